Source: an optimization exercise on an open RTL-to-GDS flow (aim: small area). Production flows keep margins and buffers that such runs may drop. Function was checked by simulation only, so behaviour that the tests miss may differ from the original. Order is by start time. A run may have started before the one above it ended, and the first run may already hold edits. Some runs may be left out. An edit can pass the tests and still lose a function that they never use. No activity file was given, so power comes from the tool's default toggle rates.

### run.sh
#!/bin/bash
# synth_recipe.tcl (not shown) runs the flow's synth.tcl, then flattens the netlist and writes it again
# the make line also repeats each setting of config.mk as NAME=value (left out here)
make -C /OpenROAD-flow-scripts/flow DESIGN_CONFIG=/design/flow/config.mk WORK_HOME=/design/flow/orfs CLKGATE_MAP_FILE= SYNTH_SCRIPT=/design/flow/synth_recipe.tcl finish
### config.mk
export PLATFORM = sky130hd
export DESIGN_NAME = yWriteBack
export DESIGN_NICKNAME = yWriteBack
export VERILOG_FILES = /design/flow/design.v
export SDC_FILE = /design/flow/constraint.sdc
export NUM_CORES = 4
export LEC_CHECK = 0
export CAP_MARGIN = 20
export CORE_AREA = 10 10 340 340
export DIE_AREA = 0 0 350 350
export SLEW_MARGIN = 20
### constraint.sdc
create_clock -name core_clock -period 5.0 [get_ports {clock}]
set_input_delay 1.0000 -clock core_clock [delete_from_list [all_inputs] [get_ports {clock}]]
set_output_delay 1.0000 -clock core_clock [all_outputs]
set_load 0.01 [all_outputs]
### design.v
`timescale 1ns/1ps
package yRowPkg;
   typedef logic [256-1:0] rowData;        
   typedef logic [48-1:0] yEntry;       
   typedef logic [11-1:0] rowAddr;
   typedef logic [4-1:0] slotOneHot;        
   typedef logic [$clog2(4)-1:0] slotIndex;
endpackage
`timescale 1ns/1ps
package yCtrlPkg;
   typedef enum logic [1:0]
   {
      IDLE,
      FETCH,
      MERGE,
      STORE
   } seqState;
   typedef enum logic [1:0]
   {
      NONE,
      MERGE_BOTH,     
      MERGE_SPLIT,    
      WRITE_HELD
   } mergeStep;
   typedef logic setSel;    
endpackage
`timescale 1ns/1ps
module updateDecode
(
   input logic clock,
   input logic reset,
   input logic dpDone,
   input logic cpDone,
   input yRowPkg::rowAddr diagAddr,
   input yRowPkg::rowAddr nonDiagAddr,
   input yRowPkg::slotOneHot diagSlot,
   input yRowPkg::slotOneHot nonDiagSlot,
   input yRowPkg::yEntry computedDiag,
   input yRowPkg::yEntry changeData,
   input yCtrlPkg::setSel setSelect,
   input logic idle,
   output yRowPkg::rowAddr updDiagRow,
   output yRowPkg::rowAddr updNonDiagRow,
   output yRowPkg::slotIndex updDiagIdx,
   output yRowPkg::slotIndex updNonDiagIdx,
   output logic updSlotsLegal,    
   output logic updSameRow,
   output yRowPkg::yEntry updDiagValue,
   output yRowPkg::yEntry updChangeValue
);
   yRowPkg::rowAddr diagRowQ [2];
   yRowPkg::rowAddr nonDiagRowQ [2];
   yRowPkg::slotOneHot diagSlotQ [2];
   yRowPkg::slotOneHot nonDiagSlotQ [2];
   yRowPkg::yEntry diagValueQ [2];
   yRowPkg::yEntry changeValueQ [2];
   yRowPkg::slotOneHot diagSlotSel;
   yRowPkg::slotOneHot nonDiagSlotSel;
   logic capture;
   yCtrlPkg::setSel captureSet;
   function automatic yRowPkg::slotIndex encodeSlot(input yRowPkg::slotOneHot code);
      yRowPkg::slotIndex idx;
      idx = '0;
      for (int k = 0; k < 4; k++)
         if (code[k])
            idx = k[$clog2(4)-1:0];
      encodeSlot = idx;
   endfunction
   assign capture = idle && dpDone;    
   assign captureSet = cpDone;         
   always_ff @(posedge clock)
   begin
      if (!reset)
      begin
         diagSlotQ[0] <= '0;
         diagSlotQ[1] <= '0;
         nonDiagSlotQ[0] <= '0;
         nonDiagSlotQ[1] <= '0;
      end
      else if (capture)
      begin
         diagSlotQ[captureSet] <= diagSlot;
         nonDiagSlotQ[captureSet] <= nonDiagSlot;
      end
   end
   always_ff @(posedge clock)
   begin
      if (capture)
      begin
         diagRowQ[captureSet] <= diagAddr;
         nonDiagRowQ[captureSet] <= nonDiagAddr;
         diagValueQ[captureSet] <= computedDiag;
         changeValueQ[captureSet] <= changeData;
      end
   end
   assign diagSlotSel = diagSlotQ[setSelect];
   assign nonDiagSlotSel = nonDiagSlotQ[setSelect];
   assign updDiagRow = diagRowQ[setSelect];
   assign updNonDiagRow = nonDiagRowQ[setSelect];
   assign updDiagValue = diagValueQ[setSelect];
   assign updChangeValue = changeValueQ[setSelect];
   assign updDiagIdx = encodeSlot(diagSlotSel);
   assign updNonDiagIdx = encodeSlot(nonDiagSlotSel);
   assign updSameRow = (diagRowQ[setSelect] == nonDiagRowQ[setSelect]);
   assign updSlotsLegal = $onehot(diagSlotSel) && $onehot(nonDiagSlotSel)
      && !(updSameRow && (diagSlotSel == nonDiagSlotSel));
endmodule
`timescale 1ns/1ps
module writeBackSequencer
(
   input logic clock,
   input logic reset,
   input logic dpDone,
   input logic cpDone,
   input yRowPkg::rowAddr updDiagRow,
   input yRowPkg::rowAddr updNonDiagRow,
   input logic updSameRow,
   output yCtrlPkg::setSel setSelect,
   output logic idle,
   output yCtrlPkg::mergeStep step,
   output yRowPkg::rowAddr readAddr1,
   output yRowPkg::rowAddr readAddr2,
   output logic writeDone
);
   yCtrlPkg::seqState state;
   yCtrlPkg::seqState nextState;
   yCtrlPkg::setSel secondSet;     
   yRowPkg::rowAddr nextAddr1;     
   yRowPkg::rowAddr nextAddr2;
   yRowPkg::rowAddr secondRead;
   logic lastWrite;
   assign idle = (state == yCtrlPkg::IDLE);
   assign setSelect = (state == yCtrlPkg::FETCH) ? 1'b1 : secondSet;
   assign secondRead = updSameRow ? {11{1'b1}} : updNonDiagRow;    
   assign lastWrite = secondSet && ((state == yCtrlPkg::MERGE && updSameRow)
      || state == yCtrlPkg::STORE);
   always_comb
   begin
      nextState = state;
      case (state)
         yCtrlPkg::IDLE:
            if (dpDone && cpDone)
               nextState = yCtrlPkg::FETCH;
         yCtrlPkg::FETCH:
            nextState = yCtrlPkg::MERGE;
         yCtrlPkg::MERGE:
            if (!updSameRow)
               nextState = yCtrlPkg::STORE;
            else
               nextState = secondSet ? yCtrlPkg::IDLE : yCtrlPkg::FETCH;
         default:
            nextState = secondSet ? yCtrlPkg::IDLE : yCtrlPkg::FETCH;
      endcase
   end
   always_comb
   begin
      case (state)
         yCtrlPkg::MERGE:
            step = updSameRow ? yCtrlPkg::MERGE_BOTH : yCtrlPkg::MERGE_SPLIT;
         yCtrlPkg::STORE:
            step = yCtrlPkg::WRITE_HELD;
         default:
            step = yCtrlPkg::NONE;
      endcase
   end
   always_ff @(posedge clock)
   begin
      if (!reset)
      begin
         state <= yCtrlPkg::IDLE;
         secondSet <= 1'b0;
         readAddr1 <= {11{1'b1}};
         readAddr2 <= {11{1'b1}};
         writeDone <= 1'b0;
      end
      else
      begin
         state <= nextState;
         writeDone <= lastWrite;           
         readAddr1 <= {11{1'b1}};
         readAddr2 <= {11{1'b1}};
         if (state == yCtrlPkg::IDLE && nextState == yCtrlPkg::FETCH)
         begin
            readAddr1 <= updDiagRow;      
            readAddr2 <= secondRead;
         end
         else if (nextState == yCtrlPkg::FETCH)
         begin
            readAddr1 <= nextAddr1;
            readAddr2 <= nextAddr2;
            secondSet <= 1'b1;
         end
         if (nextState == yCtrlPkg::IDLE)
            secondSet <= 1'b0;
      end
   end
   always_ff @(posedge clock)
   begin
      if (state == yCtrlPkg::FETCH && !secondSet)
      begin
         nextAddr1 <= updDiagRow;
         nextAddr2 <= secondRead;
      end
   end
endmodule
`timescale 1ns/1ps
module rowMerge
(
   input logic clock,
   input logic reset,
   input yRowPkg::rowAddr updDiagRow,
   input yRowPkg::rowAddr updNonDiagRow,
   input yRowPkg::slotIndex updDiagIdx,
   input yRowPkg::slotIndex updNonDiagIdx,
   input logic updSlotsLegal,
   input yRowPkg::yEntry updDiagValue,
   input yRowPkg::yEntry updChangeValue,
   input yCtrlPkg::mergeStep step,
   input yRowPkg::rowData readData1,
   input yRowPkg::rowData readData2,
   output logic writeEnable,
   output yRowPkg::rowAddr writeAddr,
   output yRowPkg::rowData writeData
);
   yRowPkg::rowData diagMerged;       
   yRowPkg::rowData bothMerged;       
   yRowPkg::rowData nonDiagMerged;    
   yRowPkg::rowData heldRow;
   function automatic yRowPkg::rowData insertEntry
   (
      input yRowPkg::rowData row,
      input yRowPkg::slotIndex idx,
      input yRowPkg::yEntry entry
   );
      yRowPkg::rowData merged;
      merged = row;
      merged[idx * 64 +: 48] = entry;
      insertEntry = merged;
   endfunction
   always_comb
   begin
      if (updSlotsLegal)
      begin
         diagMerged = insertEntry(readData1, updDiagIdx, updDiagValue);
         bothMerged = insertEntry(diagMerged, updNonDiagIdx, updChangeValue);
         nonDiagMerged = insertEntry(readData2, updNonDiagIdx, updChangeValue);
      end
      else
      begin
         diagMerged = '0;    
         bothMerged = '0;
         nonDiagMerged = '0;
      end
   end
   always_ff @(posedge clock)
   begin
      if (step == yCtrlPkg::MERGE_SPLIT)
         heldRow <= nonDiagMerged;    
   end
   always_ff @(posedge clock)
   begin
      if (!reset)
      begin
         writeEnable <= 1'b0;
         writeAddr <= {11{1'b1}};
         writeData <= '0;
      end
      else
      begin
         case (step)
            yCtrlPkg::MERGE_BOTH:
            begin
               writeEnable <= 1'b1;
               writeAddr <= updDiagRow;
               writeData <= bothMerged;
            end
            yCtrlPkg::MERGE_SPLIT:
            begin
               writeEnable <= 1'b1;
               writeAddr <= updDiagRow;
               writeData <= diagMerged;
            end
            yCtrlPkg::WRITE_HELD:
            begin
               writeEnable <= 1'b1;
               writeAddr <= updNonDiagRow;
               writeData <= heldRow;
            end
            default:
            begin
               writeEnable <= 1'b0;
               writeAddr <= {11{1'b1}};
               writeData <= '0;
            end
         endcase
      end
   end
endmodule
`timescale 1ns/1ps
module yWriteBack
(
   input logic clock,
   input logic reset,
   input logic dpDone,
   input logic cpDone,
   input yRowPkg::rowAddr diagAddr,
   input yRowPkg::rowAddr nonDiagAddr,
   input yRowPkg::slotOneHot diagSlot,
   input yRowPkg::slotOneHot nonDiagSlot,
   input yRowPkg::yEntry computedDiag,
   input yRowPkg::yEntry changeData,
   input yRowPkg::rowData readData1,
   input yRowPkg::rowData readData2,
   output yRowPkg::rowAddr readAddr1,
   output yRowPkg::rowAddr readAddr2,
   output yRowPkg::rowAddr writeAddr,
   output yRowPkg::rowData writeData,
   output logic writeEnable,
   output logic writeDone
);
   yCtrlPkg::setSel setSelect;
   yCtrlPkg::mergeStep step;
   logic idle;
   yRowPkg::rowAddr updDiagRow;
   yRowPkg::rowAddr updNonDiagRow;
   yRowPkg::slotIndex updDiagIdx;
   yRowPkg::slotIndex updNonDiagIdx;
   logic updSlotsLegal;
   logic updSameRow;
   yRowPkg::yEntry updDiagValue;
   yRowPkg::yEntry updChangeValue;
   updateDecode decode0
   (
      .clock(clock),
      .reset(reset),
      .dpDone(dpDone),
      .cpDone(cpDone),
      .diagAddr(diagAddr),
      .nonDiagAddr(nonDiagAddr),
      .diagSlot(diagSlot),
      .nonDiagSlot(nonDiagSlot),
      .computedDiag(computedDiag),
      .changeData(changeData),
      .setSelect(setSelect),
      .idle(idle),
      .updDiagRow(updDiagRow),
      .updNonDiagRow(updNonDiagRow),
      .updDiagIdx(updDiagIdx),
      .updNonDiagIdx(updNonDiagIdx),
      .updSlotsLegal(updSlotsLegal),
      .updSameRow(updSameRow),
      .updDiagValue(updDiagValue),
      .updChangeValue(updChangeValue)
   );
   writeBackSequencer sequencer0
   (
      .clock(clock),
      .reset(reset),
      .dpDone(dpDone),
      .cpDone(cpDone),
      .updDiagRow(updDiagRow),
      .updNonDiagRow(updNonDiagRow),
      .updSameRow(updSameRow),
      .setSelect(setSelect),
      .idle(idle),
      .step(step),
      .readAddr1(readAddr1),
      .readAddr2(readAddr2),
      .writeDone(writeDone)
   );
   rowMerge merge0
   (
      .clock(clock),
      .reset(reset),
      .updDiagRow(updDiagRow),
      .updNonDiagRow(updNonDiagRow),
      .updDiagIdx(updDiagIdx),
      .updNonDiagIdx(updNonDiagIdx),
      .updSlotsLegal(updSlotsLegal),
      .updDiagValue(updDiagValue),
      .updChangeValue(updChangeValue),
      .step(step),
      .readData1(readData1),
      .readData2(readData2),
      .writeEnable(writeEnable),
      .writeAddr(writeAddr),
      .writeData(writeData)
   );
endmodule
==> summary.txt, run 1 <==
post-CTS setup buffers=0; critical path cell sequence=nor2b_1 > nor2_4 > mux2i_1 > inv_1 > ha_1 > fa_1 > ha_1 > or4b_2 > nor3_2 > buf_4 > nand3_4 > buf_4 > a22oi_1; Initial Util=0.319; CTS H-tree lvls=3; Syn Inst Count=2718; Post-Route WL=167 mm; DP Area=45800 um2; Buffers on Ports=932; Avg Inst Size Synth=12.8 um2; GRT Util Overall=0.259; r2r setup slk=530 ps; hold depth=2; max_slew headroom=0.246; post-synthesis register bit count=824; Most used DFF post-synth=edfxtp_1; Final Cell Area=49200 um2; Die Y-Extent=350 um; fin util=0.453; EDFF count, synth=530; clock sink count=824; CP Max Fanout=19; Worst VDD drop=0.000265 V; critical path capture point type=flop; width of the chip=350 um; drt first pass iters=5; die area=123000 um2; Synth area leaders=edfxtp_1 46%, dfxtp_1 17%, mux2i_1 6.2%; # resized after CTS=0; max_cap viols=0; WP data required=5590 ps; final net count=4221; share of cells above drive strength 1=0.0884; synthesized area=34700 um2; clk slew on worst S/H paths=60 ps; CP arrival=5060 ps; startpoint types=flop; final hold vios=0; Leak=17.2 nW; grt total ovfl=0; Hold-fix buffers, CTS=0; final antenna-violating net count=0; worst r2r path cells=13; PD cells=367 nW/um2; YS warnings=3; Skew-Pair Late Insertion Delay=700 ps; Via-to-Cell Ratio=5.61; post-layout min period=4470 ps; core area=109000 um2; area grow syn2layout=41.9%; Clock Skew=41.0 ps; CTS tree=done; largest net degree at the start of global routing=140; row count=121; root buf cell=clkbuf_16; vias=28.6k; vias in the first global route=27.9k; initial antenna violation count=63; DRC Markers=0; Worst path max stage delay=730 ps; RSZ-0062 raised after global routing=no; min-delay worst type=flop to flop; Synth top area share=0.459; sequential element share of the synthesized area=0.629; # setup viols final=0; CTS Buf Count=95; first-pass GRT wire length=225 mm; crit path max-delay cell type=or4b_2; max frequency=224 MHz; DP HPWL=117 mm; worst hold margin=453 ps; drt initial violations=2852; clock buffer depth=3; FFs w/ async S/R, synth=0; fin. max-slew vios=0; Slew @ Worst Pin=1100 ps; Period Utilization, post-route=0.893; io pins=933; Placer Congestion=0.883; status=complete, no violations; critical path type=flop to flop; number of library cell types mapped by synthesis=66; largest area contributor in the netlist=edfxtp_1; WL per Instance=32.8 um
-- stage by stage --
stage | total power, mW | setup slack (ps) | setup TNS [ps] | std cells
floorplan | 9.37 | -393 | -100650 | 2718
global placement | 10.8 | 526 | 0 | 4882
detailed placement | 10.8 | 551 | 0 | 4883
CTS | 18.2 | 495 | 0 | 5062
global route | 18.6 | 237 | 0 | 5089
finish | 18.1 | 534 | 0 | 5099
-- synth_stat cells (4+ instances only) --
| master | number |
|---|---|
| nand4_1 | 8 |
| nand2b_1 | 49 |
| buf_4 | 6 |
| o211a_1 | 24 |
| a21o_1 | 9 |
| mux2_2 | 50 |
| o22ai_1 | 145 |
| nor4_1 | 4 |
| a22oi_1 | 23 |
| nor3_1 | 6 |
| nor2_1 | 272 |
| and3_1 | 83 |
| o41a_1 | 21 |
| a221o_1 | 12 |
| clkbuf_1 | 161 |
| buf_1 | 17 |
| o211ai_1 | 26 |
| xnor2_1 | 19 |
| a21oi_1 | 9 |
| dfxtp_1 | 294 |
| buf_6 | 6 |
| xor2_1 | 10 |
| ha_1 | 7 |
| mux2i_1 | 215 |
| o41ai_1 | 25 |
| edfxtp_1 | 530 |
| inv_1 | 29 |
| a2bb2oi_1 | 34 |
| buf_2 | 61 |
| a32oi_1 | 66 |
| o21ai_0 | 5 |
| a211oi_1 | 192 |
| nand3_1 | 6 |
| a22o_1 | 145 |
| nor2b_1 | 7 |
| nand2_1 | 109 |
-- flip-flops by register name, summed over array words and instances (netlist names) --
signal,flops
sequencer0.writeDone,1
sequencer0.nextAddr1,11
merge0.writeAddr,11
sequencer0.state,2
decode0.nonDiagRowQ,22
merge0.heldRow,256
sequencer0.secondSet,1
merge0.writeData,256
decode0.diagRowQ,22
sequencer0.readAddr1,11
decode0.nonDiagSlotQ,8
sequencer0.nextAddr2,11
merge0.writeEnable,1
decode0.diagValueQ,96
decode0.diagSlotQ,8
sequencer0.readAddr2,11
decode0.changeValueQ,96
-- cell families after synthesis --
kind of cell | Yosys count | synth area share
muxes | 266 | 0.0787
and+or+nand+nor | 553 | 0.0726
AOI/OAI and AO/OA | 756 | 0.174
buffers and inverters | 281 | 0.0346
DFF | 824 | 0.629
adders and majority gates | 9 | 0.00368
xor gates and xnor gates | 29 | 0.00733
-- routing by layer --
layer | up-vias | routed length (um) | GRT usage
met5 | - | 377 | 0
met4 | 52 | 7340 | 0.107
met3 | 352 | 17000 | 0.0816
met2 | 1635 | 80400 | 0.432
met1 | 14200 | 62300 | 0.308
li1 | 12300 | - | -
-- layout by cell type (no fill, tap or decap), types with 7 or more instances in the layout --
master	count
a221o_1	12
o41a_1	21
bufinv_16	9
a21oi_1	8
mux2i_1	211
a2bb2oi_1	34
nand2_1	104
o211ai_1	26
buf_4	47
clkinv_1	9
a211oi_1	192
clkbuf_16	97
o22ai_1	145
and3_1	81
o211a_1	24
o41ai_1	25
inv_1	28
a22oi_1	23
diode_2	33
dfxtp_1	292
a32oi_1	66
clkdlybuf4s50_1	932
clkbuf_8	21
clkbuf_1	18
mux2_2	50
a21o_1	9
nand2b_1	49
edfxtp_1	530
clkinv_2	16
nand4_1	8
buf_12	24
nor2b_1	7
a22o_1	145
xor2_1	10
nor2_1	268
xnor2_1	19
-- cell type report --
class / instances / area (um2)
multi-input combinational: 1613 / 11900
clock inverter: 43 / 510
sequential: 824 / 21800
clock buffer: 136 / 2780
antenna: 33 / 82.6
tap: 1414 / 1770
inverter: 30 / 118
fill: 9929 / 59400
timing repair buffer: 1006 / 10200
-- final timing paths --
| check | start | end |
|---|---|---|
| max | sequencer0.state[1] | merge0.writeData[31] |
| min | merge0.heldRow[66] | merge0.writeData[66] |
| min reg2reg | merge0.heldRow[66] | merge0.writeData[66] |
| max reg2reg | sequencer0.state[1] | merge0.writeData[31] |
-- worst max-delay path, delay by kind of cell (launching register included) --
kind | cells | cell delay [ps]
AOI/OAI and AO/OA | 1 | 190
adders and majority gates | 3 | 1030
buffers and inverters | 3 | 610
DFF | 1 | 380
muxes | 1 | 230
and+or+nand+nor | 5 | 1900
-- power by group --
part / internal (mW) / leakage [nW] / switching (mW)
sequential: 7.65 / 7.36 / 0.0915
combinational: 1.17 / 8.26 / 1.80
clock: 4.35 / 1.62 / 2.99
total: 13.2 / 17.2 / 4.88
==> run 2: changes to the inputs <==
==> design.v (replaced) <==
`timescale 1ns/1ps
package yRowPkg;
   typedef logic [256-1:0] rowData;        
   typedef logic [48-1:0] yEntry;       
   typedef logic [11-1:0] rowAddr;
   typedef logic [4-1:0] slotOneHot;        
   typedef logic [$clog2(4)-1:0] slotIndex;
endpackage
`timescale 1ns/1ps
package yCtrlPkg;
   typedef enum logic [2:0]
   {
      IDLE,
      WAIT1,    
      WAIT2,    
      WRITE_D,  
      WRITE_N,  
      GAP       
   } seqState;
endpackage
`timescale 1ns/1ps
module updateDecode
(
   input logic clock,
   input logic dpDone,
   input logic idle,
   input logic advance,
   input yRowPkg::rowAddr diagAddr,
   input yRowPkg::rowAddr nonDiagAddr,
   input yRowPkg::slotOneHot diagSlot,
   input yRowPkg::slotOneHot nonDiagSlot,
   input yRowPkg::yEntry computedDiag,
   input yRowPkg::yEntry changeData,
   output yRowPkg::rowAddr updDiagRow,
   output yRowPkg::rowAddr updNonDiagRow,
   output yRowPkg::slotIndex updDiagIdx,
   output yRowPkg::slotIndex updNonDiagIdx,
   output logic updSlotsLegal,
   output logic updSameRow,
   output yRowPkg::yEntry updDiagValue,
   output yRowPkg::yEntry updChangeValue
);
   yRowPkg::rowAddr diagRowQ;
   yRowPkg::rowAddr nonDiagRowQ;
   yRowPkg::slotIndex diagIdxQ;
   yRowPkg::slotIndex nonDiagIdxQ;
   logic legalQ;
   logic sameQ;
   yRowPkg::yEntry diagValueQ;
   yRowPkg::yEntry changeValueQ;
   logic sameIn;
   function automatic yRowPkg::slotIndex encodeSlot(input yRowPkg::slotOneHot code);
      yRowPkg::slotIndex idx;
      idx = '0;
      for (int k = 0; k < 4; k++)
         if (code[k])
            idx = k[$clog2(4)-1:0];
      encodeSlot = idx;
   endfunction
   assign sameIn = (diagAddr == nonDiagAddr);
   always_ff @(posedge clock)
   begin
      if (idle && dpDone)
      begin
         diagRowQ <= diagAddr;
         nonDiagRowQ <= nonDiagAddr;
         diagIdxQ <= encodeSlot(diagSlot);
         nonDiagIdxQ <= encodeSlot(nonDiagSlot);
         legalQ <= $onehot(diagSlot) && $onehot(nonDiagSlot)
            && !(sameIn && (diagSlot == nonDiagSlot));
         sameQ <= sameIn;
         diagValueQ <= computedDiag;
         changeValueQ <= changeData;
      end
   end
   always_ff @(posedge clock)
   begin
      if (advance)
      begin
         updDiagRow <= diagRowQ;
         updNonDiagRow <= nonDiagRowQ;
         updDiagIdx <= diagIdxQ;
         updNonDiagIdx <= nonDiagIdxQ;
         updSlotsLegal <= legalQ;
         updSameRow <= sameQ;
         updDiagValue <= diagValueQ;
         updChangeValue <= changeValueQ;
      end
   end
endmodule
`timescale 1ns/1ps
module writeBackSequencer
(
   input logic clock,
   input logic reset,
   input logic dpDone,
   input logic cpDone,
   input yRowPkg::rowAddr updDiagRow,
   input yRowPkg::rowAddr updNonDiagRow,
   input logic updSameRow,
   output logic idle,
   output logic advance,
   output logic nonDiagPhase,
   output yRowPkg::rowAddr readAddr1,
   output yRowPkg::rowAddr readAddr2,
   output yRowPkg::rowAddr writeAddr,
   output logic writeEnable,
   output logic writeDone
);
   yCtrlPkg::seqState state;
   yCtrlPkg::seqState nextState;
   logic secondSet;
   logic accept;
   logic setEnd;    
   assign nonDiagPhase = (state == yCtrlPkg::WRITE_N);
   assign writeEnable = (state == yCtrlPkg::WRITE_D) || nonDiagPhase;
   assign setEnd = nonDiagPhase || (state == yCtrlPkg::WRITE_D && updSameRow);
   assign writeDone = setEnd && secondSet;
   assign idle = (state == yCtrlPkg::IDLE) || writeDone;    
   assign accept = idle && dpDone && cpDone;
   assign advance = accept || (setEnd && !secondSet);
   always_comb
   begin
      case (state)
         yCtrlPkg::IDLE:
            nextState = accept ? yCtrlPkg::WAIT1 : yCtrlPkg::IDLE;
         yCtrlPkg::WAIT1:
            nextState = yCtrlPkg::WAIT2;
         yCtrlPkg::WAIT2:
            nextState = yCtrlPkg::WRITE_D;
         yCtrlPkg::WRITE_D:
            if (!updSameRow)
               nextState = yCtrlPkg::WRITE_N;
            else
               nextState = !secondSet ? yCtrlPkg::GAP
                  : accept ? yCtrlPkg::WAIT1 : yCtrlPkg::IDLE;
         yCtrlPkg::WRITE_N:
            nextState = !secondSet ? yCtrlPkg::GAP
               : accept ? yCtrlPkg::WAIT1 : yCtrlPkg::IDLE;
         default:
            nextState = yCtrlPkg::WRITE_D;
      endcase
   end
   always_ff @(posedge clock)
   begin
      if (!reset)
      begin
         state <= yCtrlPkg::IDLE;
         secondSet <= 1'b0;
      end
      else
      begin
         state <= nextState;
         if (setEnd)
            secondSet <= !secondSet;
      end
   end
   assign readAddr1 = (state == yCtrlPkg::WRITE_D && !updSameRow) ? updNonDiagRow : updDiagRow;
   assign readAddr2 = readAddr1;
   assign writeAddr = nonDiagPhase ? updNonDiagRow : updDiagRow;
endmodule
`timescale 1ns/1ps
module rowMerge
(
   input yRowPkg::slotIndex updDiagIdx,
   input yRowPkg::slotIndex updNonDiagIdx,
   input logic updSlotsLegal,
   input logic updSameRow,
   input yRowPkg::yEntry updDiagValue,
   input yRowPkg::yEntry updChangeValue,
   input logic nonDiagPhase,
   input yRowPkg::rowData readData1,
   output yRowPkg::rowData writeData
);
   logic [4-1:0] takeDiag;
   logic [4-1:0] takeChange;
   logic [4-1:0] keepOld;
   always_comb
   begin
      for (int s = 0; s < 4; s++)
      begin
         takeDiag[s] = updSlotsLegal && !nonDiagPhase && (updDiagIdx == s);
         takeChange[s] = updSlotsLegal && (nonDiagPhase || updSameRow)
            && (updNonDiagIdx == s);
         keepOld[s] = updSlotsLegal && !takeDiag[s] && !takeChange[s];
         for (int b = 0; b < 48; b++)
            writeData[s * 64 + b] = (readData1[s * 64 + b] && keepOld[s])
               || (updDiagValue[b] && takeDiag[s]) || (updChangeValue[b] && takeChange[s]);
         for (int b = 48; b < 64; b++)
            writeData[s * 64 + b] = readData1[s * 64 + b] && updSlotsLegal;
      end
   end
endmodule
`timescale 1ns/1ps
module yWriteBack
(
   input logic clock,
   input logic reset,
   input logic dpDone,
   input logic cpDone,
   input yRowPkg::rowAddr diagAddr,
   input yRowPkg::rowAddr nonDiagAddr,
   input yRowPkg::slotOneHot diagSlot,
   input yRowPkg::slotOneHot nonDiagSlot,
   input yRowPkg::yEntry computedDiag,
   input yRowPkg::yEntry changeData,
   input yRowPkg::rowData readData1,
   input yRowPkg::rowData readData2,
   output yRowPkg::rowAddr readAddr1,
   output yRowPkg::rowAddr readAddr2,
   output yRowPkg::rowAddr writeAddr,
   output yRowPkg::rowData writeData,
   output logic writeEnable,
   output logic writeDone
);
   logic idle;
   logic advance;
   logic nonDiagPhase;
   yRowPkg::rowAddr updDiagRow;
   yRowPkg::rowAddr updNonDiagRow;
   yRowPkg::slotIndex updDiagIdx;
   yRowPkg::slotIndex updNonDiagIdx;
   logic updSlotsLegal;
   logic updSameRow;
   yRowPkg::yEntry updDiagValue;
   yRowPkg::yEntry updChangeValue;
   updateDecode decode0
   (
      .clock(clock),
      .dpDone(dpDone),
      .idle(idle),
      .advance(advance),
      .diagAddr(diagAddr),
      .nonDiagAddr(nonDiagAddr),
      .diagSlot(diagSlot),
      .nonDiagSlot(nonDiagSlot),
      .computedDiag(computedDiag),
      .changeData(changeData),
      .updDiagRow(updDiagRow),
      .updNonDiagRow(updNonDiagRow),
      .updDiagIdx(updDiagIdx),
      .updNonDiagIdx(updNonDiagIdx),
      .updSlotsLegal(updSlotsLegal),
      .updSameRow(updSameRow),
      .updDiagValue(updDiagValue),
      .updChangeValue(updChangeValue)
   );
   writeBackSequencer sequencer0
   (
      .clock(clock),
      .reset(reset),
      .dpDone(dpDone),
      .cpDone(cpDone),
      .updDiagRow(updDiagRow),
      .updNonDiagRow(updNonDiagRow),
      .updSameRow(updSameRow),
      .idle(idle),
      .advance(advance),
      .nonDiagPhase(nonDiagPhase),
      .readAddr1(readAddr1),
      .readAddr2(readAddr2),
      .writeAddr(writeAddr),
      .writeEnable(writeEnable),
      .writeDone(writeDone)
   );
   rowMerge merge0
   (
      .updDiagIdx(updDiagIdx),
      .updNonDiagIdx(updNonDiagIdx),
      .updSlotsLegal(updSlotsLegal),
      .updSameRow(updSameRow),
      .updDiagValue(updDiagValue),
      .updChangeValue(updChangeValue),
      .nonDiagPhase(nonDiagPhase),
      .readData1(readData1),
      .writeData(writeData)
   );
endmodule
==> run 2 against run 1 <==
Against the previous run: still clean; hold slack worse by 37 ps; sequential share of layout area shrank 10 points; synthesized area down 64%; critical path depth fell by 7; non-clock buffer count shrank 305; routed wire length shrank 51%; first-iteration DRC count shrank 75%.
==> summary.txt, run 2 <==
final hold vios=0 (unchanged); Synth area leaders=edfxtp_1 60%, a22o_1 14%, a21o_1 12%; PD cells=319 nW/um2 (-13%); io pins=933 (unchanged); Skew-Pair Late Insertion Delay=580 ps (-120 ps); number of library cell types mapped by synthesis=40 (-39%); M2 GR Usage=0.218 (-0.213); Synth top area share=0.603 (+0.144); FFs w/ async S/R, synth=0 (unchanged); Via-to-Cell Ratio=3.67 (-35%); largest net degree at the start of global routing=89 (-36%); DRC Markers=0 (unchanged); Avg Inst Size Synth=13.8 um2 (+8.4%); largest area contributor in the netlist=edfxtp_1; final net count=2197 (-48%); Syn Inst Count=893 (-67%); WL per Instance=27.7 um (-16%); dpl ws=569 ps (+18.3 ps); CP Max Fanout=21 (+2); Buffers on Ports=676 (-27%); post-CTS setup buffers=0 (unchanged); Placer Congestion=0.820 (-7.1%); critical path cell sequence=or3b_1 > a21oi_4 > buf_4 > a22o_1 > a21o_1 > clkdlybuf4s50_1; # setup viols final=0 (unchanged); drt first pass iters=4 (-1); Period Utilization, post-route=0.946 (+0.0529); final antenna-violating net count=0 (unchanged); max_cap viols=0 (unchanged); final setup TNS=0 ps (unchanged); max frequency=211 MHz (-5.6%); RSZ-0062 raised after global routing=no; DP HPWL=66.0 mm (-44%); most used routing layer=met2; M1 GR Usage=0.146 (-0.162); vias in the first global route=11.6k (-58%); clock sink count=252 (-69%); min-delay worst type=flop to flop; EDFF count, synth=248 (-53%); max_slew headroom=0.421 (+0.175); most frequent cells in the layout=676 x clkdlybuf4s50_1, 248 x edfxtp_1, 193 x a21o_1; CTS tree=done; share of cells above drive strength 1=0.0732 (-0.0153); fin. max-slew vios=0 (unchanged); worst path bufs/invs=2 (-1); critical path capture point type=output pin; Post-Route WL=82.7 mm (-51%); crit path max-delay cell type=a21oi_4; Worst path max stage delay=770 ps (+40 ps); Crit path max-delay family=compound AO/OA/AOI/OAI gates; first-pass GRT wire length=106 mm (-53%); core area=109000 um2 (unchanged); clock buffer depth=3 (unchanged); YS warnings=3 (unchanged); Worst VDD drop=0.000170 V (-36%); worst hold margin=416 ps (-37.4 ps); sequential element share of the synthesized area=0.610 (-0.0193); clk slew on worst S/H paths=50 ps (about the same); post-synthesis register bit count=252 (-69%); post-layout min period=4730 ps (+264 ps); root buf cell=clkbuf_16; Die Y-Extent=350 um (unchanged); Slew @ Worst Pin=865 ps (-235 ps); Clock Skew=21.0 ps (-20.0 ps); CTS Buf Count=35 (-63%); GRT Util Overall=0.128 (-0.131); die area=123000 um2 (unchanged); width of the chip=350 um (unchanged); row count=121 (unchanged); CP arrival=3730 ps (-1330 ps); vias=11.0k (-62%); most common library cell in the layout ignoring fill and taps=clkdlybuf4s50_1; post-route setup slack=270 ps (-264 ps); CTS H-tree lvls=2 (-1); Most used DFF post-synth=edfxtp_1; WP data required=4000 ps (-1590 ps); grt total ovfl=0 (unchanged); critical path type=flop to output pin; startpoint types=flop; Leak=8.61 nW (-50%); synthesized area=12300 um2 (-64%); met3 GRT Util=0.0546 (-0.0270); top-count cell post-synth=edfxtp_1; initial antenna violation count=21 (-67%); area grow syn2layout=78.4%; most frequent cells after synthesis=248 x edfxtp_1, 193 x a21o_1, 192 x a22o_1, 66 x and2_1, 48 x clkbuf_1; status=complete, no violations; Initial Util=0.114 (-0.206); drt initial violations=707 (-75%)
[run 2: per-layer routing]
metal  wire length (um)  vias up
met4               2000       22
met3               8840       90
met1              32200     5390
met2              39600      621
met5                137        -
li1                   -     4844
[run 2: what timing repair did]
action	CTS	global route
hold buffers	0	0
setup endpoints to repair	5	2
gates resized for setup	1	2
[run 2: path summary, 6_finish.rpt]
| kind | cells after the start | startpoint | endpoint | slack (ps) |
|---|---|---|---|---|
| worst max register to register | 5 | sequencer0.state[2] | decode0.updChangeValue[47] | 2030 |
| worst min register to register | 0 | decode0.nonDiagRowQ[4] | decode0.updNonDiagRow[4] | 420 |
| worst min-delay path | 0 | decode0.nonDiagRowQ[4] | decode0.updNonDiagRow[4] | 420 |
| worst max-delay path | 6 | sequencer0.state[1] | writeData[233] | 270 |
[run 2: metrics by stage]
step,area [um2],cells,power (mW),utilization
2_1_floorplan,12400,893,3.31,-
3_3_place_gp,20800,2924,4.51,0.192
3_5_place_dp,20800,2924,4.52,0.192
4_1_cts,22000,2986,7.21,0.203
5_1_grt,22000,2986,7.36,0.203
6_report,22000,2991,7.02,0.203
[run 2: worst register-to-register path, delay by kind of cell, from the launching register on]
kind / cells / cell delay, ps
compound gates: 2 / 900
buf+inv: 2 / 750
flops: 1 / 420
simple gates: 1 / 260
[run 2: area by class of cell]
type,count,area (um2)
clock inverters,20,218
repair buffers,701,7040
well taps,1414,1770
diodes,5,12.5
inverters,12,45.0
flip-flops and latches,252,7530
fillers,11700,86500
multi-input cells,545,4470
clock buffers,42,945
[run 2: power by group]
| group | switching [mW] | internal (mW) | leakage (nW) | total [mW] |
|---|---|---|---|---|
| clock | 1.03 | 1.56 | 0.572 | 2.60 |
| sequential | 0.109 | 2.57 | 2.37 | 2.68 |
| combinational | 0.851 | 0.890 | 5.66 | 1.74 |
| total | 1.99 | 5.02 | 8.61 | 7.02 |
[run 2: logic make-up (layout without fill, tap and decap cells)]
| kind of cell | count (synthesis) | count (layout) | synth area share |
|---|---|---|---|
| other cells | 0 | 5 | 0 |
| simple gates | 99 | 99 | 0.0503 |
| fa+ha+maj | 8 | 8 | 0.00932 |
| mux | 22 | 22 | 0.0201 |
| xor+xnor | 16 | 16 | 0.0113 |
| buf+inv | 96 | 775 | 0.0365 |
| compound gates | 400 | 400 | 0.263 |
| flops | 252 | 252 | 0.610 |
==> run 3: changes to the inputs <==
==> flow/run.sh (new file) <==
#!/bin/bash
# Standard ORFS layout, with the port buffers made of the smallest buffer cell
# and clock tree synthesis without dummy loads.
set -euo pipefail
export BUFFER_PORTS_ARGS="-buffer_cell sky130_fd_sc_hd__buf_1"
export CTS_ARGS="-sink_clustering_enable -repair_clock_nets -buf_list {sky130_fd_sc_hd__clkbuf_4 sky130_fd_sc_hd__clkbuf_8} -dont_use_dummy_load"
bash standard.sh "BUFFER_PORTS_ARGS=$BUFFER_PORTS_ARGS" "CTS_ARGS=$CTS_ARGS" finish > flow_make.log 2>&1
==> standard.sh (new file) <==
#!/bin/bash
# synth_recipe.tcl (not shown) runs the flow's synth.tcl, then flattens the netlist and writes it again
# the make line also repeats each setting of config.mk as NAME=value (left out here)
make -C /OpenROAD-flow-scripts/flow DESIGN_CONFIG=/design/flow/config.mk WORK_HOME=/design/flow/orfs CLKGATE_MAP_FILE= SYNTH_SCRIPT=/design/flow/synth_recipe.tcl "${@:-finish}"
--- a/config.mk
+++ b/config.mk
@@ -7,4 +7,6 @@
 export LEC_CHECK = 0
+export ABC_AREA = 1
 export CAP_MARGIN = 20
 export CORE_AREA = 10 10 340 340
+export CTS_BUF_LIST = sky130_fd_sc_hd__clkbuf_4 sky130_fd_sc_hd__clkbuf_8
 export DIE_AREA = 0 0 350 350
removed: run.sh
==> run 3 against run 2 <==
Against the previous run: still clean; largest cell class unchanged; worst setup slack improved by 220 ps; critical endpoint is now writeData[108]; critical path depth increased by 3; via count increased by 22%.
==> summary.txt, run 3 <==
Period Utilization, post-route=0.901 (-0.0448); most frequent cells in the layout=676 x buf_1, 543 x nand2_1, 341 x nand3_1; clock sink count=252 (unchanged); max frequency=222 MHz (+5.0%); PD cells=459 nW/um2 (+44%); CP endpoint=writeData[108]; CP arrival=3510 ps (-220 ps); CTS Buf Count=53 (+51%); Placed Instances=3441 (+18%); largest family of logic cells by synthesized area=simple AND/OR/NAND/NOR gates; fin. max-slew vios=0 (unchanged); post-layout min period=4510 ps (-224 ps); final net count=2732 (+24%); DP Area=17000 um2 (-19%); min-delay worst type=flop to flop; # setup viols final=0 (unchanged); initial antenna violation count=24 (+14%); clock buffer depth=3 (unchanged); top-count cell post-synth=nand2_1; Clock Skew=67.8 ps (+46.9 ps); EDFF count, synth=248 (unchanged); grt total ovfl=0 (unchanged); Simple-Gate Fraction of Synth Area=0.309 (+0.259); largest net degree at the start of global routing=69 (-22%); Hold-fix buffers, CTS=0 (unchanged); Avg Inst Size Synth=9.04 um2 (-35%); core area=109000 um2 (unchanged); first-pass GRT wire length=111 mm (+4.8%); row count=121 (unchanged); worst hold margin=377 ps (-39.2 ps); io pins=933 (unchanged); Most used DFF post-synth=edfxtp_1; most common library cell in the layout ignoring fill and taps=buf_1; largest area contributor in the netlist=edfxtp_1; post-route setup slack=494 ps (+224 ps); Synth area leaders=edfxtp_1 58%, nand2_1 16%, nand3_1 13%; status=complete, no violations; critical path capture point type=output pin; number of library cell types mapped by synthesis=30 (-25%); dpl ws=1160 ps (+591 ps); die area=123000 um2 (unchanged); post-synthesis xor/xnor area fraction=0.00751 (-0.00384); multiplexer share of the synthesized area=0 (-0.0201); RSZ-0062 raised after global routing=no; Post-Route WL=84.6 mm (+2.3%); Slew @ Worst Pin=998 ps (+133 ps); Final Cell Area=17700 um2 (-20%); worst r2r path cells=8 (+3); WP data required=4000 ps (about the same); Leak=6.52 nW (-24%); Pwr Total=8.13 mW (+16%); DP HPWL=64.6 mm (-2.1%); R2R Path Start=sequencer0.state[1]; sequential element share of the synthesized area=0.586 (-0.0232); r2r endpoint=decode0.updChangeValue[20]; width of the chip=350 um (unchanged); Die Y-Extent=350 um (unchanged); startpoint types=flop; fillcell total=12.4k (+5.9%); drt first pass iters=5 (+1); CTS H-tree lvls=2 (unchanged); Worst VDD drop=0.000263 V (+54%); clk slew on worst S/H paths=60 ps (about the same); DRC Markers=0 (unchanged); vias in the first global route=13.9k (+19%); post-synthesis register bit count=252 (unchanged); Compound-Gate Fraction of Synth Area=0.0124 (-0.250); WL per Instance=24.2 um (-13%); adder-cell share of the synthesized area=0.00897 (-0.000354); fin util=0.163 (-0.0396); drt initial violations=986 (+39%); YS warnings=3 (unchanged); r2r setup slk=2230 ps (+200 ps); critical path type=flop to output pin; hold depth=0 (unchanged); final hold vios=0 (unchanged); Initial Util=0.118 (+0.00450); Skew-Pair Late Insertion Delay=670 ps (+90 ps); Crit. Startpoint=sequencer0.state[1]; Finished Layout Cells=3502 (+17%); Placer Congestion=1.05 (+28%); post-CTS setup buffers=0 (unchanged); Syn Inst Count=1419 (+59%); FFs w/ async S/R, synth=0 (unchanged); final antenna-violating net count=0 (unchanged); Synth top area share=0.580 (-0.0229); max_slew headroom=0.335 (-0.0864); CP Max Fanout=29 (+38%); Via-to-Cell Ratio=3.81 (+4.0%); most frequent cells after synthesis=544 x nand2_1, 341 x nand3_1, 248 x edfxtp_1, 103 x inv_1, 32 x clkbuf_1; max_cap viols=0 (unchanged); synthesized area=12800 um2 (+4.0%); final setup TNS=0 ps (unchanged); area grow syn2layout=38.1%; GRT Util Overall=0.130 (+0.00204); CTS tree=done; # resized after CTS=0 (-1); root buf cell=clkbuf_8; Buffers on Ports=676 (unchanged); vias=13.3k (+22%); share of cells above drive strength 1=0.0505 (-0.0227)
==> run 3: area by class of cell <==
cell class / count / area [um2] / area share
sequential: 252 / 7530 / 0.425
timing repair buffer: 705 / 2880 / 0.162
inverter: 108 / 405 / 0.0229
antenna: 8 / 20.0 / 0.00113
multi-input combinational: 962 / 4400 / 0.248
tap: 1414 / 1770 / 0.0998
clock buffer: 53 / 729 / 0.0411
==> run 3: how the worst min path moves through the flow <==
| stage | startpoint | end |
|---|---|---|
| after floorplan | decode0.changeValueQ[0] | decode0.updChangeValue[0] |
| after global placement | decode0.diagValueQ[7] | decode0.updDiagValue[7] |
| after detailed placement | decode0.changeValueQ[14] | decode0.updChangeValue[14] |
| after CTS | computedDiag[41] | decode0.diagValueQ[41] |
| after global routing | computedDiag[29] | decode0.diagValueQ[29] |
| final | decode0.nonDiagIdxQ[1] | decode0.updNonDiagIdx[1] |
==> run 3: power breakdown <==
group | total [mW] | internal [mW] | switching [mW]
sequential | 3.37 | 2.99 | 0.386
clock | 1.82 | 0.920 | 0.896
combinational | 2.94 | 0.736 | 2.21
total | 8.13 | 4.64 | 3.49
==> run 3: cells by family after synthesis <==
kind of cell    count (synthesis)
simple gates                  914
flops                         252
buf+inv                       205
compound gates                 29
xor+xnor                       11
fa+ha+maj                       8
==> run 3: worst max-delay path, cell delays in order, from the launching register on <==
cell and delay [ps]:
dfxtp_1 350, nor2_4 170, nand2_4 200, a21oi_4 320
nand3_4 390, inv_2 590, buf_12 280, nand2_1 90
nand3_1 190, buf_1 190
==> run 3: per-layer routing <==
metal  vias to the layer above  share of wire  global-route usage
met5                         -         0.0017                   0
met4                        24          0.040              0.0528
met3                       210           0.13              0.0648
met2                       862           0.44               0.205
met1                      6210           0.39               0.150
li1                       6043              -                   -
==> run 4: changes to the inputs <==
==> flow/run.sh (replaced) <==
#!/bin/bash
# Standard ORFS layout, with the port buffers made of the smallest buffer cell
# and a clock tree of small buffers without dummy loads.
set -euo pipefail
export BUFFER_PORTS_ARGS="-buffer_cell sky130_fd_sc_hd__buf_1"
export CTS_ARGS="-sink_clustering_enable -repair_clock_nets -buf_list sky130_fd_sc_hd__clkbuf_4 -sink_clustering_size 12 -sink_clustering_max_diameter 40 -dont_use_dummy_load"
export PLACE_PINS_ARGS="-min_distance 1 -min_distance_in_tracks"
bash standard.sh "PLACE_PINS_ARGS=$PLACE_PINS_ARGS" "BUFFER_PORTS_ARGS=$BUFFER_PORTS_ARGS" "CTS_ARGS=$CTS_ARGS" finish > flow_make.log 2>&1
==> config.mk (replaced) <==
export PLATFORM = sky130hd
export DESIGN_NAME = yWriteBack
export DESIGN_NICKNAME = yWriteBack
export VERILOG_FILES = /design/flow/design.v
export SDC_FILE = /design/flow/constraint.sdc
export NUM_CORES = 4
export LEC_CHECK = 0
export CAP_MARGIN = 20
export CORE_AREA = 5 5 225 225
export DIE_AREA = 0 0 230 230
export SLEW_MARGIN = 20
==> run 4 against run 3 <==
Against the previous run: still clean; sequential power decreased by 21%; final area shrank 10%; clock skew increased by 36 ps; first-iteration DRC count shrank 38%; routed wire length is 40% lower; via count down 18%; power decreased by 41%; combinational power fell by 64%; clock power down about 40%; synthesized area decreased by 3.8%; global-route usage rose by 4.8 points; highest routed layer is now met4.
==> summary.txt, run 4 <==
R2R Path Start=sequencer0.secondSet; CTS Buf Count=45 (-15%); Net Sw Frac=0.301 (-0.128); critical path capture point type=output pin; Clock Skew=104 ps (+36.1 ps); most used cell, CP=buf_4; crit path max-delay cell type=or3b_1; Skew-Pair Late Insertion Delay=760 ps (+90 ps); P_int=3.38 mW (-27%); worst r2r path cells=4 (-4); fin. max-slew vios=0 (unchanged); final hold vios=0 (unchanged); vias=10.9k (-18%); Period Utilization, post-route=0.910 (+0.00870); final antenna-violating net count=0 (unchanged); drt initial violations=613 (-38%); Worst Hold Launch=decode0.diagRowQ[5]; GRT Util Overall=0.178 (+0.0480); startpoint types=flop; FFs w/ async S/R, synth=0 (unchanged); r2r endpoint=decode0.changeValueQ[6]; Leak=6.44 nW (-1.1%); Syn Inst Count=893 (-37%); Crit path max-delay family=buffers and inverters; io pins=933 (unchanged); most frequent cells in the layout=676 x buf_1, 248 x edfxtp_1, 193 x a21o_1; clk slew on worst S/H paths=90 ps (+30 ps); top-count cell post-synth=edfxtp_1; die area=52900 um2 (-57%); status=complete, no violations; number of library cell types mapped by synthesis=40 (+33%); sequential element share of the synthesized area=0.610 (+0.0232); critical path cell sequence=or3b_1 > a2111oi_4 > buf_4 > buf_4 > a22o_1 > a21o_1 > buf_1; PD cells=303 nW/um2 (-34%); dpl ws=1180 ps (+18.9 ps); Synth area leaders=edfxtp_1 60%, a22o_1 14%, a21o_1 12%; post-layout min period=4550 ps (+43.5 ps); Buffers on Ports=676 (unchanged); # setup viols final=0 (unchanged); DRC Markers=0 (unchanged); Slew @ Worst Pin=1010 ps (+15.7 ps); Pwr Total=4.83 mW (-41%); area grow syn2layout=29.3%; clock power share=0.226 (+0.003); WL per Instance=23.2 um (-4.1%); most frequent cells after synthesis=248 x edfxtp_1, 193 x a21o_1, 192 x a22o_1, 66 x and2_1, 48 x clkbuf_1; CP Max Fanout=35 (+21%); worst path bufs/invs=3 (unchanged); initial antenna violation count=23 (-4.2%); largest area contributor in the netlist=edfxtp_1; row count=80 (-34%); Comb pwr share=0.222 (-0.140); Initial Util=0.258 (+0.140); most common library cell in the layout ignoring fill and taps=buf_1; Avg Inst Size Synth=13.8 um2 (+53%); RSZ-0062 raised after global routing=no; EDFF count, synth=248 (unchanged); DP HPWL=38.8 mm (-40%); net switching power=1.45 mW (-58%); largest net degree at the start of global routing=71 (+2.9%); max_slew headroom=0.324 (-0.0105); min-delay worst type=flop to flop; max_cap viols=0 (unchanged); post-route setup slack=450 ps (-43.5 ps); # resized after CTS=0 (unchanged); max frequency=220 MHz (-0.96%); width of the chip=230 um (-34%); clock buffer depth=3 (unchanged); hold endpoint=decode0.updDiagRow[5]; r2r setup slk=2160 ps (-70 ps); post-synthesis register bit count=252 (unchanged); share of cells above drive strength 1=0.0695 (+0.0190); vias in the first global route=11.1k (-20%); Reg power frac=0.552 (+0.137); final setup TNS=0 ps (unchanged); root buf cell=clkbuf_4; final net count=2206 (-19%); Synth top area share=0.603 (+0.0229); Worst path max stage delay=610 ps (+20 ps); WP data required=4000 ps (about the same); critical path type=flop to output pin; hold depth=0 (unchanged); grt total ovfl=0 (unchanged); Worst VDD drop=0.000182 V (-31%); core area=47800 um2 (-56%); Most used DFF post-synth=edfxtp_1; worst hold margin=358 ps (-18.2 ps); drt first pass iters=4 (-1); post-CTS setup buffers=0 (unchanged); CTS H-tree lvls=2 (unchanged); first-pass GRT wire length=71.5 mm (-36%); YS warnings=3 (unchanged); synthesized area=12300 um2 (-3.8%); Via-to-Cell Ratio=4.99 (+31%); Post-Route WL=50.8 mm (-40%); Placer Congestion=0.907 (-14%); CP arrival=3550 ps (+40 ps); Die Y-Extent=230 um (-34%); clock sink count=252 (unchanged); Hold-fix buffers, CTS=0 (unchanged); CTS tree=done
run 4: changes by cell type after synthesis, moves of 7 or more:
cell,delta
mux2_2,+22
buf_2,-11
and2_1,+65
clkbuf_1,+16
buf_4,-12
a22o_1,+192
nand2_1,-541
buf_6,-7
nand3_1,-338
inv_1,-91
a21o_1,+193
xnor2_1,+7
o21ai_0,-22
run 4: worst max path at each step:
stage / endpoint / slack, ps / cells after the start / startpoint
floorplan: decode0.updChangeValue[0] / 340 / 4 / sequencer0.state[0]
finish: writeData[42] / 450 / 7 / sequencer0.state[1]
CTS: writeData[170] / 290 / 6 / sequencer0.state[2]
global placement: writeData[170] / 1240 / 6 / sequencer0.state[1]
global route: writeData[170] / 190 / 6 / sequencer0.state[2]
detailed placement: writeData[170] / 1180 / 6 / sequencer0.state[2]
run 4: cells by family after synthesis:
kind of cell,Yosys count,synth area share
AO/OA/AOI/OAI,400,0.263
XOR/XNOR,16,0.0113
multiplexers,22,0.0201
flip-flops,252,0.610
buffers and inverters,96,0.0365
AND/OR/NAND/NOR,99,0.0503
adder cells (fa/ha/maj),8,0.00932
run 4: worst reg2reg max path: stages (launching register included):
cell and delay (ps):
dfxtp_1 530, or3b_2 480, o211ai_1 120, and2_4 800, buf_12 470
run 4: final cells by class:
type,instances,area [um2]
Antenna cell,22,55.1
Timing Repair Buffer,700,2770
Sequential cell,252,7530
Tap cell,615,769
Clock buffer,45,338
Multi-Input combinational cell,545,4460
Inverter,12,45.0
Fill cell,4866,31900
run 4: per-layer routing:
layer,track usage,part of all wire,vias up
li1,-,-,4862
met1,0.223,0.41,5192
met2,0.270,0.43,729
met3,0.0555,0.096,160
met4,0.110,0.061,0
met5,0,0,-
run 4: metrics by stage:
stage                      util  instance area, um2  instances
after detailed placement  0.325               15600       2124
after global routing      0.334               16000       2189
after floorplan               -               12400        893
final                     0.334               16000       2191
after global placement    0.325               15600       2124
after CTS                 0.332               15900       2169
run 4: power by group through the flow:
| stage | combinational (mW) | sequential (mW) | clock, mW |
|---|---|---|---|
| 3_3_place_gp | 1.06 | 2.70 | 0 |
| 3_5_place_dp | 1.07 | 2.72 | 0 |
| 5_1_grt | 1.15 | 2.69 | 1.25 |
| 2_1_floorplan | 0.605 | 2.70 | 0 |
| 6_report | 1.07 | 2.67 | 1.09 |
| 4_1_cts | 1.08 | 2.67 | 1.18 |
==> run 5: changes to the inputs <==
--- a/flow/run.sh
+++ b/flow/run.sh
@@ -5,3 +5,3 @@
 export BUFFER_PORTS_ARGS="-buffer_cell sky130_fd_sc_hd__buf_1"
-export CTS_ARGS="-sink_clustering_enable -repair_clock_nets -buf_list sky130_fd_sc_hd__clkbuf_4 -sink_clustering_size 12 -sink_clustering_max_diameter 40 -dont_use_dummy_load"
+export CTS_ARGS="-sink_clustering_enable -repair_clock_nets -buf_list sky130_fd_sc_hd__clkbuf_8 -sink_clustering_size 20 -sink_clustering_max_diameter 60 -dont_use_dummy_load"
 export PLACE_PINS_ARGS="-min_distance 1 -min_distance_in_tracks"
==> run 5 against run 4 <==
Against the previous run: critical endpoint unchanged; synthesized cell count unchanged; flip-flop and latch count unchanged; first-iteration DRC count up 4.4%; still clean on timing, DRC and antenna; synthesized area unchanged; worst setup slack better by 170 ps; power down 0.50%; largest power group unchanged; clock power about the same; final area about the same; final cell count down 1.0%.
==> summary.txt, run 5 <==
status=complete, no violations; WL per Instance=23.3 um (+0.35%); Crit path max-delay family=buffers and inverters; Die Y-Extent=230 um (unchanged); worst hold margin=389 ps (+30.9 ps); fin util=0.333 (about the same); initial antenna violation count=23 (unchanged); DP HPWL=38.8 mm (unchanged); final setup TNS=0 ps (unchanged); startpoint types=flop; DRC Markers=0 (unchanged); max_cap viols=0 (unchanged); number of library cell types mapped by synthesis=40 (unchanged); DP Area=15600 um2 (unchanged); critical path cell sequence=or3b_1 > a2111oi_4 > buf_4 > buf_4 > a22o_1 > a21o_1 > buf_1; met2 wire len=22.1 mm (+1.4%); max_slew headroom=0.327 (+0.00304); Clock Skew=55.9 ps (-48.0 ps); sequential element share of the synthesized area=0.610 (unchanged); GRT Util Overall=0.176 (-0.00262); Most used DFF post-synth=edfxtp_1; EDFF count, synth=248 (unchanged); CTS tree=done; final net count=2185 (-0.95%); largest net degree at the start of global routing=71 (unchanged); Via-to-Cell Ratio=4.96 (-0.78%); CTS Buf Count=24 (-47%); met3 wire length=4.59 mm (-5.7%); Final Cell Area=16000 um2 (about the same); PD cells=301 nW/um2 (-0.43%); Worst VDD drop=0.000153 V (-16%); crit path max-delay cell type=or3b_1; min-delay worst type=flop to flop; final hold vios=0 (unchanged); row count=80 (unchanged); vias=10.7k (-1.8%); width of the chip=230 um (unchanged); core area=47800 um2 (unchanged); # setup viols final=0 (unchanged); vias in the first global route=10.9k (-1.6%); clock sink count=252 (unchanged); synthesized area=12300 um2 (unchanged); post-CTS setup buffers=0 (unchanged); most frequent cells in the layout=676 x buf_1, 248 x edfxtp_1, 193 x a21o_1; most frequent cells after synthesis=248 x edfxtp_1, 193 x a21o_1, 192 x a22o_1, 66 x and2_1, 48 x clkbuf_1; critical path capture point type=output pin; clock power share=0.222 (-0.004); final antenna-violating net count=0 (unchanged); FFs w/ async S/R, synth=0 (unchanged); Placer Congestion=0.907 (unchanged); Comb pwr share=0.223 (about the same); RSZ-0062 raised after global routing=no; grt total ovfl=0 (unchanged); worst path bufs/invs=3 (unchanged); Initial Util=0.258 (unchanged); die area=52900 um2 (unchanged); clock buffer depth=3 (unchanged); max frequency=229 MHz (+4.0%); Avg Inst Size Synth=13.8 um2 (unchanged); Pwr Total=4.81 mW (-0.50%); Top Metal Used=met4; clk slew on worst S/H paths=110 ps (+20 ps); WP data required=4000 ps (about the same); io pins=933 (unchanged); CP Max Fanout=35 (unchanged); top-count cell post-synth=edfxtp_1; most common library cell in the layout ignoring fill and taps=buf_1; # resized after CTS=0 (unchanged); CTS H-tree lvls=1 (-1); share of cells above drive strength 1=0.0568 (-0.0127); post-synthesis register bit count=252 (unchanged); Skew-Pair Late Insertion Delay=580 ps (-180 ps); fin. max-slew vios=0 (unchanged); Hold-fix buffers, CTS=0 (unchanged); Net Sw Frac=0.294 (-0.00705); fillcell total=4845 (-0.43%); Synth top area share=0.603 (unchanged); YS warnings=3 (unchanged); net switching power=1.41 mW (-2.8%); area grow syn2layout=29.2% (about the same); drt initial violations=640 (+4.4%); first-pass GRT wire length=71.1 mm (-0.67%); Routed met1 length=21.2 mm (+0.78%); CP arrival=3380 ps (-170 ps); drt first pass iters=5 (+1); root buf cell=clkbuf_8; Leak=6.41 nW (-0.54%); Worst path max stage delay=580 ps (-30 ps); most used cell, CP=buf_4; Slew @ Worst Pin=1010 ps (-4.55 ps); Period Utilization, post-route=0.875 (-0.0348); critical path type=flop to output pin; Syn Inst Count=893 (unchanged); largest area contributor in the netlist=edfxtp_1; Post-Route WL=50.5 mm (-0.66%); post-layout min period=4380 ps (-174 ps); Buffers on Ports=676 (unchanged); P_int=3.40 mW (+0.51%); Synth area leaders=edfxtp_1 60%, a22o_1 14%, a21o_1 12%; Reg power frac=0.555 (+0.003)
run 5: routing by layer:
layer | track usage | vias to the layer above
met4 | 0.0887 | 0
li1 | - | 4796
met5 | 0 | -
met3 | 0.0502 | 130
met2 | 0.274 | 685
met1 | 0.224 | 5138
run 5: cell type report:
cell class,instances,area (um2),area share
well taps,615,769,0.0482
repair buffers,700,2770,0.173
multi-input cells,545,4460,0.280
diodes,21,52.6,0.00329
flip-flops and latches,252,7530,0.472
inverters,12,45.0,0.00282
clock buffers,24,330,0.0207
run 5: through the flow:
stage | setup slack, ps | instances
after global placement | 1240 | 2124
after floorplan | 336 | 893
after detailed placement | 1180 | 2124
final | 624 | 2169
after global routing | 409 | 2167
after CTS | 526 | 2148
run 5: cells by family (layout without fill, tap and decap cells):
kind of cell / count (synthesis) / in the layout / share of synthesized area
flops: 252 / 252 / 0.610
simple gates: 99 / 99 / 0.0503
compound gates: 400 / 400 / 0.263
other cells: 0 / 21 / 0
mux: 22 / 22 / 0.0201
buf+inv: 96 / 736 / 0.0365
xor+xnor: 16 / 16 / 0.0113
fa+ha+maj: 8 / 8 / 0.00932
run 5: power by group through the flow:
stage               combinational (mW)  clock, mW  sequential (mW)
floorplan                        0.605          0             2.70
global placement                  1.06          0             2.70
detailed placement                1.07          0             2.72
CTS                               1.08       1.15             2.67
global route                      1.15       1.21             2.69
finish                            1.07       1.07             2.67
run 5: final timing paths:
path / from / to / slack (ps) / cells past startpoint
setup / recovery: sequencer0.state[0] / writeData[42] / 620 / 7
hold / removal: decode0.changeValueQ[46] / decode0.updChangeValue[46] / 390 / 0
setup reg to reg: sequencer0.secondSet / decode0.diagValueQ[6] / 2160 / 4
hold reg to reg: decode0.changeValueQ[46] / decode0.updChangeValue[46] / 390 / 0
==> run 6: changes to the inputs <==
--- a/design.v
+++ b/design.v
@@ -59,2 +59,7 @@
    endfunction
+   function automatic logic isOneHot(input yRowPkg::slotOneHot code);
+      isOneHot = (code[0] || code[1] || code[2] || code[3])
+         && !(code[0] && code[1]) && !(code[2] && code[3])
+         && !((code[0] || code[1]) && (code[2] || code[3]));
+   endfunction
    assign sameIn = (diagAddr == nonDiagAddr);
@@ -68,3 +73,3 @@
          nonDiagIdxQ <= encodeSlot(nonDiagSlot);
-         legalQ <= $onehot(diagSlot) && $onehot(nonDiagSlot)
+         legalQ <= isOneHot(diagSlot) && isOneHot(nonDiagSlot)
             && !(sameIn && (diagSlot == nonDiagSlot));
@@ -164,9 +169,8 @@
 (
-   input yRowPkg::slotIndex updDiagIdx,
-   input yRowPkg::slotIndex updNonDiagIdx,
+   input logic [4-1:0] takeDiag,
+   input logic [4-1:0] takeChange,
+   input logic [4-1:0] keepOld,
    input logic updSlotsLegal,
-   input logic updSameRow,
    input yRowPkg::yEntry updDiagValue,
    input yRowPkg::yEntry updChangeValue,
-   input logic nonDiagPhase,
    input yRowPkg::rowData readData1,
@@ -174,5 +178,2 @@
 );
-   logic [4-1:0] takeDiag;
-   logic [4-1:0] takeChange;
-   logic [4-1:0] keepOld;
    always_comb
@@ -181,6 +182,2 @@
       begin
-         takeDiag[s] = updSlotsLegal && !nonDiagPhase && (updDiagIdx == s);
-         takeChange[s] = updSlotsLegal && (nonDiagPhase || updSameRow)
-            && (updNonDiagIdx == s);
-         keepOld[s] = updSlotsLegal && !takeDiag[s] && !takeChange[s];
          for (int b = 0; b < 48; b++)
@@ -265,11 +262,23 @@
    );
+   logic [4-1:0] takeDiag;
+   logic [4-1:0] takeChange;
+   logic [4-1:0] keepOld;
+   always_comb
+   begin
+      for (int s = 0; s < 4; s++)
+      begin
+         takeDiag[s] = updSlotsLegal && !nonDiagPhase && (updDiagIdx == s);
+         takeChange[s] = updSlotsLegal && (nonDiagPhase || updSameRow)
+            && (updNonDiagIdx == s);
+         keepOld[s] = updSlotsLegal && !takeDiag[s] && !takeChange[s];
+      end
+   end
    rowMerge merge0
    (
-      .updDiagIdx(updDiagIdx),
-      .updNonDiagIdx(updNonDiagIdx),
+      .takeDiag(takeDiag),
+      .takeChange(takeChange),
+      .keepOld(keepOld),
       .updSlotsLegal(updSlotsLegal),
-      .updSameRow(updSameRow),
       .updDiagValue(updDiagValue),
       .updChangeValue(updChangeValue),
-      .nonDiagPhase(nonDiagPhase),
       .readData1(readData1),
--- a/config.mk
+++ b/config.mk
@@ -11 +11,3 @@
 export SLEW_MARGIN = 20
+export SYNTH_HIERARCHICAL = 1
+export SYNTH_MINIMUM_KEEP_SIZE = 0
==> run 6 against run 5 <==
Against the previous run: final area down 2.6%; largest cell class unchanged; final cell count rose by 1.1%; still clean; sequential power is 3% higher; register-to-register slack improved by 120 ps; flip-flop and latch count did not move; worst setup slack got worse by 340 ps; count of clock-buffer cells in the layout up 5; critical path type unchanged; non-clock buffer count rose by 8; via count up 7.6%; power up 8.2%; global-route usage is 0.98 points higher; sequential share of layout area is 1.3 points higher.
==> summary.txt, run 6 <==
drt first pass iters=17 (+12); Post-Route WL=53.8 mm (+6.7%); width of the chip=230 um (unchanged); hold depth=0 (unchanged); most frequent cells in the layout=676 x buf_1, 248 x edfxtp_1, 197 x inv_1; io pins=933 (unchanged); DP Area=15000 um2 (-3.4%); WP data required=4000 ps (about the same); final antenna-violating net count=0 (unchanged); core area=47800 um2 (unchanged); Worst VDD drop=0.000199 V (+31%); r2r endpoint=decode0.diagValueQ[0]; PD cells=335 nW/um2 (+11%); max frequency=212 MHz (-7.2%); Synth area leaders=edfxtp_1 63%, a222oi_1 16%, inv_1 6.2%; CTS tree=done; Placer Congestion=0.934 (+3.0%); Period Utilization, post-route=0.943 (+0.0683); final setup TNS=0 ps (unchanged); critical path capture point type=output pin; r2r setup slk=2280 ps (+120 ps); die area=52900 um2 (unchanged); fin util=0.325 (-0.00876); largest area contributor in the netlist=edfxtp_1; Final Cell Area=15500 um2 (-2.6%); Clock Skew=65.5 ps (+9.63 ps); FFs w/ async S/R, synth=0 (unchanged); status=complete, no violations; WL per Instance=24.6 um (+5.6%); post-layout min period=4720 ps (+342 ps); R2R Path Start=decode0.updSameRow; grt total ovfl=0 (unchanged); worst r2r path cells=5 (+1); CTS Buf Count=29 (+21%); Skew-Pair Late Insertion Delay=630 ps (+50 ps); CTS H-tree lvls=1 (unchanged); Leak=6.00 nW (-6.4%); Die Y-Extent=230 um (unchanged); critical path type=flop to output pin; min-delay worst type=flop to flop; Most used DFF post-synth=edfxtp_1; Avg Inst Size Synth=13.2 um2 (-4.5%); number of library cell types mapped by synthesis=43 (+7.5%); clk slew on worst S/H paths=110 ps (about the same); initial antenna violation count=22 (-4.3%); max_slew headroom=0.357 (+0.0295); root buf cell=clkbuf_8; CP Max Fanout=24 (-31%); fin. max-slew vios=0 (unchanged); vias in the first global route=11.4k (+4.5%); Synth top area share=0.626 (+0.0230); CP arrival=3720 ps (+340 ps); area grow syn2layout=30.6%; top-count cell post-synth=edfxtp_1; Via-to-Cell Ratio=5.28 (+6.5%); Finished Layout Cells=2192 (+1.1%); Initial Util=0.249 (-0.00947); DRC Markers=0 (unchanged); hold endpoint=decode0.updNonDiagRow[8]; startpoint types=flop; Worst Hold Launch=decode0.nonDiagRowQ[8]; # setup viols final=0 (unchanged); YS warnings=10 (+7); post-synthesis register bit count=252 (unchanged); sequential element share of the synthesized area=0.633 (+0.0232); most common library cell in the layout ignoring fill and taps=buf_1; first-pass GRT wire length=74.5 mm (+4.8%); vias=11.6k (+7.6%); most frequent cells after synthesis=248 x edfxtp_1, 197 x inv_1, 192 x a222oi_1, 65 x and2_1, 35 x nand2_1; max_cap viols=0 (unchanged); RSZ-0062 raised after global routing=no; clock buffer depth=3 (unchanged); GRT Util Overall=0.186 (+0.00976); clock sink count=252 (unchanged); synthesized area=11900 um2 (-3.7%); Syn Inst Count=901 (+0.90%); Placed Instances=2139 (+0.71%); row count=80 (unchanged); EDFF count, synth=248 (unchanged); final net count=2201 (+0.73%); Buffers on Ports=676 (unchanged); final hold vios=0 (unchanged); share of cells above drive strength 1=0.0617 (+0.00491); drt initial violations=2110 (+230%); Slew @ Worst Pin=965 ps (-44.3 ps); largest net degree at the start of global routing=78 (+9.9%); DP HPWL=40.3 mm (+3.9%)
-- run 6: where the power goes --
part | internal [mW] | switching (mW)
sequential | 2.61 | 0.141
combinational | 0.421 | 0.833
clock | 0.509 | 0.684
-- run 6: worst max path at each step --
stage | slack (ps) | to | startpoint
floorplan | 660 | decode0.changeValueQ[0] | dpDone
global placement | 640 | writeData[24] | sequencer0.state[0]
detailed placement | 600 | writeData[24] | sequencer0.state[0]
CTS | 190 | writeData[216] | sequencer0.state[2]
global route | 30 | writeData[216] | sequencer0.state[2]
finish | 280 | writeData[236] | sequencer0.state[2]
-- run 6: per-stage QoR --
stage | hold slack, ps | setup WS, ps | power (mW)
after floorplan | 400 | 658 | 3.44
after global placement | 400 | 641 | 4.00
after detailed placement | 405 | 601 | 4.03
after CTS | 366 | 194 | 5.27
after global routing | 368 | 28.2 | 5.46
final | 359 | 283 | 5.20
-- run 6: worst max-delay path, stage by stage, from the launching register on --
cell      delay, ps
dfxtp_1         410
or3b_1          660
inv_6           290
o21ai_0         280
nor3_2          580
buf_4           430
a222oi_1        170
inv_1            90
buf_1           220
-- run 6: area by class of cell --
type | instances | area, um2
Fill cell | 4955 | 32300
Sequential cell | 252 | 7530
Multi-Input combinational cell | 370 | 3230
Timing Repair Buffer | 708 | 2810
Tap cell | 615 | 769
Inverter | 198 | 748
Clock buffer | 29 | 399
Antenna cell | 20 | 50.0
-- run 6: repair_timing --
item,4_1_cts,5_1_grt
hold buffers,0,0
endpoints found under the setup margin,17,0
setup buffers,3,0
gates resized for setup,0,0
-- run 6: cell families after synthesis --
kind of cell    after synthesis  synth area share
mux                          12            0.0114
flops                       252             0.633
xor+xnor                     17            0.0125
buf+inv                     279             0.106
simple gates                128            0.0631
compound gates              213             0.175
-- run 6: per-module statistics from Yosys (local to each module, per instance) --
| module | cells inside | copies in the design | flip-flops and latches |
|---|---|---|---|
| rowMerge | 514 | 1 | 0 |
| updateDecode | 285 | 1 | 248 |
| writeBackSequencer | 85 | 1 | 4 |
| yWriteBack | 17 | 1 | 0 |
-- run 6: routing by layer --
metal / GRT usage / routed length (um)
met5: 0.00551 / 21
met4: 0.0914 / 2890
met3: 0.0762 / 7660
met2: 0.275 / 22400
met1: 0.234 / 20900
==> run 7: changes to the inputs <==
--- a/design.v
+++ b/design.v
@@ -46,7 +46,6 @@
    yRowPkg::slotIndex nonDiagIdxQ;
-   logic legalQ;
-   logic sameQ;
+   logic codesQ;
+   logic codesOk;
    yRowPkg::yEntry diagValueQ;
    yRowPkg::yEntry changeValueQ;
-   logic sameIn;
    function automatic yRowPkg::slotIndex encodeSlot(input yRowPkg::slotOneHot code);
@@ -64,3 +63,2 @@
    endfunction
-   assign sameIn = (diagAddr == nonDiagAddr);
    always_ff @(posedge clock)
@@ -73,5 +71,3 @@
          nonDiagIdxQ <= encodeSlot(nonDiagSlot);
-         legalQ <= isOneHot(diagSlot) && isOneHot(nonDiagSlot)
-            && !(sameIn && (diagSlot == nonDiagSlot));
-         sameQ <= sameIn;
+         codesQ <= isOneHot(diagSlot) && isOneHot(nonDiagSlot);
          diagValueQ <= computedDiag;
@@ -80,2 +76,4 @@
    end
+   assign updSameRow = (updDiagRow == updNonDiagRow);
+   assign updSlotsLegal = codesOk && !(updSameRow && (updDiagIdx == updNonDiagIdx));
    always_ff @(posedge clock)
@@ -88,4 +86,3 @@
          updNonDiagIdx <= nonDiagIdxQ;
-         updSlotsLegal <= legalQ;
-         updSameRow <= sameQ;
+         codesOk <= codesQ;
          updDiagValue <= diagValueQ;
==> flow/run.sh (replaced) <==
#!/bin/bash
# Standard ORFS layout, with the port buffers made of the smallest buffer cell
# and a clock tree of small buffers without dummy loads.
set -euo pipefail
export BUFFER_PORTS_ARGS="-buffer_cell sky130_fd_sc_hd__buf_1"
export CTS_ARGS="-sink_clustering_enable -repair_clock_nets -buf_list sky130_fd_sc_hd__clkbuf_8 -sink_clustering_size 20 -sink_clustering_max_diameter 60 -dont_use_dummy_load"
bash standard.sh "BUFFER_PORTS_ARGS=$BUFFER_PORTS_ARGS" "CTS_ARGS=$CTS_ARGS" finish > flow_make.log 2>&1
--- a/config.mk
+++ b/config.mk
@@ -8,4 +8,7 @@
 export CAP_MARGIN = 20
-export CORE_AREA = 5 5 225 225
-export DIE_AREA = 0 0 230 230
+export CELL_PAD_IN_SITES_DETAIL_PLACEMENT = 1
+export CELL_PAD_IN_SITES_GLOBAL_PLACEMENT = 2
+export CORE_AREA = 10 10 340 340
+export DIE_AREA = 0 0 350 350
+export PLACE_DENSITY = 0.4
 export SLEW_MARGIN = 20
==> run 7 against run 6 <==
Against the previous run: clock power grew 24%; critical path depth grew 2; still clean on timing, DRC and antenna; sequential power is essentially flat; die area grew 130%; power grew 5.6%.
==> summary.txt, run 7 <==
status=complete, no violations; CTS tree=done; Slew @ Worst Pin=835 ps (-130 ps); post-layout min period=4770 ps (+51.1 ps); synthesized area=11800 um2 (-0.67%); min-delay worst type=flop to flop; EDFF count, synth=246 (-0.81%); Buffers on Ports=676 (unchanged); largest area contributor in the netlist=edfxtp_1; drt initial violations=1347 (-36%); most frequent cells in the layout=675 x buf_1, 246 x edfxtp_1, 198 x inv_1; Leak=6.14 nW (+2.3%); vias=11.4k (-1.8%); clk slew on worst S/H paths=90 ps (-20 ps); DRC Markers=0 (unchanged); CTS H-tree lvls=2 (+1); final setup TNS=0 ps (unchanged); row count=121 (+51%); Via-to-Cell Ratio=3.81 (-28%); Final Cell Area=16700 um2 (+7.7%); sequential element share of the synthesized area=0.632 (-0.000794); Most used DFF post-synth=edfxtp_1; critical path type=flop to output pin; crit path max-delay cell type=a222oi_1; DP Area=16000 um2 (+6.7%); final antenna-violating net count=0 (unchanged); number of library cell types mapped by synthesis=42 (-2.3%); most frequent cells after synthesis=246 x edfxtp_1, 198 x inv_1, 192 x a222oi_1, 66 x and2_1, 35 x nand2_1; RSZ-0062 raised after global routing=no; area grow syn2layout=41.6%; WL per Instance=27.0 um (+9.9%); Die Y-Extent=350 um (+52%); Avg Inst Size Synth=13.1 um2 (-0.45%); die area=123000 um2 (+130%); max_slew headroom=0.443 (+0.0860); most common library cell in the layout ignoring fill and taps=buf_1; Pwr Total=5.49 mW (+5.6%); most used cell, CP=buf_4; Skew-Pair Late Insertion Delay=670 ps (+40 ps); initial antenna violation count=14 (-36%); Clock Skew=101 ps (+35.9 ps); io pins=933 (unchanged); final hold vios=0 (unchanged); fillcell total=12.8k (+160%); grt total ovfl=0 (unchanged); worst hold margin=366 ps (+7.45 ps); Placer Congestion=0.849 (-9.1%); Worst VDD drop=0.000135 V (-32%); dpl ws=488 ps (-112 ps); WP data required=4000 ps (about the same); FFs w/ async S/R, synth=0 (unchanged); first-pass GRT wire length=105 mm (+41%); max_cap viols=0 (unchanged); top-count cell post-synth=edfxtp_1; width of the chip=350 um (+52%); critical path cell sequence=xnor2_1 > nand4_1 > nor3_4 > buf_4 > o21a_1 > a311oi_4 > buf_4 > a222oi_1 > inv_1 > buf_1; CP Max Fanout=17 (-29%); CP arrival=3770 ps (+50 ps); share of cells above drive strength 1=0.0671 (+0.00544); GRT Util Overall=0.122 (-0.0636); core area=109000 um2 (+130%); Post-Route WL=80.5 mm (+50%); DP HPWL=61.0 mm (+51%); Initial Util=0.109 (-0.140); # setup viols final=0 (unchanged); critical path capture point type=output pin; root buf cell=clkbuf_8; largest net degree at the start of global routing=124 (+59%); drt first pass iters=10 (-7); clock buffer depth=3 (unchanged); CTS Buf Count=39 (+34%); fin. max-slew vios=0 (unchanged); Syn Inst Count=899 (-0.22%); Synth top area share=0.625 (-0.000840); startpoint types=flop; Synth area leaders=edfxtp_1 63%, a222oi_1 16%, inv_1 6.3%; YS warnings=10 (unchanged); clock sink count=250 (-0.79%); post-synthesis register bit count=250 (-0.79%); post-route setup slack=231 ps (-51.1 ps); Worst path max stage delay=540 ps (-120 ps); vias in the first global route=12.5k (+9.8%); PD cells=328 nW/um2 (-2.0%); Period Utilization, post-route=0.954 (+0.0102); max frequency=210 MHz (-1.1%); final net count=2209 (+0.36%)
[run 7: cell families after synthesis]
kind of cell / after synthesis / share of synthesized area
and+or+nand+nor: 127 / 0.0627
xor gates and xnor gates: 15 / 0.0111
buffers and inverters: 280 / 0.107
AOI/OAI and AO/OA: 215 / 0.176
DFF: 250 / 0.632
muxes: 12 / 0.0114
[run 7: path summary, 6_finish.rpt]
check        cells after the start  slack (ps)                  endpoint                 startpoint
min reg2reg                      0         370  decode0.updNonDiagRow[4]     decode0.nonDiagRowQ[4]
max reg2reg                      9        1460  decode0.changeValueQ[45]  decode0.updNonDiagRow[10]
max                             10         230            writeData[222]  decode0.updNonDiagRow[10]
min                              0         370  decode0.updNonDiagRow[4]     decode0.nonDiagRowQ[4]
[run 7: repair_timing]
| item | in CTS | in global routing |
|---|---|---|
| setup endpoints to repair | 127 | 54 |
| gates resized for setup | 11 | 9 |
| pin swaps | 0 | 3 |
| setup buffers | 0 | 4 |
| gates cloned | 0 | 2 |
| hold buffers | 0 | 0 |
[run 7: stage by stage]
stage           util  instances
6_report       0.154       2983
5_1_grt        0.154       2980
4_1_cts        0.153       2973
3_5_place_dp   0.148       2934
3_3_place_gp   0.148       2934
2_1_floorplan      -        899
[run 7: worst max-delay path, delay by kind of cell, from the launching register on]
family	cells	cell delay, ps
DFF	1	530
AOI/OAI and AO/OA	3	1070
xor gates and xnor gates	1	220
buffers and inverters	4	700
and+or+nand+nor	2	560
[run 7: area by class of cell]
type	count	area, um2	area share
antenna	4	10.0	0.000598
clock buffer	39	537	0.0321
inverter	199	752	0.0449
multi-input combinational	369	3230	0.193
sequential	250	7470	0.446
tap	1414	1770	0.106
timing repair buffer	708	2960	0.177
[run 7: metal layers]
| metal | vias up | part of all wire | wire length [um] | track usage |
|---|---|---|---|---|
| met5 | - | 0.00056 | 45 | 0 |
| li1 | 4852 | - | - | - |
| met4 | 8 | 0.018 | 1460 | 0.0316 |
| met3 | 90 | 0.11 | 9170 | 0.0529 |
| met1 | 5721 | 0.41 | 33200 | 0.150 |
| met2 | 697 | 0.45 | 36600 | 0.194 |
[run 7: where the power goes]
part	internal [mW]	switching (mW)
Clock	0.684	0.800
Sequential	2.59	0.151
Combinational	0.400	0.865
[run 7: Yosys stat by module, one instance, submodules excluded]
module,copies in the design,cell area [um2],flip-flops and latches,cells inside
rowMerge,1,3420,0,514
updateDecode,1,7650,246,283
writeBackSequencer,1,626,4,85
yWriteBack,1,123,0,17
==> run 8: changes to the inputs <==
--- a/flow/run.sh
+++ b/flow/run.sh
@@ -6,2 +6,3 @@
 export CTS_ARGS="-sink_clustering_enable -repair_clock_nets -buf_list sky130_fd_sc_hd__clkbuf_8 -sink_clustering_size 20 -sink_clustering_max_diameter 60 -dont_use_dummy_load"
-bash standard.sh "BUFFER_PORTS_ARGS=$BUFFER_PORTS_ARGS" "CTS_ARGS=$CTS_ARGS" finish > flow_make.log 2>&1
+export PLACE_PINS_ARGS="-min_distance 1 -min_distance_in_tracks"
+bash standard.sh "PLACE_PINS_ARGS=$PLACE_PINS_ARGS" "BUFFER_PORTS_ARGS=$BUFFER_PORTS_ARGS" "CTS_ARGS=$CTS_ARGS" finish > flow_make.log 2>&1
==> config.mk (replaced) <==
export PLATFORM = sky130hd
export DESIGN_NAME = yWriteBack
export DESIGN_NICKNAME = yWriteBack
export VERILOG_FILES = /design/flow/design.v
export SDC_FILE = /design/flow/constraint.sdc
export NUM_CORES = 4
export LEC_CHECK = 0
export CAP_MARGIN = 10
export CELL_PAD_IN_SITES_DETAIL_PLACEMENT = 1
export CELL_PAD_IN_SITES_GLOBAL_PLACEMENT = 1
export CORE_AREA = 5 5 225 225
export DIE_AREA = 0 0 230 230
export SLEW_MARGIN = 10
export SYNTH_HIERARCHICAL = 1
export SYNTH_MINIMUM_KEEP_SIZE = 0
==> run 8 against run 7 <==
Against the previous run: still clean; die area down 57%; synthesized cell count unchanged; count of clock-buffer cells in the layout down 11; register-to-register slack gained 260 ps; power fell by 9.0%; synthesized area stayed put; via count is 0.16% lower; global-route usage is 7.9 points higher; critical path type unchanged; highest routed layer unchanged.
==> summary.txt, run 8 <==
drt initial violations=1640 (+22%); Slew @ Worst Pin=880 ps (+44.7 ps); WL per Instance=26.2 um (-3.0%); fin. max-slew vios=0 (unchanged); area grow syn2layout=30.5%; grt total ovfl=0 (unchanged); min-delay worst type=flop to flop; final setup TNS=0 ps (unchanged); post-synthesis register bit count=250 (unchanged); worst r2r path cells=9 (unchanged); Synth top area share=0.625 (unchanged); Clock Skew=76.2 ps (-25.2 ps); PD cells=324 nW/um2 (-1.3%); Worst Hold Launch=decode0.diagRowQ[5]; RSZ-0062 raised after global routing=no; Worst VDD drop=0.000186 V (+38%); post-layout min period=4650 ps (-116 ps); largest area contributor in the netlist=edfxtp_1; row count=80 (-34%); top-count cell post-synth=edfxtp_1; most frequent cells in the layout=676 x buf_1, 246 x edfxtp_1, 198 x inv_1; post-CTS setup buffers=0 (unchanged); DRC Markers=0 (unchanged); CTS Buf Count=28 (-28%); final hold vios=0 (unchanged); Leak=5.98 nW (-2.5%); first-pass GRT wire length=80.8 mm (-23%); root buf cell=clkbuf_8; CP arrival=3650 ps (-120 ps); YS warnings=10 (unchanged); clock buffer depth=3 (unchanged); Syn Inst Count=899 (unchanged); Via-to-Cell Ratio=5.21 (+37%); startpoint types=flop; fillcell total=5513 (-57%); CTS H-tree lvls=1 (-1); synthesized area=11800 um2 (unchanged); GRT Util Overall=0.201 (+0.0790); hold endpoint=decode0.updDiagRow[5]; Buffers on Ports=676 (unchanged); Skew-Pair Late Insertion Delay=610 ps (-60 ps); Avg Inst Size Synth=13.1 um2 (unchanged); FFs w/ async S/R, synth=0 (unchanged); EDFF count, synth=246 (unchanged); largest net degree at the start of global routing=66 (-47%); R2R Path Start=decode0.updNonDiagRow[4]; vias in the first global route=11.6k (-7.2%); share of cells above drive strength 1=0.0580 (-0.00907); hold depth=0 (unchanged); Most used DFF post-synth=edfxtp_1; sequential element share of the synthesized area=0.632 (unchanged); Placer Congestion=0.985 (+16%); width of the chip=230 um (-34%); CP Max Fanout=32 (+15); clock sink count=250 (unchanged); r2r setup slk=1720 ps (+260 ps); io pins=933 (unchanged); max_slew headroom=0.414 (-0.0292); WP data required=4000 ps (about the same); CTS tree=done; DP HPWL=43.5 mm (-29%); Die Y-Extent=230 um (-34%); r2r endpoint=decode0.changeValueQ[10]; # setup viols final=0 (unchanged); most common library cell in the layout ignoring fill and taps=buf_1; worst hold margin=371 ps (+4.81 ps); Crit. Startpoint=decode0.updDiagRow[10]; # resized after CTS=0 (-11); critical path type=flop to output pin; max frequency=215 MHz (+2.5%); Hold-fix buffers, CTS=0 (unchanged); core area=47800 um2 (-56%); Initial Util=0.247 (+0.138); critical path capture point type=output pin; Post-Route WL=57.0 mm (-29%); Synth area leaders=edfxtp_1 63%, a222oi_1 16%, inv_1 6.3%; clk slew on worst S/H paths=100 ps (about the same); drt first pass iters=12 (+2); die area=52900 um2 (-57%); vias=11.4k (-0.16%); final antenna-violating net count=0 (unchanged); status=complete, no violations; final net count=2195 (-0.63%); most frequent cells after synthesis=246 x edfxtp_1, 198 x inv_1, 192 x a222oi_1, 66 x and2_1, 35 x nand2_1; Period Utilization, post-route=0.930 (-0.0232); initial antenna violation count=15 (+1); max_cap viols=0 (unchanged); number of library cell types mapped by synthesis=42 (unchanged)
[run 8: cell count changes in the layout (fill, tap and decap cells not counted), moves of 2 or more]
cell	delta
clkbuf_8	-11
buf_4	+12
buf_12	-7
clkbuf_16	-2
and4bb_2	+2
buf_6	-6
diode_2	+9
and4bb_4	-2
[run 8: kinds of logic (layout without fill, tap and decap cells)]
family / count (synthesis) / in the layout / share of synthesized area
buffers and inverters: 280 / 932 / 0.107
muxes: 12 / 12 / 0.0114
AOI/OAI and AO/OA: 215 / 215 / 0.176
xor gates and xnor gates: 15 / 15 / 0.0111
and+or+nand+nor: 127 / 127 / 0.0627
DFF: 250 / 250 / 0.632
other: 0 / 13 / 0
[run 8: worst max-delay path by stage]
stage	endpoint	cells after the start	slack (ps)
final	writeData[173]	10	350
after detailed placement	writeData[173]	10	980
after floorplan	decode0.changeValueQ[0]	7	160
after CTS	writeData[173]	10	260
after global placement	writeData[237]	11	1010
after global routing	writeData[237]	11	60
[run 8: metrics by stage]
stage / power (mW) / cell area, um2 / cells / setup WS, ps / utilization
final: 5.00 / 15400 / 2179 / 348 / 0.322
after global routing: 5.26 / 15400 / 2177 / 57.4 / 0.322
after CTS: 5.08 / 15400 / 2166 / 265 / 0.322
after detailed placement: 3.89 / 15000 / 2138 / 976 / 0.314
after global placement: 3.86 / 15000 / 2138 / 1010 / 0.314
after floorplan: 3.34 / 11800 / 899 / 157 / -
[run 8: modules after synthesis (local to each module, per instance)]
module              flops+latches  cells
updateDecode                  246    283
rowMerge                        0    514
yWriteBack                      0     17
writeBackSequencer              4     85
[run 8: final cells by class]
| class | count | area [um2] | share of cell area |
|---|---|---|---|
| flip-flops and latches | 250 | 7470 | 0.484 |
| multi-input cells | 369 | 3220 | 0.209 |
| repair buffers | 705 | 2790 | 0.181 |
| well taps | 615 | 769 | 0.0499 |
| inverters | 199 | 752 | 0.0488 |
| clock buffers | 28 | 385 | 0.0250 |
| diodes | 13 | 32.5 | 0.00211 |
[run 8: where the power goes]
| part | total, mW | internal, mW | switching (mW) |
|---|---|---|---|
| sequential | 2.72 | 2.59 | 0.135 |
| combinational | 1.12 | 0.378 | 0.741 |
| clock | 1.15 | 0.493 | 0.659 |
| total | 5.00 | 3.46 | 1.53 |
[run 8: critical path, stage by stage, from the launching register on]
cell      delay (ps)
edfxtp_1         440
xnor2_1          160
nand4_1          150
nor3_2            60
buf_4            160
a31oi_4          220
and4bb_2         670
buf_4            520
a222oi_1         260
inv_1             90
buf_1            280
[run 8: metal layers]
| layer | track usage | vias to the layer above | share of wire | wire [um] |
|---|---|---|---|---|
| li1 | - | 4841 | - | - |
| met1 | 0.254 | 5529 | 0.40 | 22700 |
| met2 | 0.322 | 825 | 0.45 | 25500 |
| met3 | 0.0639 | 145 | 0.11 | 6260 |
| met4 | 0.0788 | 10 | 0.045 | 2550 |
| met5 | 0 | - | 0.0012 | 67 |
==> run 9: changes to the inputs <==
--- a/flow/run.sh
+++ b/flow/run.sh
@@ -5,3 +5,3 @@
 export BUFFER_PORTS_ARGS="-buffer_cell sky130_fd_sc_hd__buf_1"
-export CTS_ARGS="-sink_clustering_enable -repair_clock_nets -buf_list sky130_fd_sc_hd__clkbuf_8 -sink_clustering_size 20 -sink_clustering_max_diameter 60 -dont_use_dummy_load"
+export CTS_ARGS="-sink_clustering_enable -repair_clock_nets -buf_list sky130_fd_sc_hd__clkbuf_8 -sink_clustering_size 24 -sink_clustering_max_diameter 70 -dont_use_dummy_load"
 export PLACE_PINS_ARGS="-min_distance 1 -min_distance_in_tracks"
--- a/config.mk
+++ b/config.mk
@@ -10,4 +10,4 @@
 export CELL_PAD_IN_SITES_GLOBAL_PLACEMENT = 1
-export CORE_AREA = 5 5 225 225
-export DIE_AREA = 0 0 230 230
+export CORE_AREA = 12 12 228 228
+export DIE_AREA = 0 0 240 240
 export SLEW_MARGIN = 10
==> run 9 against run 8 <==
Against the previous run: non-clock buffer count up 3; critical endpoint is now writeData[130]; largest cell class unchanged; hold slack worse by 1.5 ps; fmax down 2.3%; final cell count down 0.69%; routed wire length up 6.5%; largest power group unchanged.
==> summary.txt, run 9 <==
worst path bufs/invs=4 (unchanged); area grow syn2layout=30.0%; Net Sw Frac=0.317 (+0.00959); critical path type=flop to output pin; largest area contributor in the netlist=edfxtp_1; post-layout min period=4760 ps (+107 ps); final setup TNS=0 ps (unchanged); area taken by multi-input logic gates=3240 um2 (+0.66%); Compound-Gate Fraction of Synth Area=0.176 (unchanged); Buffers on Ports=676 (unchanged); Worst path max stage delay=450 ps (-220 ps); Hold-fix buffers, CTS=0 (unchanged); post-synthesis xor/xnor area fraction=0.0111 (unchanged); FFs w/ async S/R, synth=0 (unchanged); crit path max-delay cell type=edfxtp_1; Leak=5.97 nW (-0.29%); largest family of logic cells by synthesized area=compound AO/OA/AOI/OAI gates; final antenna-violating net count=0 (unchanged); Via-to-Cell Ratio=5.26 (+1.1%); Post-Route WL=60.7 mm (+6.5%); largest net degree at the start of global routing=49 (-26%); top-count cell post-synth=edfxtp_1; most frequent cells in the layout=676 x buf_1, 246 x edfxtp_1, 198 x inv_1; WL per Instance=28.1 um (+7.2%); clk slew on worst S/H paths=120 ps (+20 ps); Avg Inst Size Synth=13.1 um2 (unchanged); row count=78 (-2.5%); CTS tree=done; CP arrival=3760 ps (+110 ps); R2R Path Start=decode0.updDiagRow[10]; Worst Hold Launch=decode0.changeValueQ[11]; synthesized area=11800 um2 (unchanged); status=complete, no violations; Register Area=7470 um2 (unchanged); Crit path max-delay family=buffers and inverters; Reg power frac=0.557 (+0.012); net switching power=1.55 mW (+1.2%); r2r endpoint=decode0.diagValueQ[43]; RSZ-0062 raised after global routing=no; EDFF count, synth=246 (unchanged); width of the chip=240 um (+4.3%); hold endpoint=decode0.updChangeValue[11]; critical path capture point type=output pin; vias in the first global route=11.8k (+1.6%); Skew-Pair Late Insertion Delay=580 ps (-30 ps); fin util=0.336 (+0.0141); max_cap viols=0 (unchanged); multiplexer share of the synthesized area=0.0114 (unchanged); most common library cell in the layout ignoring fill and taps=buf_1; root buf cell=clkbuf_8; max_slew headroom=0.306 (-0.108); DP HPWL=46.7 mm (+7.5%); Syn Inst Count=899 (unchanged); Simple-Gate Fraction of Synth Area=0.0627 (unchanged); CTS Buf Count=21 (-25%); grt total ovfl=0 (unchanged); core area=45700 um2 (-4.5%); fillcell total=5359 (-2.8%); adder-cell share of the synthesized area=0 (unchanged); vias=11.4k (+0.36%); post-synthesis register bit count=250 (unchanged); min-delay worst type=flop to flop; initial antenna violation count=20 (+5); final net count=2192 (-0.14%); clock power share=0.209 (-0.022); Clock Skew=56.6 ps (-19.7 ps); Placer Congestion=0.957 (-2.8%); startpoint types=flop; Comb pwr share=0.235 (+0.011); most used cell, CP=buf_4; DRC Markers=0 (unchanged); YS warnings=10 (unchanged); r2r setup slk=1690 ps (-30 ps); critical path cell sequence=xnor2_1 > nand4_1 > nor3_4 > a31oi_4 > buf_4 > and4bb_2 > a311oi_4 > buf_4 > a222oi_1 > inv_1 > buf_1; fin. max-slew vios=0 (unchanged); PD cells=319 nW/um2 (-1.5%); Synth top area share=0.625 (unchanged); Slew @ Worst Pin=1040 ps (+158 ps); drt initial violations=1767 (+7.7%); GRT Util Overall=0.193 (-0.00792); clock sink count=250 (unchanged); Initial Util=0.259 (+0.0117); Most used DFF post-synth=edfxtp_1; most frequent cells after synthesis=246 x edfxtp_1, 198 x inv_1, 192 x a222oi_1, 66 x and2_1, 35 x nand2_1; CP Max Fanout=29 (-9.4%); clock buffer depth=3 (unchanged); drt first pass iters=13 (+1); Synth area leaders=edfxtp_1 63%, a222oi_1 16%, inv_1 6.3%; number of library cell types mapped by synthesis=42 (unchanged); final hold vios=0 (unchanged); share of cells above drive strength 1=0.0562 (-0.00183); CTS H-tree lvls=1 (unchanged); # setup viols final=0 (unchanged); hold depth=0 (unchanged); Die Y-Extent=240 um (+4.3%); Crit. Startpoint=decode0.updDiagRow[10]; Period Utilization, post-route=0.952 (+0.0215); die area=57600 um2 (+8.9%); sequential element share of the synthesized area=0.632 (unchanged); worst r2r path cells=8 (-1); Worst VDD drop=0.000192 V (+3.4%); WP data required=4000 ps (about the same); io pins=933 (unchanged); max frequency=210 MHz (-2.3%); P_int=3.35 mW (-3.3%); first-pass GRT wire length=83.8 mm (+3.6%)
[run 9: power groups by stage]
stage                     clock (mW)  combinational [mW]  sequential [mW]
final                           1.02                1.15             2.73
after global routing            1.16                1.23             2.75
after detailed placement           0                1.13             2.77
after CTS                       1.08                1.14             2.73
after global placement             0                1.12             2.76
after floorplan                    0               0.607             2.74
[run 9: per-layer routing]
layer	part of all wire	vias to the layer above	GRT usage
met5	0.0015	-	0
met4	0.034	14	0.0718
met3	0.15	105	0.0892
met2	0.41	852	0.272
met1	0.41	5582	0.253
li1	-	4838	-
[run 9: per-stage QoR]
step | instance area (um2) | power, mW | hold WS [ps] | setup WS [ps] | cells
after global routing | 15400 | 5.14 | 365 | 19.0 | 2160
final | 15400 | 4.90 | 370 | 240 | 2164
after CTS | 15300 | 4.95 | 364 | 115 | 2148
after detailed placement | 15000 | 3.90 | 405 | 490 | 2125
after global placement | 15000 | 3.87 | 400 | 529 | 2125
after floorplan | 11800 | 3.34 | 400 | 157 | 899
[run 9: cells by family after synthesis]
group                  Yosys count
buffers and inverters          280
flip-flops                     250
AO/OA/AOI/OAI                  215
AND/OR/NAND/NOR                127
XOR/XNOR                        15
multiplexers                    12
[run 9: final cells by class]
cell class / instances / share of cell area
well taps: 600 / 0.0489
multi-input cells: 370 / 0.211
inverters: 199 / 0.0489
repair buffers: 708 / 0.184
flip-flops and latches: 250 / 0.486
diodes: 16 / 0.00261
clock buffers: 21 / 0.0188
[run 9: how the worst max path moves through the flow]
stage / slack [ps] / end / cells after the start
floorplan: 160 / decode0.changeValueQ[0] / 7
global placement: 530 / writeData[10] / 10
detailed placement: 490 / writeData[10] / 10
CTS: 110 / writeData[202] / 11
global route: 20 / writeData[138] / 11
finish: 240 / writeData[130] / 11
[run 9: per-module statistics from Yosys (local to each module, per instance)]
module / copies in the design / area [um2] / flops+latches / cells
updateDecode: 1 / 7650 / 246 / 283
rowMerge: 1 / 3420 / 0 / 514
writeBackSequencer: 1 / 626 / 4 / 85
yWriteBack: 1 / 123 / 0 / 17
[run 9: what timing repair did]
action	in CTS	in global routing
pin swaps	1	0
setup buffers	1	0
endpoints found under the hold margin	0	0
gates resized for setup	1	2
cloned	1	0
endpoints found under the setup margin	31	15
==> run 10: changes to the inputs <==
--- a/flow/run.sh
+++ b/flow/run.sh
@@ -5,3 +5,3 @@
 export BUFFER_PORTS_ARGS="-buffer_cell sky130_fd_sc_hd__buf_1"
-export CTS_ARGS="-sink_clustering_enable -repair_clock_nets -buf_list sky130_fd_sc_hd__clkbuf_8 -sink_clustering_size 24 -sink_clustering_max_diameter 70 -dont_use_dummy_load"
+export CTS_ARGS="-sink_clustering_enable -repair_clock_nets -buf_list sky130_fd_sc_hd__clkbuf_8 -sink_clustering_size 20 -sink_clustering_max_diameter 60 -dont_use_dummy_load"
 export PLACE_PINS_ARGS="-min_distance 1 -min_distance_in_tracks"
==> run 10 against run 9 <==
Against the previous run: still clean; worst setup slack better by 3.9 ps; largest cell class unchanged; final cell count grew 0.14%; register-to-register slack hardly changed; final area is 0.27% higher; via count is 0.48% higher; synthesized area is the same.
==> summary.txt, run 10 <==
critical path cell sequence=xnor2_1 > nand4_1 > nor3_4 > a31oi_4 > buf_4 > and4bb_2 > a311oi_4 > buf_4 > a222oi_1 > inv_1 > buf_1; crit path max-delay cell type=edfxtp_1; Skew-Pair Late Insertion Delay=560 ps (-20 ps); R2R Path Start=decode0.updDiagRow[10]; io pins=933 (unchanged); CP arrival=3760 ps (about the same); Via-to-Cell Ratio=5.28 (+0.34%); Final Cell Area=15400 um2 (+0.27%); critical path type=flop to output pin; CTS H-tree lvls=1 (unchanged); DRC Markers=0 (unchanged); Avg Inst Size Synth=13.1 um2 (unchanged); final hold vios=0 (unchanged); DP Area=15000 um2 (unchanged); max frequency=210 MHz (about the same); WL per Instance=28.2 um (+0.33%); CTS Buf Count=24 (+14%); Slew @ Worst Pin=1040 ps (+6.29 ps); # setup viols final=0 (unchanged); Leak=5.99 nW (+0.36%); Net Sw Frac=0.314 (-0.00269); Die Y-Extent=240 um (unchanged); r2r setup slk=1690 ps (about the same); root buf cell=clkbuf_8; P_int=3.40 mW (+1.5%); drt first pass iters=14 (+1); most common library cell in the layout ignoring fill and taps=buf_1; WP data required=4000 ps (about the same); area grow syn2layout=30.4%; Initial Util=0.259 (unchanged); Worst Hold Launch=decode0.diagValueQ[36]; status=complete, no violations; fillcell total=5357 (-0.037%); startpoint types=flop; most used cell, CP=buf_4; vias in the first global route=11.8k (+0.076%); DP HPWL=46.7 mm (unchanged); worst path bufs/invs=4 (unchanged); sequential element share of the synthesized area=0.632 (unchanged); most frequent cells after synthesis=246 x edfxtp_1, 198 x inv_1, 192 x a222oi_1, 66 x and2_1, 35 x nand2_1; clock buffer depth=3 (unchanged); Crit. Startpoint=decode0.updDiagRow[10]; core area=45700 um2 (unchanged); YS warnings=10 (unchanged); most frequent cells in the layout=676 x buf_1, 246 x edfxtp_1, 198 x inv_1; fin. max-slew vios=0 (unchanged); CP Max Fanout=29 (unchanged); RSZ-0062 raised after global routing=no; EDFF count, synth=246 (unchanged); Most used DFF post-synth=edfxtp_1; final antenna-violating net count=0 (unchanged); Worst VDD drop=0.000192 V (about the same); FFs w/ async S/R, synth=0 (unchanged); post-layout min period=4760 ps (-3.92 ps); number of library cell types mapped by synthesis=42 (unchanged); Synth top area share=0.625 (unchanged); Finished Layout Cells=2167 (+0.14%); largest net degree at the start of global routing=49 (unchanged); max_slew headroom=0.301 (-0.00421); Reg power frac=0.551 (-0.006); clock power share=0.217 (+0.008); Crit path max-delay family=buffers and inverters; Synth area leaders=edfxtp_1 63%, a222oi_1 16%, inv_1 6.3%; CTS tree=done; GRT Util Overall=0.193 (about the same); max_cap viols=0 (unchanged); Syn Inst Count=899 (unchanged); critical path capture point type=output pin; Placer Congestion=0.957 (unchanged); width of the chip=240 um (unchanged); initial antenna violation count=19 (-5.0%); clock sink count=250 (unchanged); Buffers on Ports=676 (unchanged); synthesized area=11800 um2 (unchanged); post-synthesis register bit count=250 (unchanged); Clock Skew=49.3 ps (-7.24 ps); vias=11.4k (+0.48%); min-delay worst type=flop to flop; final net count=2195 (+0.14%); top-count cell post-synth=edfxtp_1; Placed Instances=2125 (unchanged); net switching power=1.56 mW (+0.27%); die area=57600 um2 (unchanged); first-pass GRT wire length=83.7 mm (about the same); Worst path max stage delay=450 ps (about the same); grt total ovfl=0 (unchanged); row count=78 (unchanged); Period Utilization, post-route=0.951 (about the same); final setup TNS=0 ps (unchanged); PD cells=322 nW/um2 (+0.86%); clk slew on worst S/H paths=100 ps (-20 ps); drt initial violations=1945 (+10%); worst hold margin=400 ps (+30.6 ps); Post-Route WL=61.0 mm (+0.47%); Comb pwr share=0.232 (-0.003); largest area contributor in the netlist=edfxtp_1; share of cells above drive strength 1=0.0580 (+0.00183)
-- run 10: cell counts after synthesis --
Identical to the previous run, type by type.
-- run 10: routing by layer --
layer | global-route usage | wire, um | vias up
li1 | - | - | 4840
met1 | 0.252 | 24400 | 5640
met2 | 0.272 | 25200 | 855
met3 | 0.0899 | 9340 | 101
met4 | 0.0744 | 2090 | 10
met5 | 0 | 57 | -
-- run 10: power by group through the flow --
stage,Combinational [mW],Clock (mW),Sequential [mW]
2_1_floorplan,0.607,0,2.74
3_3_place_gp,1.12,0,2.76
3_5_place_dp,1.13,0,2.77
4_1_cts,1.14,1.14,2.73
5_1_grt,1.23,1.22,2.75
6_report,1.15,1.08,2.73
-- run 10: final timing paths --
kind                                endpoint  cells after the start
setup / recovery              writeData[130]                     11
hold / removal      decode0.updDiagValue[36]                      0
setup reg to reg  decode0.updChangeValue[19]                      6
hold reg to reg     decode0.updDiagValue[36]                      0
-- run 10: kinds of logic after synthesis --
logic type,share of synthesized area
and+or+nand+nor,0.0627
xor gates and xnor gates,0.0111
AOI/OAI and AO/OA,0.176
DFF,0.632
muxes,0.0114
buffers and inverters,0.107
-- run 10: worst register-to-register path, stage by stage, from the launching register on --
cell and delay, ps:
edfxtp_1 450, xnor2_1 240, nand4_1 180, nor3_4 390
and4b_1 420, a2bb2oi_4 810, buf_4 450
-- run 10: area by class of cell --
type | count | area (um2) | share of cell area
repair buffers | 708 | 2820 | 0.183
diodes | 16 | 40.0 | 0.00260
flip-flops and latches | 250 | 7470 | 0.485
inverters | 199 | 752 | 0.0488
well taps | 600 | 751 | 0.0487
multi-input cells | 370 | 3240 | 0.210
clock buffers | 24 | 330 | 0.0214
-- run 10: what timing repair did --
| action | in CTS | in global routing |
|---|---|---|
| hold buffers | 0 | 0 |
| gates cloned | 1 | 0 |
| setup buffers | 1 | 0 |
| endpoints found under the setup margin | 30 | 17 |
| pin swaps | 1 | 0 |
| gates resized for setup | 1 | 2 |
-- run 10: metrics by stage --
| step | worst slack, ps | power, mW | util |
|---|---|---|---|
| 3_5_place_dp | 490 | 3.90 | 0.328 |
| 4_1_cts | 117 | 5.01 | 0.336 |
| 5_1_grt | 31.4 | 5.20 | 0.337 |
| 6_report | 244 | 4.96 | 0.337 |
| 3_3_place_gp | 529 | 3.87 | 0.328 |
| 2_1_floorplan | 157 | 3.34 | - |
-- run 10: Yosys stat by module, one instance, submodules excluded --
| module | cell area, um2 | times used | flip-flops and latches |
|---|---|---|---|
| updateDecode | 7650 | 1 | 246 |
| yWriteBack | 123 | 1 | 0 |
| writeBackSequencer | 626 | 1 | 4 |
| rowMerge | 3420 | 1 | 0 |
==> run 11: changes to the inputs <==
--- a/config.mk
+++ b/config.mk
@@ -7,3 +7,3 @@
 export LEC_CHECK = 0
-export CAP_MARGIN = 10
+export CAP_MARGIN = 0
 export CELL_PAD_IN_SITES_DETAIL_PLACEMENT = 1
@@ -12,3 +12,3 @@
 export DIE_AREA = 0 0 240 240
-export SLEW_MARGIN = 10
+export SLEW_MARGIN = 0
 export SYNTH_HIERARCHICAL = 1
==> run 11 against run 10 <==
Against the previous run: synthesized cell count unchanged; clock power about the same; critical endpoint unchanged; power unchanged; largest cell class unchanged.
==> summary.txt, run 11 <==
status=complete, no violations; CTS tree=done; max frequency=210 MHz (unchanged); most used routing layer=met2; final hold vios=0 (unchanged); Simple-Gate Fraction of Synth Area=0.0627 (unchanged); Leak=5.99 nW (unchanged); Post-Route WL=61.0 mm (unchanged); share of cells above drive strength 1=0.0580 (unchanged); critical path cell sequence=xnor2_1 > nand4_1 > nor3_4 > a31oi_4 > buf_4 > and4bb_2 > a311oi_4 > buf_4 > a222oi_1 > inv_1 > buf_1; synthesized area=11800 um2 (unchanged); initial antenna violation count=19 (unchanged); most frequent cells in the layout=676 x buf_1, 246 x edfxtp_1, 198 x inv_1; number of library cell types mapped by synthesis=42 (unchanged); vias=11.4k (unchanged); largest area contributor in the netlist=edfxtp_1; WP data required=4000 ps (about the same); final antenna-violating net count=0 (unchanged); core area=45700 um2 (unchanged); drt first pass iters=14 (unchanged); drt initial violations=1945 (unchanged); max_cap viols=0 (unchanged); hold depth=0 (unchanged); largest family of logic cells by synthesized area=compound AO/OA/AOI/OAI gates; GRT Util Overall=0.193 (unchanged); Skew-Pair Late Insertion Delay=560 ps (about the same); Period Utilization, post-route=0.951 (unchanged); Synth area leaders=edfxtp_1 63%, a222oi_1 16%, inv_1 6.3%; Worst Hold Launch=decode0.diagValueQ[36]; Die Y-Extent=240 um (unchanged); largest net degree at the start of global routing=49 (unchanged); # setup viols final=0 (unchanged); area grow syn2layout=30.4% (unchanged); WL per Instance=28.2 um (unchanged); top-count cell post-synth=edfxtp_1; most common library cell in the layout ignoring fill and taps=buf_1; sequential element share of the synthesized area=0.632 (unchanged); most frequent cells after synthesis=246 x edfxtp_1, 198 x inv_1, 192 x a222oi_1, 66 x and2_1, 35 x nand2_1; M1 GR Usage=0.252 (unchanged); critical path type=flop to output pin; Register Area=7470 um2 (unchanged); YS warnings=10 (unchanged); vias in the first global route=11.8k (unchanged); FFs w/ async S/R, synth=0 (unchanged); PD cells=322 nW/um2 (unchanged); DRC Markers=0 (unchanged); RSZ-0062 raised after global routing=no; Buffers on Ports=676 (unchanged); Via-to-Cell Ratio=5.28 (unchanged); post-layout min period=4760 ps (unchanged); Crit path max-delay family=buffers and inverters; R2R Path Start=decode0.updDiagRow[10]; grt total ovfl=0 (unchanged); adder-cell share of the synthesized area=0 (unchanged); CP Max Fanout=29 (unchanged); Slew @ Worst Pin=1040 ps (unchanged); worst r2r path cells=6 (unchanged); Clock Skew=49.3 ps (unchanged); CTS Buf Count=24 (unchanged); width of the chip=240 um (unchanged); Worst path max stage delay=450 ps (about the same); fin util=0.337 (unchanged); die area=57600 um2 (unchanged); root buf cell=clkbuf_8; worst path bufs/invs=4 (unchanged); DP HPWL=46.7 mm (unchanged); final setup TNS=0 ps (unchanged); M2 GR Usage=0.272 (unchanged); max_slew headroom=0.301 (unchanged); most used cell, CP=buf_4; Most used DFF post-synth=edfxtp_1; clock sink count=250 (unchanged); Syn Inst Count=899 (unchanged); area taken by multi-input logic gates=3240 um2 (unchanged); clock buffer depth=3 (unchanged); r2r setup slk=1690 ps (about the same); critical path capture point type=output pin; Synth top area share=0.625 (unchanged); CTS H-tree lvls=1 (unchanged); met3 GRT Util=0.0899 (unchanged); Avg Inst Size Synth=13.1 um2 (unchanged); final net count=2195 (unchanged); clk slew on worst S/H paths=100 ps (about the same); startpoint types=flop; fin. max-slew vios=0 (unchanged); r2r endpoint=decode0.updChangeValue[19]; row count=78 (unchanged); CP arrival=3760 ps (about the same); io pins=933 (unchanged); worst hold margin=400 ps (unchanged); post-synthesis xor/xnor area fraction=0.0111 (unchanged); Compound-Gate Fraction of Synth Area=0.176 (unchanged); post-synthesis register bit count=250 (unchanged); EDFF count, synth=246 (unchanged); Placer Congestion=0.957 (unchanged); first-pass GRT wire length=83.7 mm (unchanged); Worst VDD drop=0.000192 V (unchanged); min-delay worst type=flop to flop; crit path max-delay cell type=edfxtp_1; multiplexer share of the synthesized area=0.0114 (unchanged); Initial Util=0.259 (unchanged); fillcell total=5357 (unchanged); hold endpoint=decode0.updDiagValue[36]
run 11: kinds of logic (layout without fill, tap and decap cells):
| group | after synthesis | in the layout |
|---|---|---|
| AOI/OAI and AO/OA | 215 | 216 |
| muxes | 12 | 12 |
| xor gates and xnor gates | 15 | 15 |
| other | 0 | 16 |
| DFF | 250 | 250 |
| buffers and inverters | 280 | 931 |
| and+or+nand+nor | 127 | 127 |
run 11: final cells by class:
class / instances / area share
clock buffers: 24 / 0.0214
well taps: 600 / 0.0487
repair buffers: 708 / 0.183
diodes: 16 / 0.00260
flip-flops and latches: 250 / 0.485
multi-input cells: 370 / 0.210
inverters: 199 / 0.0488
run 11: worst max-delay path by stage:
stage	start	end	depth (start not counted)
after floorplan	decode0.updNonDiagRow[3]	decode0.changeValueQ[0]	7
after global placement	decode0.updNonDiagRow[10]	writeData[10]	10
after detailed placement	decode0.updNonDiagRow[0]	writeData[10]	10
after CTS	decode0.updNonDiagRow[0]	writeData[202]	11
after global routing	decode0.updDiagRow[10]	writeData[202]	11
final	decode0.updDiagRow[10]	writeData[130]	11
run 11: worst register-to-register path, delay by kind of cell, from the launching register on:
family	cells	cell delay [ps]
xor gates and xnor gates	1	240
DFF	1	450
buffers and inverters	1	450
AOI/OAI and AO/OA	1	810
and+or+nand+nor	3	990
run 11: per-module statistics from Yosys, one instance, submodules excluded:
module              copies in the design  area [um2]  flip-flops and latches
writeBackSequencer                     1         626                       4
updateDecode                           1        7650                     246
rowMerge                               1        3420                       0
yWriteBack                             1         123                       0
run 11: through the flow:
| step | cells | setup WS, ps | instance area [um2] | total power, mW |
|---|---|---|---|---|
| finish | 2167 | 244 | 15400 | 4.96 |
| CTS | 2151 | 117 | 15400 | 5.01 |
| detailed placement | 2125 | 490 | 15000 | 3.90 |
| floorplan | 899 | 157 | 11800 | 3.34 |
| global placement | 2125 | 529 | 15000 | 3.87 |
| global route | 2163 | 31.4 | 15400 | 5.20 |
run 11: report_power, final:
part           leakage, nW  internal [mW]  switching, mW
sequential            2.35           2.59          0.142
clock                0.173          0.428          0.649
combinational         3.46          0.385          0.766
run 11: repair_timing:
action | in CTS | in global routing
endpoints found under the hold margin | 0 | 0
hold buffers | 0 | 0
setup buffers | 1 | 0
gates resized for setup | 1 | 2
cloned | 1 | 0
setup endpoints to repair | 30 | 17
pin swaps | 1 | 0
run 11: metal layers:
metal / wire (um) / up-vias / share of wire
met1: 24400 / 5640 / 0.40
met5: 57 / - / 0.00093
li1: - / 4840 / -
met4: 2090 / 10 / 0.034
met3: 9340 / 101 / 0.15
met2: 25200 / 855 / 0.41
==> run 12: changes to the inputs <==
--- a/config.mk
+++ b/config.mk
@@ -7,3 +7,3 @@
 export LEC_CHECK = 0
-export CAP_MARGIN = 0
+export CAP_MARGIN = 10
 export CELL_PAD_IN_SITES_DETAIL_PLACEMENT = 1
@@ -12,3 +12,4 @@
 export DIE_AREA = 0 0 240 240
-export SLEW_MARGIN = 0
+export GPL_TIMING_DRIVEN = 0
+export SLEW_MARGIN = 10
 export SYNTH_HIERARCHICAL = 1
==> run 12 against run 11 <==
Against the previous run: still clean on timing, DRC and antenna; synthesized area is the same; via count grew 1.1%; fmax shrank 0.98%; clock power is essentially flat; synthesized cell count is the same; power grew 1.9%; hold slack lost 21 ps; critical endpoint is now writeData[209]; highest routed layer unchanged.
==> summary.txt, run 12 <==
vias in the first global route=12.1k (+2.1%); M1 GR Usage=0.255 (+0.00274); Crit path depth=11 (unchanged); EDFF count, synth=246 (unchanged); M2 GR Usage=0.293 (+0.0211); r2r setup slk=1600 ps (-90 ps); critical path cell sequence=xnor2_1 > nand4_1 > nor3_4 > a31oi_2 > and4b_1 > a311oi_2 > buf_4 > buf_2 > a222oi_1 > inv_1 > buf_1; CP arrival=3800 ps (+40 ps); min-delay worst type=flop to flop; Most used DFF post-synth=edfxtp_1; r2r endpoint=decode0.diagValueQ[35]; vias=11.6k (+1.1%); number of library cell types mapped by synthesis=42 (unchanged); Placer Congestion=0.964 (+0.65%); Synth top area share=0.625 (unchanged); Finished Layout Cells=2226 (+2.7%); sequential element share of the synthesized area=0.632 (unchanged); Pwr Total=5.05 mW (+1.9%); Worst VDD drop=0.000148 V (-23%); Final Cell Area=15800 um2 (+2.5%); row count=78 (unchanged); Crit path max-delay family=buffers and inverters; WP data required=4000 ps (about the same); max frequency=208 MHz (-0.98%); Post-Route WL=62.4 mm (+2.2%); hold depth=0 (unchanged); DRC Markers=0 (unchanged); post-layout min period=4800 ps (+47.1 ps); clk slew on worst S/H paths=90 ps (about the same); Worst path max stage delay=440 ps (about the same); final hold vios=0 (unchanged); post-synthesis register bit count=250 (unchanged); max_cap viols=0 (unchanged); Worst Hold Launch=decode0.changeValueQ[37]; core area=45700 um2 (unchanged); startpoint types=flop; Slew @ Worst Pin=722 ps (-322 ps); # setup viols final=0 (unchanged); fin. max-slew vios=0 (unchanged); critical path capture point type=output pin; worst r2r path cells=10 (+4); clock sink count=250 (unchanged); met3 GRT Util=0.0951 (+0.00524); Placed Instances=2184 (+2.8%); most frequent cells in the layout=676 x buf_1, 246 x edfxtp_1, 198 x inv_1; max_slew headroom=0.518 (+0.217); Buffers on Ports=676 (unchanged); width of the chip=240 um (unchanged); WL per Instance=28.0 um (-0.53%); RSZ-0062 raised after global routing=yes; Via-to-Cell Ratio=5.20 (-1.5%); CP Max Fanout=10 (-66%); first-pass GRT wire length=86.7 mm (+3.6%); root buf cell=clkbuf_8; synthesized area=11800 um2 (unchanged); GRT Util Overall=0.200 (+0.00653); grt total ovfl=0 (unchanged); status=complete, no violations; R2R Path Start=decode0.updDiagRow[0]; Synth area leaders=edfxtp_1 63%, a222oi_1 16%, inv_1 6.3%; DP Area=15400 um2 (+2.4%); most common library cell in the layout ignoring fill and taps=buf_1; fillcell total=5311 (-0.86%); most used routing layer=met2; Clock Skew=58.4 ps (+9.10 ps); fin util=0.346 (+0.00847); Period Utilization, post-route=0.961 (+0.00943); largest net degree at the start of global routing=59 (+20%); area taken by multi-input logic gates=3150 um2 (-3.0%); initial antenna violation count=22 (+3); PD cells=320 nW/um2 (-0.56%); final antenna-violating net count=0 (unchanged); DP HPWL=49.8 mm (+6.6%); Register Area=7470 um2 (unchanged); Syn Inst Count=899 (unchanged); top-count cell post-synth=edfxtp_1; YS warnings=10 (unchanged); io pins=933 (unchanged); Avg Inst Size Synth=13.1 um2 (unchanged); die area=57600 um2 (unchanged); drt initial violations=1753 (-9.9%); final setup TNS=0 ps (unchanged); worst path bufs/invs=4 (unchanged); final net count=2254 (+2.7%); FFs w/ async S/R, synth=0 (unchanged); critical path type=flop to output pin; most frequent cells after synthesis=246 x edfxtp_1, 198 x inv_1, 192 x a222oi_1, 66 x and2_1, 35 x nand2_1; drt first pass iters=13 (-1); clock buffer depth=3 (unchanged); Initial Util=0.259 (unchanged); Hold-fix buffers, CTS=0 (unchanged); CTS tree=done; CTS Buf Count=25 (+4.2%); Skew-Pair Late Insertion Delay=590 ps (+30 ps); area grow syn2layout=33.7%; Die Y-Extent=240 um (unchanged); largest area contributor in the netlist=edfxtp_1; CTS H-tree lvls=1 (unchanged); share of cells above drive strength 1=0.0720 (+0.0140); hold endpoint=decode0.updChangeValue[37]; Leak=6.23 nW (+4.1%); crit path max-delay cell type=a311oi_2
==> run 12: cell counts after synthesis <==
Identical to the previous run, type by type.
==> run 12: logic make-up (layout without fill, tap and decap cells) <==
| kind of cell | count (synthesis) | count (layout) | synth area share |
|---|---|---|---|
| other cells | 0 | 16 | 0 |
| xor+xnor | 15 | 15 | 0.0111 |
| simple gates | 127 | 127 | 0.0627 |
| mux | 12 | 12 | 0.0114 |
| buf+inv | 280 | 991 | 0.107 |
| flops | 250 | 250 | 0.632 |
| compound gates | 215 | 215 | 0.176 |
==> run 12: per-stage QoR <==
step	hold WS [ps]	setup WS, ps
floorplan	400	157
global placement	400	-2040
detailed placement	405	136
CTS	377	107
global route	367	-46.0
finish	379	197
==> run 12: worst max path at each step <==
stage | start | endpoint | slack (ps)
2_1_floorplan | decode0.updNonDiagRow[3] | decode0.changeValueQ[0] | 160
3_5_place_dp | decode0.updNonDiagRow[0] | writeData[202] | 140
3_3_place_gp | decode0.updNonDiagRow[10] | decode0.changeValueQ[29] | -2040
4_1_cts | decode0.updDiagRow[0] | writeData[202] | 110
5_1_grt | decode0.updDiagRow[0] | writeData[138] | -50
6_report | decode0.updDiagRow[0] | writeData[209] | 200
==> run 12: per-module statistics from Yosys, one instance, submodules excluded <==
module              copies in the design  flops+latches  cells
rowMerge                               1              0    514
updateDecode                           1            246    283
writeBackSequencer                     1              4     85
yWriteBack                             1              0     17
==> run 12: worst register-to-register path: stages (launching register included) <==
cell	delay [ps]
edfxtp_1	430
xnor2_1	290
nand4_1	200
nor3_4	260
buf_4	190
and4b_1	370
o21ai_0	120
o31ai_1	100
and2_4	390
buf_16	300
buf_16	310
==> run 12: cell type report <==
cell class / instances / share of cell area
sequential: 250 / 0.473
multi-input combinational: 369 / 0.199
timing repair buffer: 686 / 0.175
inverter: 199 / 0.0476
tap: 600 / 0.0475
buffer: 81 / 0.0331
clock buffer: 25 / 0.0218
antenna: 16 / 0.00254
==> run 12: repair_timing <==
item,CTS,global route
setup buffers,1,0
resized for setup,8,11
pin swaps,1,0
setup endpoints to repair,192,31
==> run 12: where the power goes <==
| part | internal [mW] | switching, mW |
|---|---|---|
| Combinational | 0.436 | 0.776 |
| Sequential | 2.59 | 0.140 |
| Clock | 0.444 | 0.670 |
==> run 12: routing by layer <==
layer  wire, um  vias up
met5        100        -
met4       1710       16
met3       9820       93
met2      26200      904
met1      24500     5600
li1           -     4963
==> run 13: changes to the inputs <==
--- a/config.mk
+++ b/config.mk
@@ -12,3 +12,3 @@
 export DIE_AREA = 0 0 240 240
-export GPL_TIMING_DRIVEN = 0
+export PLACE_DENSITY = 0.75
 export SLEW_MARGIN = 10
==> run 13 against run 12 <==
Against the previous run: fmax up 3.0%; non-clock buffer count down 63; power down 0.99%; worst setup slack better by 140 ps; synthesized area unchanged; final cell count down 2.7%; critical path depth down 2; sequential power about the same; first-iteration DRC count down 3.7%; routed wire length down 2.9%; largest cell class unchanged.
==> summary.txt, run 13 <==
most frequent cells in the layout=676 x buf_1, 246 x edfxtp_1, 198 x inv_1; vias=11.5k (-1.0%); Via-to-Cell Ratio=5.29 (+1.7%); final hold vios=0 (unchanged); Synth top area share=0.625 (unchanged); Final Cell Area=15400 um2 (-2.4%); synthesized area=11800 um2 (unchanged); row count=78 (unchanged); max_cap viols=0 (unchanged); clock sink count=250 (unchanged); Initial Util=0.259 (unchanged); startpoint types=flop; PD cells=324 nW/um2 (+1.4%); most frequent cells after synthesis=246 x edfxtp_1, 198 x inv_1, 192 x a222oi_1, 66 x and2_1, 35 x nand2_1; width of the chip=240 um (unchanged); initial antenna violation count=15 (-32%); RSZ-0062 raised after global routing=no; post-layout min period=4670 ps (-138 ps); final antenna-violating net count=0 (unchanged); Post-Route WL=60.6 mm (-2.9%); Skew-Pair Late Insertion Delay=590 ps (about the same); Worst VDD drop=0.000191 V (+29%); first-pass GRT wire length=84.4 mm (-2.6%); largest net degree at the start of global routing=67 (+14%); # setup viols final=0 (unchanged); max_slew headroom=0.468 (-0.0501); Period Utilization, post-route=0.933 (-0.0275); clk slew on worst S/H paths=100 ps (about the same); GRT Util Overall=0.193 (-0.00637); die area=57600 um2 (unchanged); post-synthesis register bit count=250 (unchanged); final net count=2193 (-2.7%); number of library cell types mapped by synthesis=42 (unchanged); min-delay worst type=flop to flop; CP arrival=3670 ps (-130 ps); FFs w/ async S/R, synth=0 (unchanged); Die Y-Extent=240 um (unchanged); CTS Buf Count=27 (+8.0%); Pwr Total=5.00 mW (-0.99%); WP data required=4000 ps (about the same); CP Max Fanout=65 (+55); drt first pass iters=11 (-2); DRC Markers=0 (unchanged); Worst Hold Launch=decode0.diagValueQ[2]; core area=45700 um2 (unchanged); critical path type=flop to output pin; EDFF count, synth=246 (unchanged); Crit. Startpoint=decode0.updNonDiagIdx[0]; top-count cell post-synth=edfxtp_1; Buffers on Ports=676 (unchanged); area grow syn2layout=30.5%; Syn Inst Count=899 (unchanged); YS warnings=10 (unchanged); vias in the first global route=12.1k (-0.041%); critical path capture point type=output pin; status=complete, no violations; Most used DFF post-synth=edfxtp_1; Synth area leaders=edfxtp_1 63%, a222oi_1 16%, inv_1 6.3%; Leak=5.99 nW (-3.9%); max frequency=214 MHz (+3.0%); sequential element share of the synthesized area=0.632 (unchanged); drt initial violations=1688 (-3.7%); largest area contributor in the netlist=edfxtp_1; clock buffer depth=3 (unchanged); fin. max-slew vios=0 (unchanged); root buf cell=clkbuf_8; Finished Layout Cells=2166 (-2.7%); CTS tree=done; CTS H-tree lvls=1 (unchanged); Avg Inst Size Synth=13.1 um2 (unchanged); R2R Path Start=decode0.updNonDiagRow[1]; Slew @ Worst Pin=798 ps (+75.1 ps); grt total ovfl=0 (unchanged); DP Area=15000 um2 (-2.6%); io pins=933 (unchanged); WL per Instance=28.0 um (-0.19%); final setup TNS=0 ps (unchanged); worst hold margin=368 ps (-11.4 ps); Placer Congestion=0.940 (-2.5%); share of cells above drive strength 1=0.0568 (-0.0152); DP HPWL=46.7 mm (-6.3%); most common library cell in the layout ignoring fill and taps=buf_1; Clock Skew=57.2 ps (-1.28 ps); Placed Instances=2118 (-3.0%)
run 13: cell counts after synthesis:
No cell type changed its count.
run 13: final timing paths:
| kind | endpoint | slack [ps] | depth (start not counted) |
|---|---|---|---|
| setup reg to reg | decode0.updChangeValue[27] | 1680 | 7 |
| hold reg to reg | decode0.updDiagValue[2] | 370 | 0 |
| hold / removal | decode0.updDiagValue[2] | 370 | 0 |
| setup / recovery | writeData[16] | 330 | 9 |
run 13: repair_timing:
item / 4_1_cts / 5_1_grt
gates resized for setup: 0 / 4
endpoints found under the setup margin: 1 / 159
endpoints found under the hold margin: 0 / 0
hold buffers: 0 / 0
pin swaps: 1 / 2
setup buffers: 0 / 4
run 13: routing by layer:
metal,global-route usage,vias to the layer above,wire [um]
li1,-,4841,-
met1,0.234,5592,22800
met2,0.302,896,27100
met3,0.0749,126,8380
met4,0.0798,0,2210
met5,0.00519,-,0
run 13: cell type report:
type,instances,area (um2)
clock buffers,27,372
flip-flops and latches,250,7470
fillers,5328,30300
diodes,17,42.5
well taps,600,751
multi-input cells,369,3230
repair buffers,704,2810
inverters,199,752
run 13: worst max-delay path: stages (launching register included):
cell	delay, ps
edfxtp_1	580
xnor2_1	240
a31oi_4	310
buf_6	370
nor4b_2	460
a311oi_4	100
buf_12	190
a222oi_1	490
inv_1	80
buf_1	150
run 13: modules after synthesis, one instance, submodules excluded:
module / copies in the design / flops+latches / cell area [um2] / cells
rowMerge: 1 / 0 / 3420 / 514
updateDecode: 1 / 246 / 7650 / 283
writeBackSequencer: 1 / 4 / 626 / 85
yWriteBack: 1 / 0 / 123 / 17
run 13: through the flow:
step	setup WS, ps	util
after floorplan	157	-
after global placement	708	0.327
after detailed placement	658	0.327
after CTS	26.2	0.336
after global routing	132	0.337
final	335	0.338
run 13: kinds of logic (layout without fill, tap and decap cells):
group / Yosys count / after routing / synth area share
buf+inv: 280 / 930 / 0.107
simple gates: 127 / 127 / 0.0627
flops: 250 / 250 / 0.632
mux: 12 / 12 / 0.0114
xor+xnor: 15 / 15 / 0.0111
compound gates: 215 / 215 / 0.176
other cells: 0 / 17 / 0
run 13: power by group:
part / internal, mW / switching [mW]
Sequential: 2.59 / 0.141
Combinational: 0.381 / 0.754
Clock: 0.477 / 0.660
Total: 3.45 / 1.56
==> run 14: changes to the inputs <==
--- a/flow/run.sh
+++ b/flow/run.sh
@@ -5,3 +5,3 @@
 export BUFFER_PORTS_ARGS="-buffer_cell sky130_fd_sc_hd__buf_1"
-export CTS_ARGS="-sink_clustering_enable -repair_clock_nets -buf_list sky130_fd_sc_hd__clkbuf_8 -sink_clustering_size 20 -sink_clustering_max_diameter 60 -dont_use_dummy_load"
+export CTS_ARGS="-sink_clustering_enable -repair_clock_nets -buf_list sky130_fd_sc_hd__clkbuf_8 -sink_clustering_size 22 -sink_clustering_max_diameter 65 -dont_use_dummy_load"
 export PLACE_PINS_ARGS="-min_distance 1 -min_distance_in_tracks"
--- a/config.mk
+++ b/config.mk
@@ -12,3 +12,2 @@
 export DIE_AREA = 0 0 240 240
-export PLACE_DENSITY = 0.75
 export SLEW_MARGIN = 10
==> run 14 against run 13 <==
Against the previous run: sequential power about the same; final cell count about the same; still clean; critical path depth up 2; synthesized cell count unchanged; flip-flop and latch count unchanged; hold slack better by 30 ps; clock power down 9.6%.
==> summary.txt, run 14 <==
Avg Inst Size Synth=13.1 um2 (unchanged); CTS H-tree lvls=1 (unchanged); CTS tree=done; Most used DFF post-synth=edfxtp_1; Worst Hold Launch=decode0.diagValueQ[13]; Worst VDD drop=0.000191 V (-0.32%); clock buffer depth=3 (unchanged); vias in the first global route=11.8k (-2.2%); R2R Path Start=decode0.updDiagRow[10]; initial antenna violation count=21 (+6); core area=45700 um2 (unchanged); Hold-fix buffers, CTS=0 (unchanged); Synth area leaders=edfxtp_1 63%, a222oi_1 16%, inv_1 6.3%; largest net degree at the start of global routing=49 (-27%); DRC Markers=0 (unchanged); post-layout min period=4780 ps (+112 ps); YS warnings=10 (unchanged); startpoint types=flop; Period Utilization, post-route=0.955 (+0.0224); EDFF count, synth=246 (unchanged); FFs w/ async S/R, synth=0 (unchanged); drt first pass iters=11 (unchanged); most frequent cells in the layout=676 x buf_1, 246 x edfxtp_1, 198 x inv_1; grt total ovfl=0 (unchanged); r2r setup slk=1720 ps (+40 ps); number of library cell types mapped by synthesis=42 (unchanged); fillcell total=5356 (+0.53%); status=complete, no violations; sequential element share of the synthesized area=0.632 (unchanged); final setup TNS=0 ps (unchanged); fin. max-slew vios=0 (unchanged); width of the chip=240 um (unchanged); top-count cell post-synth=edfxtp_1; CTS Buf Count=22 (-19%); hold depth=0 (unchanged); worst r2r path cells=6 (-1); Skew-Pair Late Insertion Delay=580 ps (about the same); Leak=5.97 nW (-0.33%); clock sink count=250 (unchanged); CP Max Fanout=29 (-55%); share of cells above drive strength 1=0.0568 (unchanged); WL per Instance=28.1 um (+0.32%); GRT Util Overall=0.193 (-0.000361); post-synthesis register bit count=250 (unchanged); largest area contributor in the netlist=edfxtp_1; DP HPWL=46.7 mm (+0.15%); first-pass GRT wire length=83.7 mm (-0.90%); clk slew on worst S/H paths=90 ps (about the same); r2r endpoint=decode0.updChangeValue[19]; area grow syn2layout=30.1%; final hold vios=0 (unchanged); io pins=933 (unchanged); CP arrival=3780 ps (+110 ps); Placer Congestion=0.957 (+1.9%); critical path capture point type=output pin; Slew @ Worst Pin=1030 ps (+234 ps); critical path type=flop to output pin; min-delay worst type=flop to flop; final antenna-violating net count=0 (unchanged); Clock Skew=73.9 ps (+16.8 ps); max_slew headroom=0.310 (-0.158); Synth top area share=0.625 (unchanged); Via-to-Cell Ratio=5.29 (about the same); row count=78 (unchanged); # setup viols final=0 (unchanged); DP Area=15000 um2 (+0.27%); RSZ-0062 raised after global routing=no; synthesized area=11800 um2 (unchanged); vias=11.5k (-0.044%); WP data required=4000 ps (about the same); final net count=2193 (unchanged); max_cap viols=0 (unchanged); hold endpoint=decode0.updDiagValue[13]; Initial Util=0.259 (unchanged); Post-Route WL=60.7 mm (+0.23%); PD cells=319 nW/um2 (-1.6%); Final Cell Area=15400 um2 (-0.32%); Pwr Total=4.91 mW (-1.9%); Buffers on Ports=676 (unchanged); max frequency=209 MHz (-2.3%); Die Y-Extent=240 um (unchanged); root buf cell=clkbuf_8; drt initial violations=1841 (+9.1%); most frequent cells after synthesis=246 x edfxtp_1, 198 x inv_1, 192 x a222oi_1, 66 x and2_1, 35 x nand2_1; Syn Inst Count=899 (unchanged); most common library cell in the layout ignoring fill and taps=buf_1; die area=57600 um2 (unchanged)
## run 14: critical path, stage by stage, from the launching register on
cell      delay (ps)
edfxtp_1         440
xnor2_1          240
nand4_1          180
nor3_4           390
a31oi_4          150
buf_4            250
and4bb_2         290
a311oi_4         290
buf_4            470
a222oi_1         150
inv_1             90
buf_1            250
## run 14: logic make-up (layout without fill, tap and decap cells)
group	after synthesis	in the layout	synth area share
buffers and inverters	280	929	0.107
other	0	15	0
AND/OR/NAND/NOR	127	127	0.0627
flip-flops	250	250	0.632
XOR/XNOR	15	15	0.0111
multiplexers	12	12	0.0114
AO/OA/AOI/OAI	215	216	0.176
## run 14: modules after synthesis, one instance, submodules excluded
module,cells,flops+latches,area [um2]
writeBackSequencer,85,4,626
yWriteBack,17,0,123
updateDecode,283,246,7650
rowMerge,514,0,3420
## run 14: routing by layer
layer	GRT usage	up-vias	wire (um)
met5	0	-	85
met4	0.0750	14	1890
met3	0.0873	98	9510
met2	0.272	895	24900
met1	0.253	5605	24300
li1	-	4838	-
## run 14: what timing repair did
action	CTS	global route
setup buffers	1	0
pin swaps	1	0
gates resized for setup	0	2
cloned	1	0
endpoints found under the setup margin	29	77
## run 14: per-stage QoR
step                cells  hold WS (ps)  utilization  setup WS, ps
floorplan             899           400            -           157
global placement     2125           400        0.328           529
detailed placement   2125           405        0.328           490
CTS                  2149           401        0.335          11.1
global route         2161           417        0.336          9.58
finish               2164           398        0.337           223
## run 14: report_power, final
part	internal, mW	switching, mW
combinational	0.385	0.764
clock	0.394	0.634
sequential	2.59	0.143
total	3.36	1.54
## run 14: how the worst max path moves through the flow
stage,startpoint,end,slack (ps)
after floorplan,decode0.updNonDiagRow[3],decode0.changeValueQ[0],160
after global placement,decode0.updNonDiagRow[10],writeData[10],530
after detailed placement,decode0.updNonDiagRow[0],writeData[10],490
after CTS,decode0.updNonDiagRow[0],writeData[202],10
after global routing,decode0.updDiagRow[10],writeData[74],10
final,decode0.updDiagRow[10],writeData[66],220
## run 14: area by class of cell
class / instances / area (um2) / area share
Antenna cell: 15 / 37.5 / 0.00244
Clock buffer: 22 / 303 / 0.0197
Inverter: 199 / 752 / 0.0489
Multi-Input combinational cell: 370 / 3240 / 0.211
Sequential cell: 250 / 7470 / 0.486
Tap cell: 600 / 751 / 0.0488
Timing Repair Buffer: 708 / 2820 / 0.183

-- re-timing with driven ports --
The flow's constraints put no driver on any port. The routed layouts listed below were extracted and timed again, unchanged, in two steps. Step 1 (the two cells are an assumption about what drives the block):
set clk [get_ports {clock}]
set_driving_cell -lib_cell sky130_fd_sc_hd__clkbuf_16 $clk
set_driving_cell -lib_cell sky130_fd_sc_hd__buf_2 [delete_from_list [all_inputs] $clk]
Step 2 adds t to the input delays and takes it off the output delays; t is the mean of the earliest and latest rising clock arrival at the registers after step 1. Input paths then give back, and output paths get back, about the clock's delay inside the block. a / b / c = no drivers / after step 1 / after step 2; a / b = the first two.
| run | shift t [ns] | setup WS [ns] | worst setup path at the end | worst data-port slew with drivers (ns) | cell pins on the clock port's net |
|---|---|---|---|---|---|
| run 1 | 0.753 | 0.534 / 0.534 / 0.534 | register to register | 0.23 | 1 |
| run 2 | 0.618 | 0.270 / 0.219 / 0.837 | register to output | 0.25 | 1 |
| run 3 | 0.705 | 0.494 / 0.436 / 1.140 | register to output | 0.23 | 1 |
| run 4 | 0.735 | 0.450 / 0.404 / 1.138 | register to output | 0.14 | 1 |
| run 5 | 0.605 | 0.624 / 0.574 / 1.179 | register to output | 0.14 | 1 |
| run 6 | 0.631 | 0.283 / 0.237 / 0.868 | register to output | 0.12 | 1 |
| run 7 | 0.673 | 0.231 / 0.175 / 0.849 | register to output | 0.22 | 1 |
| run 8 | 0.618 | 0.348 / 0.302 / 0.920 | register to output | 0.11 | 1 |
| run 9 | 0.595 | 0.240 / 0.196 / 0.791 | register to output | 0.16 | 1 |
| run 10 | 0.589 | 0.244 / 0.199 / 0.788 | register to output | 0.15 | 1 |
| run 11 | 0.589 | 0.244 / 0.199 / 0.788 | register to output | 0.15 | 1 |
| run 12 | 0.605 | 0.197 / 0.148 / 0.754 | register to output | 0.15 | 1 |
| run 13 | 0.611 | 0.335 / 0.285 / 0.895 | register to output | 0.15 | 1 |
| run 14 | 0.584 | 0.223 / 0.176 / 0.760 | register to output | 0.16 | 1 |
After both steps setup and hold are still met in every run listed.
